This design comes from an exercise in tuning for small area, a short achievable clock period and few clock cycles per item on the open sky130 flow, not from production work. The RTL was checked by simulation tests, not by an equivalence proof against the original design. Order is by start time. A run may have started before the one above it ended, and the first run may already hold edits. Not every run is shown, and edits may drop behaviour that the tests do not exercise. Power figures rest on the tool's default switching activity, not on a simulated workload.

--- design.v ---
`timescale 1ns/1ps
package offload_pkg;
    localparam int xlen = 32;
    localparam int hart_num = 2;
    localparam int reg_addr_w = 5;
    typedef logic [xlen-1:0] xlen_t;
    typedef logic [$clog2(hart_num)-1:0] hart_id_t;
    typedef logic [reg_addr_w-1:0] reg_addr_t;
    localparam logic [6:0] opcode_op = 7'b0110011;
    localparam logic [6:0] funct7_muldiv = 7'b0000001;
    localparam logic [6:0] opcode_custom1 = 7'b0101011;
    typedef logic [2:0] muldiv_op_e;
    localparam logic [2:0] mul    = 3'd0;
    localparam logic [2:0] mulh   = 3'd1;
    localparam logic [2:0] mulhsu = 3'd2;
    localparam logic [2:0] mulhu  = 3'd3;
    localparam logic [2:0] div    = 3'd4;
    localparam logic [2:0] divu   = 3'd5;
    localparam logic [2:0] rem    = 3'd6;
    localparam logic [2:0] remu   = 3'd7;
    typedef logic [2:0] accel_op_e;
    localparam logic [2:0] popc  = 3'd0;
    localparam logic [2:0] clz   = 3'd1;
    localparam logic [2:0] brev  = 3'd2;
    localparam logic [2:0] bswap = 3'd3;
    localparam logic [2:0] min   = 3'd4;
    localparam logic [2:0] max   = 3'd5;
    localparam logic [2:0] minu  = 3'd6;
    localparam logic [2:0] maxu  = 3'd7;
endpackage
`timescale 1ns/1ps
module op_dispatch (
    input  logic                             clk,
    input  logic                             rst_n,
    input  logic                             issue,
    input  offload_pkg::hart_id_t            issue_hart,
    input  logic [31:0]                      issue_inst,
    input  offload_pkg::xlen_t               rs1_val,
    input  offload_pkg::xlen_t               rs2_val,
    input  logic                             wb_we,
    input  offload_pkg::hart_id_t            wb_hart,
    output logic                             muldiv_req_start,
    output logic [2:0]                       muldiv_req_op,
    output offload_pkg::xlen_t               muldiv_req_a,
    output offload_pkg::xlen_t               muldiv_req_b,
    output offload_pkg::hart_id_t            muldiv_req_hart,
    output offload_pkg::reg_addr_t           muldiv_req_rd,
    output logic                             accel_req_start,
    output logic [2:0]                       accel_req_op,
    output offload_pkg::xlen_t               accel_req_a,
    output offload_pkg::xlen_t               accel_req_b,
    output offload_pkg::hart_id_t            accel_req_hart,
    output offload_pkg::reg_addr_t           accel_req_rd,
    input  logic                             muldiv_rsp_busy,
    input  logic                             accel_rsp_busy,
    output logic [offload_pkg::hart_num-1:0] hart_blocked
);
    logic [6:0] opcode;
    logic [6:0] funct7;
    logic [2:0] funct3;
    offload_pkg::reg_addr_t  rd;
    logic       is_muldiv;
    logic       is_accel;
    offload_pkg::muldiv_op_e md_op;
    offload_pkg::accel_op_e  ac_op;
    logic       muldiv_free;
    logic       accel_free;
    logic       hart_free;
    logic       muldiv_accept;
    logic       accel_accept;
    assign opcode = issue_inst[6:0];
    assign rd     = issue_inst[11:7];
    assign funct3 = issue_inst[14:12];
    assign funct7 = issue_inst[31:25];
    assign is_muldiv = (opcode == offload_pkg::opcode_op) && (funct7 == offload_pkg::funct7_muldiv);
    assign is_accel  = (opcode == offload_pkg::opcode_custom1);
    assign md_op     = offload_pkg::muldiv_op_e'(funct3);
    assign ac_op     = offload_pkg::accel_op_e'(funct3);
    assign muldiv_free = !muldiv_rsp_busy && !muldiv_req_start;
    assign accel_free  = !accel_rsp_busy && !accel_req_start;
    assign hart_free   = !hart_blocked[issue_hart];
    assign muldiv_accept = issue && is_muldiv && hart_free && muldiv_free;
    assign accel_accept  = issue && is_accel && hart_free && accel_free;
    always_ff @(posedge clk) begin
        if (!rst_n) begin
            muldiv_req_start <= 1'b0;
            accel_req_start  <= 1'b0;
            hart_blocked     <= '0;
        end else begin
            muldiv_req_start <= muldiv_accept;
            accel_req_start  <= accel_accept;
            if (wb_we) begin
                hart_blocked[wb_hart] <= 1'b0;
            end
            if (muldiv_accept || accel_accept) begin
                hart_blocked[issue_hart] <= 1'b1;
            end
        end
    end
    always_ff @(posedge clk) begin
        if (muldiv_accept) begin
            muldiv_req_op   <= md_op;
            muldiv_req_a    <= rs1_val;
            muldiv_req_b    <= rs2_val;
            muldiv_req_hart <= issue_hart;
            muldiv_req_rd   <= rd;
        end
        if (accel_accept) begin
            accel_req_op   <= ac_op;
            accel_req_a    <= rs1_val;
            accel_req_b    <= rs2_val;
            accel_req_hart <= issue_hart;
            accel_req_rd   <= rd;
        end
    end
endmodule
`timescale 1ns/1ps
module muldiv_unit (
    input  logic     clk,
    input  logic     rst_n,
    input  logic                   req_start,
    input  logic [2:0]             req_op,
    input  offload_pkg::xlen_t     req_a,
    input  offload_pkg::xlen_t     req_b,
    input  offload_pkg::hart_id_t  req_hart,
    input  offload_pkg::reg_addr_t req_rd,
    output logic                   rsp_busy,
    output logic                   rsp_done,
    output offload_pkg::xlen_t     rsp_result,
    output offload_pkg::hart_id_t  rsp_hart,
    output offload_pkg::reg_addr_t rsp_rd
);
    localparam int cnt_w = $clog2(offload_pkg::xlen);
    offload_pkg::muldiv_op_e          op_in;
    logic                a_signed;
    logic                b_signed;
    logic                a_neg;
    logic                b_neg;
    logic                in_div;
    offload_pkg::xlen_t               a_abs;
    offload_pkg::xlen_t               b_abs;
    offload_pkg::muldiv_op_e          op_q;
    logic                neg_q;
    logic                neg_r_q;
    offload_pkg::xlen_t               opb;
    logic [2*offload_pkg::xlen-1:0]   acc;
    logic [2*offload_pkg::xlen-1:0]   acc_next;
    logic [offload_pkg::xlen:0]       mul_sum;
    logic [offload_pkg::xlen+1:0]     div_diff;
    logic [cnt_w-1:0]    step_cnt;
    logic                last_step;
    logic [2*offload_pkg::xlen-1:0]   prod_fix;
    offload_pkg::xlen_t               quo_fix;
    offload_pkg::xlen_t               rem_fix;
    offload_pkg::xlen_t               result_next;
    assign op_in    = offload_pkg::muldiv_op_e'(req_op);
    assign a_signed = ((op_in == offload_pkg::mulh) || (op_in == offload_pkg::mulhsu) || (op_in == offload_pkg::div) || (op_in == offload_pkg::rem));
    assign b_signed = ((op_in == offload_pkg::mulh) || (op_in == offload_pkg::div) || (op_in == offload_pkg::rem));
    assign in_div   = ((op_in == offload_pkg::div) || (op_in == offload_pkg::divu) || (op_in == offload_pkg::rem) || (op_in == offload_pkg::remu));
    assign a_neg    = a_signed && req_a[offload_pkg::xlen-1];
    assign b_neg    = b_signed && req_b[offload_pkg::xlen-1];
    assign a_abs    = a_neg ? -req_a : req_a;
    assign b_abs    = b_neg ? -req_b : req_b;
    always_comb begin
        mul_sum  = {1'b0, acc[2*offload_pkg::xlen-1:offload_pkg::xlen]} + (acc[0] ? {1'b0, opb} : '0);
        div_diff = {1'b0, acc[2*offload_pkg::xlen-1:offload_pkg::xlen-1]} - {2'b00, opb};
        if (((op_q == offload_pkg::div) || (op_q == offload_pkg::divu) || (op_q == offload_pkg::rem) || (op_q == offload_pkg::remu))) begin
            if (!div_diff[offload_pkg::xlen+1]) begin
                acc_next = {div_diff[offload_pkg::xlen-1:0], acc[offload_pkg::xlen-2:0], 1'b1};
            end else begin
                acc_next = {acc[2*offload_pkg::xlen-2:0], 1'b0};
            end
        end else begin
            acc_next = {mul_sum, acc[offload_pkg::xlen-1:1]};
        end
    end
    assign prod_fix = neg_q ? -acc_next : acc_next;
    assign quo_fix  = neg_q ? -acc_next[offload_pkg::xlen-1:0] : acc_next[offload_pkg::xlen-1:0];
    assign rem_fix  = neg_r_q ? -acc_next[2*offload_pkg::xlen-1:offload_pkg::xlen] : acc_next[2*offload_pkg::xlen-1:offload_pkg::xlen];
    always_comb begin
        case (op_q)
            offload_pkg::mul:                 result_next = acc_next[offload_pkg::xlen-1:0];
            offload_pkg::mulh, offload_pkg::mulhsu, offload_pkg::mulhu: result_next = prod_fix[2*offload_pkg::xlen-1:offload_pkg::xlen];
            offload_pkg::div, offload_pkg::divu:           result_next = quo_fix;
            default:             result_next = rem_fix;
        endcase
    end
    assign last_step = (step_cnt == cnt_w'(offload_pkg::xlen - 1));
    always_ff @(posedge clk) begin
        if (!rst_n) begin
            rsp_busy <= 1'b0;
            rsp_done <= 1'b0;
            step_cnt <= '0;
        end else begin
            rsp_done <= 1'b0;
            if (req_start) begin
                rsp_busy <= 1'b1;
                step_cnt <= '0;
            end else if (rsp_busy) begin
                step_cnt <= step_cnt + 1'b1;
                if (last_step) begin
                    rsp_busy <= 1'b0;
                    rsp_done <= 1'b1;
                end
            end
        end
    end
    always_ff @(posedge clk) begin
        if (req_start) begin
            op_q     <= op_in;
            neg_q    <= (a_neg ^ b_neg) && !(in_div && (req_b == '0));
            neg_r_q  <= a_neg;
            acc      <= {{offload_pkg::xlen{1'b0}}, (in_div ? a_abs : b_abs)};
            opb      <= in_div ? b_abs : a_abs;
            rsp_hart <= req_hart;
            rsp_rd   <= req_rd;
        end else if (rsp_busy) begin
            acc <= acc_next;
            if (last_step) begin
                rsp_result <= result_next;
            end
        end
    end
endmodule
`timescale 1ns/1ps
module accel_unit #(
    parameter int accel_latency = 4
) (
    input  logic     clk,
    input  logic     rst_n,
    input  logic                   req_start,
    input  logic [2:0]             req_op,
    input  offload_pkg::xlen_t     req_a,
    input  offload_pkg::xlen_t     req_b,
    input  offload_pkg::hart_id_t  req_hart,
    input  offload_pkg::reg_addr_t req_rd,
    output logic                   rsp_busy,
    output logic                   rsp_done,
    output offload_pkg::xlen_t     rsp_result,
    output offload_pkg::hart_id_t  rsp_hart,
    output offload_pkg::reg_addr_t rsp_rd
);
    localparam int cnt_w = $clog2(accel_latency + 1);
    offload_pkg::accel_op_e        op_in;
    offload_pkg::xlen_t            result_in;
    logic [cnt_w-1:0] cnt;
    logic             seen_one;
    assign op_in = offload_pkg::accel_op_e'(req_op);
    always_comb begin
        result_in = '0;
        seen_one  = 1'b0;
        case (op_in)
            offload_pkg::popc: begin
                for (int i = 0; i < offload_pkg::xlen; i++) begin
                    result_in = result_in + offload_pkg::xlen_t'(req_a[i]);
                end
            end
            offload_pkg::clz: begin
                for (int i = offload_pkg::xlen - 1; i >= 0; i--) begin
                    seen_one = seen_one | req_a[i];
                    result_in = result_in + offload_pkg::xlen_t'(!seen_one);
                end
            end
            offload_pkg::brev: begin
                for (int i = 0; i < offload_pkg::xlen; i++) begin
                    result_in[i] = req_a[offload_pkg::xlen-1-i];
                end
            end
            offload_pkg::bswap:   result_in = {req_a[7:0], req_a[15:8], req_a[23:16], req_a[31:24]};
            offload_pkg::min:     result_in = ($signed(req_a) < $signed(req_b)) ? req_a : req_b;
            offload_pkg::max:     result_in = ($signed(req_a) < $signed(req_b)) ? req_b : req_a;
            offload_pkg::minu:    result_in = (req_a < req_b) ? req_a : req_b;
            default: result_in = (req_a < req_b) ? req_b : req_a;
        endcase
    end
    always_ff @(posedge clk) begin
        if (!rst_n) begin
            rsp_busy <= 1'b0;
            rsp_done <= 1'b0;
            cnt      <= '0;
        end else begin
            rsp_done <= 1'b0;
            if (req_start) begin
                rsp_busy <= 1'b1;
                cnt      <= cnt_w'(accel_latency - 1);
            end else if (rsp_busy) begin
                cnt <= cnt - 1'b1;
                if (cnt == cnt_w'(1)) begin
                    rsp_busy <= 1'b0;
                    rsp_done <= 1'b1;
                end
            end
        end
    end
    always_ff @(posedge clk) begin
        if (req_start) begin
            rsp_result <= result_in;
            rsp_hart   <= req_hart;
            rsp_rd     <= req_rd;
        end
    end
endmodule
`timescale 1ns/1ps
module wb_arbiter (
    input  logic                   clk,
    input  logic                   rst_n,
    input  logic                   muldiv_rsp_done,
    input  offload_pkg::xlen_t     muldiv_rsp_result,
    input  offload_pkg::hart_id_t  muldiv_rsp_hart,
    input  offload_pkg::reg_addr_t muldiv_rsp_rd,
    input  logic                   accel_rsp_done,
    input  offload_pkg::xlen_t     accel_rsp_result,
    input  offload_pkg::hart_id_t  accel_rsp_hart,
    input  offload_pkg::reg_addr_t accel_rsp_rd,
    output logic                   wb_we,
    output offload_pkg::hart_id_t  wb_hart,
    output offload_pkg::reg_addr_t wb_rd,
    output offload_pkg::xlen_t     wb_data
);
    logic [1:0] cap_done;
    offload_pkg::xlen_t      cap_result [2];
    offload_pkg::hart_id_t   cap_hart [2];
    offload_pkg::reg_addr_t  cap_rd [2];
    logic [1:0] slot_valid;
    offload_pkg::xlen_t      slot_result [2];
    offload_pkg::hart_id_t   slot_hart [2];
    offload_pkg::reg_addr_t  slot_rd [2];
    logic [1:0] slot_fire;
    logic       sel;
    assign cap_done      = {accel_rsp_done, muldiv_rsp_done};
    assign cap_result[0] = muldiv_rsp_result;
    assign cap_result[1] = accel_rsp_result;
    assign cap_hart[0]   = muldiv_rsp_hart;
    assign cap_hart[1]   = accel_rsp_hart;
    assign cap_rd[0]     = muldiv_rsp_rd;
    assign cap_rd[1]     = accel_rsp_rd;
    assign slot_fire[0] = slot_valid[0];
    assign slot_fire[1] = slot_valid[1] && !slot_valid[0];
    assign sel          = slot_valid[0] ? 1'b0 : 1'b1;
    assign wb_we   = |slot_valid;
    assign wb_hart = slot_hart[sel];
    assign wb_rd   = slot_rd[sel];
    assign wb_data = slot_result[sel];
    always_ff @(posedge clk) begin
        if (!rst_n) begin
            slot_valid <= '0;
        end else begin
            for (int i = 0; i < 2; i++) begin
                if (cap_done[i]) begin
                    slot_valid[i] <= 1'b1;
                end else if (slot_fire[i]) begin
                    slot_valid[i] <= 1'b0;
                end
            end
        end
    end
    always_ff @(posedge clk) begin
        for (int i = 0; i < 2; i++) begin
            if (cap_done[i]) begin
                slot_result[i] <= cap_result[i];
                slot_hart[i]   <= cap_hart[i];
                slot_rd[i]     <= cap_rd[i];
            end
        end
    end
endmodule
`timescale 1ns/1ps
module offload_top #(
    parameter int accel_latency = 4
) (
    input  logic                             clk,
    input  logic                             rst_n,
    input  logic                             issue,
    input  offload_pkg::hart_id_t            issue_hart,
    input  logic [31:0]                      issue_inst,
    input  offload_pkg::xlen_t               rs1_val,
    input  offload_pkg::xlen_t               rs2_val,
    output logic [offload_pkg::hart_num-1:0] hart_blocked,
    output logic                             muldiv_busy,
    output logic                             accel_busy,
    output logic                             wb_we,
    output offload_pkg::hart_id_t            wb_hart,
    output offload_pkg::reg_addr_t           wb_rd,
    output offload_pkg::xlen_t               wb_data
);
    logic      muldiv_req_start;
    logic [2:0] muldiv_req_op;
    offload_pkg::xlen_t     muldiv_req_a;
    offload_pkg::xlen_t     muldiv_req_b;
    offload_pkg::hart_id_t  muldiv_req_hart;
    offload_pkg::reg_addr_t muldiv_req_rd;
    logic      accel_req_start;
    logic [2:0] accel_req_op;
    offload_pkg::xlen_t     accel_req_a;
    offload_pkg::xlen_t     accel_req_b;
    offload_pkg::hart_id_t  accel_req_hart;
    offload_pkg::reg_addr_t accel_req_rd;
    logic      muldiv_rsp_busy;
    logic      muldiv_rsp_done;
    offload_pkg::xlen_t     muldiv_rsp_result;
    offload_pkg::hart_id_t  muldiv_rsp_hart;
    offload_pkg::reg_addr_t muldiv_rsp_rd;
    logic      accel_rsp_busy;
    logic      accel_rsp_done;
    offload_pkg::xlen_t     accel_rsp_result;
    offload_pkg::hart_id_t  accel_rsp_hart;
    offload_pkg::reg_addr_t accel_rsp_rd;
    assign muldiv_busy = muldiv_rsp_busy;
    assign accel_busy  = accel_rsp_busy;
    op_dispatch u_dispatch (
        .clk(clk),
        .rst_n(rst_n),
        .issue(issue),
        .issue_hart(issue_hart),
        .issue_inst(issue_inst),
        .rs1_val(rs1_val),
        .rs2_val(rs2_val),
        .wb_we(wb_we),
        .wb_hart(wb_hart),
        .muldiv_req_start(muldiv_req_start),
        .muldiv_req_op(muldiv_req_op),
        .muldiv_req_a(muldiv_req_a),
        .muldiv_req_b(muldiv_req_b),
        .muldiv_req_hart(muldiv_req_hart),
        .muldiv_req_rd(muldiv_req_rd),
        .accel_req_start(accel_req_start),
        .accel_req_op(accel_req_op),
        .accel_req_a(accel_req_a),
        .accel_req_b(accel_req_b),
        .accel_req_hart(accel_req_hart),
        .accel_req_rd(accel_req_rd),
        .muldiv_rsp_busy(muldiv_rsp_busy),
        .accel_rsp_busy(accel_rsp_busy),
        .hart_blocked(hart_blocked)
    );
    muldiv_unit u_muldiv (
        .clk(clk),
        .rst_n(rst_n),
        .req_start(muldiv_req_start),
        .req_op(muldiv_req_op),
        .req_a(muldiv_req_a),
        .req_b(muldiv_req_b),
        .req_hart(muldiv_req_hart),
        .req_rd(muldiv_req_rd),
        .rsp_busy(muldiv_rsp_busy),
        .rsp_done(muldiv_rsp_done),
        .rsp_result(muldiv_rsp_result),
        .rsp_hart(muldiv_rsp_hart),
        .rsp_rd(muldiv_rsp_rd)
    );
    accel_unit #(
        .accel_latency(accel_latency)
    ) u_accel (
        .clk(clk),
        .rst_n(rst_n),
        .req_start(accel_req_start),
        .req_op(accel_req_op),
        .req_a(accel_req_a),
        .req_b(accel_req_b),
        .req_hart(accel_req_hart),
        .req_rd(accel_req_rd),
        .rsp_busy(accel_rsp_busy),
        .rsp_done(accel_rsp_done),
        .rsp_result(accel_rsp_result),
        .rsp_hart(accel_rsp_hart),
        .rsp_rd(accel_rsp_rd)
    );
    wb_arbiter u_arbiter (
        .clk(clk),
        .rst_n(rst_n),
        .muldiv_rsp_done(muldiv_rsp_done),
        .muldiv_rsp_result(muldiv_rsp_result),
        .muldiv_rsp_hart(muldiv_rsp_hart),
        .muldiv_rsp_rd(muldiv_rsp_rd),
        .accel_rsp_done(accel_rsp_done),
        .accel_rsp_result(accel_rsp_result),
        .accel_rsp_hart(accel_rsp_hart),
        .accel_rsp_rd(accel_rsp_rd),
        .wb_we(wb_we),
        .wb_hart(wb_hart),
        .wb_rd(wb_rd),
        .wb_data(wb_data)
    );
endmodule
--- run.sh ---
#!/bin/bash
# synth_recipe.tcl (not shown) runs the flow's synth.tcl, then flattens the netlist and writes it again
# the make line also repeats each setting of config.mk as NAME=value (left out here)
make -C /OpenROAD-flow-scripts/flow DESIGN_CONFIG=/design/flow/config.mk WORK_HOME=/design/flow/orfs CLKGATE_MAP_FILE= SYNTH_SCRIPT=/design/flow/synth_recipe.tcl finish
--- config.mk ---
export PLATFORM = sky130hd
export DESIGN_NAME = offload_top
export DESIGN_NICKNAME = offload_top
export VERILOG_FILES = /design/flow/design.v
export SDC_FILE = /design/flow/constraint.sdc
export NUM_CORES = 4
export LEC_CHECK = 0
export CAP_MARGIN = 20
export CORE_MARGIN = 2
export CORE_UTILIZATION = 40
export SLEW_MARGIN = 20
--- constraint.sdc ---
create_clock -name core_clock -period 12.0 [get_ports {clk}]
set_input_delay 2.4000 -clock core_clock [delete_from_list [all_inputs] [get_ports {clk}]]
set_output_delay 2.4000 -clock core_clock [all_outputs]
set_load 0.01 [all_outputs]
==> flow_summary.yaml, run 1 <==
worst_hold_path:
  min_path_type: "reg2reg"
pwr:
  ir_drop_mv: 0.0956
  power_density_mw_per_mm2: 109
  p_leak_nw: 11.7
synthesis:
  synth-seq-area-share_pct: 43.1
  ys_types: 98
  syn_inst: 2847
  ys_ff_latch: 417
  async_flop_share_pct: 0
  synth.cells.most_frequent: "edfxtp_1, nor2_1, nand2_1"
  synth_warnings: 10
  synth-edff-count: 367
  synth.top_cells.by_area: "edfxtp_1, ha_1, nor2_1"
  synth_nets: 3115
  syn_area_mm2: 0.0279
  syn-mean-instance-area_um2: 9.80
  synth_area_leader_cell: "edfxtp_1"
  synth_ff_type: "edfxtp_1"
  yosys.cell_count.top_type: "edfxtp_1"
  synth_top_cell_area_share_pct: 39.5
job:
  cap_violations: 0
routing:
  route.vias.total: 23200
  postRouteAntennaNets: 0
  first_pass_iters: 6
  routedWlPerCell_um: 24.9
  via_per_inst: 5.95
  drt-initial-drc-count: 2931
  drc: 0
  wl_mm: 96.9
sta:
  worst_pin_slew_ns: 1.11
  clock_skew_ns: 0.0300
  setup_tns_ns: 0
  setup_viol: 0
  period_share_pct: 83.4
  maxSlewViolCount: 0
  hold_viol_final: 0
  fin_crit_ns: 10.01
  fmax_mhz: 99.9
  rsz0062_at_grt: "false"
  setup_ws_ns: 1.99
  maxSlewHeadroom_pct: 24.7
global_route:
  grt_pass1_wl_mm: 144
  grt_max_degree: 89
  antenna_found_initial: 4
  grt_pass1_vias: 22100
  overflow: 0
  gr-usage-all-layers_pct: 26.8
clock_network:
  cts_num_sinks: 417
  ctsResizeCount: 0
  clk_pin_slew_ns: 0.07
  tritoncts: "built"
  cts_buffer_depth: 3
  cts_root_buf: "clkbuf_16"
  cts_hold_buf: 0
  clk_latency_ns: 0.59
  htreeDepth: 2
  post_cts_buffers: 0
  cts_buffers: 46
floorplanning:
  start_util_pct: 40.6
  core_mm2: 0.0688
  die_x_um: 268
  die-area_mm2: 0.0719
  die_height_um: 268
  ios: 143
  num_rows: 96
outcome:
  status: "complete, no violations"
worst_setup_path:
  crit_path_max_fanout: 10
  cp.required_ns: 12.35
  critPathKind: "reg2reg"
  endpoint_kind: "flip-flop"
  max_stage_delay_ns: 0.66
  worstPathArrival_ns: 10.35
  crit_slowest_cell: "nor4_1"
  worstSetupStartpointType: "flip-flop"
  crit_top_cell: "fa_1"
placement:
  port_buffers: 132
  pre_cts_slack_ns: 1.99
  gp_congestion: 0.974
  dpl.hpwl_mm: 73.6
layout:
  nets: 3200
  syn2layout_area_growth_pct: 13.3
  nFillCells: 6461
  multi_input_area_mm2: 0.0147
  drive_gt1_share_pct: 8.29
  regArea_mm2: 0.0120
## where the power goes
group | internal (mW) | total [mW] | switching (mW)
clock | 0.742 | 1.36 | 0.615
combinational | 0.186 | 0.475 | 0.289
sequential | 1.58 | 1.60 | 0.0212
## logic make-up (layout without fill, tap and decap cells)
group / Yosys count / count (layout) / synth area share, %
and+or+nand+nor: 849 / 849 / 14.4
AOI/OAI and AO/OA: 750 / 750 / 17.4
DFF: 417 / 417 / 43.1
buffers and inverters: 322 / 442 / 4.47
xor gates and xnor gates: 173 / 173 / 5.43
adders and majority gates: 168 / 168 / 8.85
muxes: 168 / 168 / 6.31
other: 0 / 1 / 0
## layer usage
layer  share of wire [%]  GRT usage [%]  vias up
li1                    -              -    10600
met1                  44           38.2    11400
met2                  45           41.9      956
met3                 6.8           3.24      168
met4                 3.8           9.72        6
met5               0.036              0        -
## worst max-delay path: cells and delay by family (launching register included)
| kind | cells | cell delay (ns) |
|---|---|---|
| flops | 1 | 0.57 |
| xor+xnor | 1 | 0.08 |
| compound gates | 4 | 0.62 |
| buf+inv | 2 | 0.13 |
| fa+ha+maj | 8 | 3.37 |
| simple gates | 17 | 4.98 |
## worst paths after layout
check | start | endpoint | slack [ns] | cells past startpoint
worst min register to register | u_accel.rsp_result[11] | u_arbiter.slot_result[1][11] | 0.42 | 0
worst min-delay path | u_accel.rsp_result[11] | u_arbiter.slot_result[1][11] | 0.42 | 0
worst max register to register | u_dispatch.accel_req_a[30] | u_accel.rsp_result[4] | 1.99 | 32
worst max-delay path | u_dispatch.accel_req_a[30] | u_accel.rsp_result[4] | 1.99 | 32
## area by class of cell
cell class,instances,share of cell area [%]
diodes,1,0.00791
inverters,185,2.20
repair buffers,174,5.20
well taps,931,3.68
multi-input cells,2108,46.4
clock inverters,30,0.756
clock buffers,53,3.75
flip-flops and latches,417,38.0
## flip-flops by register name, summed over array words and instances, names as in the netlist, 10 cells and up
register / count
u_dispatch.accel_req_b: 32
u_dispatch.muldiv_req_b: 32
u_dispatch.muldiv_req_a: 32
u_arbiter.slot_rd: 10
u_accel.rsp_result: 32
u_arbiter.slot_result: 64
u_muldiv.acc: 64
u_muldiv.opb: 32
u_dispatch.accel_req_a: 32
u_muldiv.rsp_result: 32
## cell usage in the layout (no fill, tap or decap), drive strengths merged, types with 41 or more instances in the layout
master,Yosys,layout
edfxtp,367,367
nor2,300,300
nand2,223,223
a21oi,222,222
inv,185,189
o21ai,166,166
clkdlybuf4s50,0,132
ha,119,119
mux2i,105,105
xnor2,96,96
xor2,77,77
mux2,63,63
nor3,62,62
clkbuf,98,54
dfxtp,50,50
fa,49,49
nand3,45,45
buf,39,41
## stage by stage
step / area (µm²) / std cells / utilization, % / power (mW) / hold WS, ns
2_1_floorplan: 27900 / 2847 / - / 1.93 / 0.400
3_3_place_gp: 30200 / 3813 / 43.8 / 2.09 / 0.401
3_5_place_dp: 30200 / 3813 / 43.8 / 2.09 / 0.405
4_1_cts: 31600 / 3896 / 45.9 / 3.45 / 0.416
5_1_grt: 31600 / 3898 / 45.9 / 3.55 / 0.422
6_report: 31600 / 3899 / 46.0 / 3.43 / 0.416
Testbench counts, summed over its fixed seeds: cycles 42,881, items 2,560.
==> run 2: changes to the inputs <==
==> design.v (replaced) <==
`timescale 1ns/1ps
package offload_pkg;
    localparam int xlen = 32;
    localparam int hart_num = 2;
    localparam int reg_addr_w = 5;
    typedef logic [xlen-1:0] xlen_t;
    typedef logic [$clog2(hart_num)-1:0] hart_id_t;
    typedef logic [reg_addr_w-1:0] reg_addr_t;
    localparam logic [6:0] opcode_op = 7'b0110011;
    localparam logic [6:0] funct7_muldiv = 7'b0000001;
    localparam logic [6:0] opcode_custom1 = 7'b0101011;
    typedef logic [2:0] muldiv_op_e;
    localparam logic [2:0] mul    = 3'd0;
    localparam logic [2:0] mulh   = 3'd1;
    localparam logic [2:0] mulhsu = 3'd2;
    localparam logic [2:0] mulhu  = 3'd3;
    localparam logic [2:0] div    = 3'd4;
    localparam logic [2:0] divu   = 3'd5;
    localparam logic [2:0] rem    = 3'd6;
    localparam logic [2:0] remu   = 3'd7;
    typedef logic [2:0] accel_op_e;
    localparam logic [2:0] popc  = 3'd0;
    localparam logic [2:0] clz   = 3'd1;
    localparam logic [2:0] brev  = 3'd2;
    localparam logic [2:0] bswap = 3'd3;
    localparam logic [2:0] min   = 3'd4;
    localparam logic [2:0] max   = 3'd5;
    localparam logic [2:0] minu  = 3'd6;
    localparam logic [2:0] maxu  = 3'd7;
endpackage
`timescale 1ns/1ps
module op_dispatch (
    input  logic                             clk,
    input  logic                             rst_n,
    input  logic                             issue,
    input  offload_pkg::hart_id_t            issue_hart,
    input  logic [31:0]                      issue_inst,
    input  logic                             md_free,
    input  logic                             ac_free,
    input  logic                             wb_we,
    input  offload_pkg::hart_id_t            wb_hart,
    output logic                             md_accept,
    output logic                             ac_accept,
    output logic [offload_pkg::hart_num-1:0] hart_blocked
);
    logic is_muldiv;
    logic is_accel;
    logic hart_free;
    assign is_muldiv = (issue_inst[6:0] == offload_pkg::opcode_op) &&
                       (issue_inst[31:25] == offload_pkg::funct7_muldiv);
    assign is_accel  = (issue_inst[6:0] == offload_pkg::opcode_custom1);
    assign hart_free = !hart_blocked[issue_hart];
    assign md_accept = issue && is_muldiv && hart_free && md_free;
    assign ac_accept = issue && is_accel && hart_free && ac_free;
    always_ff @(posedge clk) begin
        if (!rst_n) begin
            hart_blocked <= '0;
        end else begin
            for (int h = 0; h < offload_pkg::hart_num; h++) begin
                hart_blocked[h] <= (hart_blocked[h] && !(wb_we && (wb_hart == h[0]))) ||
                                   ((md_accept || ac_accept) && (issue_hart == h[0]));
            end
        end
    end
endmodule
`timescale 1ns/1ps
module muldiv_unit (
    input  logic                   clk,
    input  logic                   rst_n,
    input  logic                   accept,
    output logic                   free,
    input  logic [2:0]             in_op,
    input  offload_pkg::xlen_t     in_a,
    input  offload_pkg::xlen_t     in_b,
    input  offload_pkg::hart_id_t  in_hart,
    input  offload_pkg::reg_addr_t in_rd,
    output logic                   busy,
    output logic                   done,
    output offload_pkg::xlen_t     result,
    output offload_pkg::hart_id_t  hart,
    output offload_pkg::reg_addr_t rd
);
    localparam logic [2:0] S_IDLE = 3'd0;
    localparam logic [2:0] S_PREP = 3'd1;
    localparam logic [2:0] S_NORM = 3'd2;
    localparam logic [2:0] S_STEP = 3'd3;
    localparam logic [2:0] S_FIX  = 3'd4;
    logic [2:0]  state;
    logic [2:0]  op;
    logic [31:0] x;       
    logic [31:0] y;       
    logic [31:0] h;       
    logic [4:0]  cnt;
    logic [5:0]  clzx;
    logic [5:0]  clzy;
    logic        neg;
    logic        is_div;
    logic        a_signed, b_signed;
    logic        sa, sb;
    logic [31:0] xa, ya;
    logic [5:0]  clz_xa, clz_ya;
    assign is_div   = op[2];
    assign a_signed = (op == offload_pkg::mulh) || (op == offload_pkg::mulhsu) ||
                      (op == offload_pkg::div) || (op == offload_pkg::rem);
    assign b_signed = (op == offload_pkg::mulh) || (op == offload_pkg::div) ||
                      (op == offload_pkg::rem);
    assign sa = a_signed && x[31];
    assign sb = b_signed && y[31];
    assign xa = sa ? -x : x;
    assign ya = sb ? -y : y;
    function automatic logic [5:0] clz32(input logic [31:0] v);
        clz32 = 6'd32;
        for (int i = 0; i < 32; i++) begin
            if (v[i]) clz32 = 31 - i;
        end
    endfunction
    assign clz_xa = clz32(xa);
    assign clz_ya = clz32(ya);
    logic [4:0]  shamt;
    logic [31:0] y_shl;
    logic        b_zero;
    logic        a_small;
    assign b_zero  = clzy[5];
    assign a_small = clzx > clzy;
    assign shamt   = is_div ? (clzy[4:0] - clzx[4:0]) : {clzy[4:1], 1'b0};
    assign y_shl   = y << shamt;
    logic [32:0] diff;
    logic        ge;
    assign diff = {1'b0, x} - {1'b0, y};
    assign ge   = !diff[32];
    logic [1:0]  dig;
    logic [34:0] msum;
    logic [29:0] yinc;
    assign dig  = y[31:30];
    assign msum = {1'b0, h, 2'b00} + (dig[0] ? {3'b000, x} : 35'd0) +
                  (dig[1] ? {2'b00, x, 1'b0} : 35'd0);
    assign yinc = y[29:0] + {29'd0, msum[34]};
    logic [31:0] src;
    logic        cin;
    always_comb begin
        case (op)
            offload_pkg::mul, offload_pkg::div, offload_pkg::divu: src = h;
            offload_pkg::rem, offload_pkg::remu:                   src = x;
            default:                                               src = y;
        endcase
        cin = (op[2] || (op == offload_pkg::mul)) ? 1'b1 : (h == '0);
    end
    assign result = neg ? (~src + {31'd0, cin}) : src;
    assign free = (state == S_IDLE) || (state == S_FIX);
    assign done = (state == S_FIX);
    assign busy = (state != S_IDLE);
    always_ff @(posedge clk) begin
        if (!rst_n) begin
            state <= S_IDLE;
        end else begin
            case (state)
                S_PREP: state <= S_NORM;
                S_NORM: begin
                    if (is_div ? (b_zero || a_small) : clzy[5]) state <= S_FIX;
                    else state <= S_STEP;
                end
                S_STEP: if (cnt == '0) state <= S_FIX;
                default: state <= accept ? S_PREP : S_IDLE;
            endcase
        end
    end
    always_ff @(posedge clk) begin
        case (state)
            S_PREP: begin
                x    <= xa;
                y    <= ya;
                clzx <= clz_xa;
                clzy <= clz_ya;
                if (!op[2]) neg <= sa ^ sb;
                else if (!op[1]) neg <= (sa ^ sb) && (y != '0);
                else neg <= sa;
            end
            S_NORM: begin
                y   <= y_shl;
                h   <= (is_div && b_zero) ? '1 : '0;
                cnt <= is_div ? shamt : ~clzy[4:1] & 5'hf;
            end
            S_STEP: begin
                cnt <= cnt - 5'd1;
                if (is_div) begin
                    if (ge) x <= diff[31:0];
                    h <= {h[30:0], ge};
                    y <= {1'b0, y[31:1]};
                end else begin
                    h <= msum[31:0];
                    y <= {yinc, msum[33:32]};
                end
            end
            default: begin
                if (free) begin
                    x    <= in_a;
                    y    <= in_b;
                    op   <= in_op;
                    hart <= in_hart;
                    rd   <= in_rd;
                end
            end
        endcase
    end
endmodule
`timescale 1ns/1ps
module accel_unit #(
    parameter int accel_latency = 4
) (
    input  logic                   clk,
    input  logic                   rst_n,
    input  logic                   accept,
    output logic                   free,
    input  logic                   grant,
    input  logic [2:0]             in_op,
    input  offload_pkg::xlen_t     in_a,
    input  offload_pkg::xlen_t     in_b,
    input  offload_pkg::hart_id_t  in_hart,
    input  offload_pkg::reg_addr_t in_rd,
    output logic                   busy,
    output logic                   done,
    output offload_pkg::xlen_t     result,
    output offload_pkg::hart_id_t  hart,
    output offload_pkg::reg_addr_t rd
);
    logic        pend;
    logic [2:0]  op;
    logic [31:0] a;
    logic [31:0] b;
    assign free = !pend || grant;
    assign done = pend;
    assign busy = pend;
    always_ff @(posedge clk) begin
        if (!rst_n) begin
            pend <= 1'b0;
        end else if (free) begin
            pend <= accept;
        end
    end
    always_ff @(posedge clk) begin
        if (free) begin
            a    <= in_a;
            b    <= in_b;
            op   <= in_op;
            hart <= in_hart;
            rd   <= in_rd;
        end
    end
    logic [5:0]  pop;
    logic [5:0]  lz;
    logic        lt_s, lt_u, lt;
    logic [31:0] rev;
    always_comb begin
        pop = '0;
        for (int i = 0; i < 32; i++) pop = pop + {5'd0, a[i]};
        lz = 6'd32;
        for (int i = 0; i < 32; i++) if (a[i]) lz = 31 - i;
        for (int i = 0; i < 32; i++) rev[i] = a[31-i];
    end
    assign lt_u = a < b;
    assign lt_s = $signed(a) < $signed(b);
    assign lt   = op[1] ? lt_u : lt_s;
    always_comb begin
        case (op)
            offload_pkg::popc:  result = {26'd0, pop};
            offload_pkg::clz:   result = {26'd0, lz};
            offload_pkg::brev:  result = rev;
            offload_pkg::bswap: result = {a[7:0], a[15:8], a[23:16], a[31:24]};
            default:            result = (lt ^ op[0]) ? a : b;
        endcase
    end
endmodule
`timescale 1ns/1ps
module wb_arbiter (
    input  logic                   clk,
    input  logic                   rst_n,
    input  logic                   md_done,
    input  offload_pkg::xlen_t     md_result,
    input  offload_pkg::hart_id_t  md_hart,
    input  offload_pkg::reg_addr_t md_rd,
    input  logic                   ac_done,
    input  offload_pkg::xlen_t     ac_result,
    input  offload_pkg::hart_id_t  ac_hart,
    input  offload_pkg::reg_addr_t ac_rd,
    output logic                   ac_grant,
    output logic                   wb_we,
    output offload_pkg::hart_id_t  wb_hart,
    output offload_pkg::reg_addr_t wb_rd,
    output offload_pkg::xlen_t     wb_data
);
    assign ac_grant = ac_done && !md_done;
    always_ff @(posedge clk) begin
        if (!rst_n) begin
            wb_we <= 1'b0;
        end else begin
            wb_we <= md_done || ac_done;
        end
    end
    always_ff @(posedge clk) begin
        if (md_done) begin
            wb_data <= md_result;
            wb_hart <= md_hart;
            wb_rd   <= md_rd;
        end else begin
            wb_data <= ac_result;
            wb_hart <= ac_hart;
            wb_rd   <= ac_rd;
        end
    end
endmodule
`timescale 1ns/1ps
module offload_top #(
    parameter int accel_latency = 4
) (
    input  logic                             clk,
    input  logic                             rst_n,
    input  logic                             issue,
    input  offload_pkg::hart_id_t            issue_hart,
    input  logic [31:0]                      issue_inst,
    input  offload_pkg::xlen_t               rs1_val,
    input  offload_pkg::xlen_t               rs2_val,
    output logic [offload_pkg::hart_num-1:0] hart_blocked,
    output logic                             muldiv_busy,
    output logic                             accel_busy,
    output logic                             wb_we,
    output offload_pkg::hart_id_t            wb_hart,
    output offload_pkg::reg_addr_t           wb_rd,
    output offload_pkg::xlen_t               wb_data
);
    logic        md_free, ac_free;
    logic        md_accept, ac_accept;
    logic        md_done, ac_done, ac_grant;
    logic [31:0] md_result, ac_result;
    logic        md_hart, ac_hart;
    logic [4:0]  md_rd, ac_rd;
    op_dispatch u_dispatch (
        .clk(clk),
        .rst_n(rst_n),
        .issue(issue),
        .issue_hart(issue_hart),
        .issue_inst(issue_inst),
        .md_free(md_free),
        .ac_free(ac_free),
        .wb_we(wb_we),
        .wb_hart(wb_hart),
        .md_accept(md_accept),
        .ac_accept(ac_accept),
        .hart_blocked(hart_blocked)
    );
    muldiv_unit u_muldiv (
        .clk(clk),
        .rst_n(rst_n),
        .accept(md_accept),
        .free(md_free),
        .in_op(issue_inst[14:12]),
        .in_a(rs1_val),
        .in_b(rs2_val),
        .in_hart(issue_hart),
        .in_rd(issue_inst[11:7]),
        .busy(muldiv_busy),
        .done(md_done),
        .result(md_result),
        .hart(md_hart),
        .rd(md_rd)
    );
    accel_unit #(
        .accel_latency(accel_latency)
    ) u_accel (
        .clk(clk),
        .rst_n(rst_n),
        .accept(ac_accept),
        .free(ac_free),
        .grant(ac_grant),
        .in_op(issue_inst[14:12]),
        .in_a(rs1_val),
        .in_b(rs2_val),
        .in_hart(issue_hart),
        .in_rd(issue_inst[11:7]),
        .busy(accel_busy),
        .done(ac_done),
        .result(ac_result),
        .hart(ac_hart),
        .rd(ac_rd)
    );
    wb_arbiter u_arbiter (
        .clk(clk),
        .rst_n(rst_n),
        .md_done(md_done),
        .md_result(md_result),
        .md_hart(md_hart),
        .md_rd(md_rd),
        .ac_done(ac_done),
        .ac_result(ac_result),
        .ac_hart(ac_hart),
        .ac_rd(ac_rd),
        .ac_grant(ac_grant),
        .wb_we(wb_we),
        .wb_hart(wb_hart),
        .wb_rd(wb_rd),
        .wb_data(wb_data)
    );
endmodule
==> flow_summary.yaml, run 2 <==
sta:
  clock_skew_ns: 0.0281
  maxSlewViolCount: 0
  maxSlewHeadroom_pct: 24.7
  fin_crit_ns: 7.93
  setup_tns_ns: 0
  fmax_mhz: 126
  period_share_pct: 66.0
  worst_pin_slew_ns: 1.13
  fin_hold_ws_ns: 0.431
  setup_viol: 0
  rsz0062_at_grt: "false"
  hold_viol_final: 0
  setup_ws_ns: 4.07
layout:
  syn2layout_area_growth_pct: 12.6
  regArea_mm2: 0.00679
  nets: 3163
  final_cell_count_no_fill: 3668
  fin_util_pct: 45.7
  final_common_cell: "nand2_1"
  nFillCells: 5757
  stdcell_area_mm2: 0.0265
  num_antenna_cells: 0
  drive_gt1_share_pct: 4.86
  multi_input_area_mm2: 0.0151
  final_cell_mix: "nand2_1, inv_1, a21oi_1"
placement:
  placed_cells: 3612
  gp_congestion: 0.979
  placed_cell_area_mm2: 0.0254
  port_buffers: 132
  pre_cts_slack_ns: 4.27
  dpl.hpwl_mm: 73.3
floorplanning:
  die_x_um: 246
  start_util_pct: 40.6
  ios: 143
  die-area_mm2: 0.0607
  num_rows: 88
  die_height_um: 246
  core_mm2: 0.0579
synthesis:
  synth-seq-area-share_pct: 28.9
  synth_nets: 3145
  ys_ff_latch: 241
  synthMuxAreaShare_pct: 6.67
  syn_area_mm2: 0.0235
  synth_ff_type: "edfxtp_1"
  syn-mean-instance-area_um2: 8.21
  async_flop_share_pct: 0
  syn_inst: 2861
  synth_warnings: 4
  synth_area_leader_cell: "edfxtp_1"
  synth-compound-area-share_pct: 22.3
  synth-edff-count: 196
  synth_top_cell_area_share_pct: 25.0
  yosys.area_share.adder_pct: 11.6
  synth.top_cells.by_area: "edfxtp_1, ha_1, mux2i_1"
  yosys.cell_count.top_type: "nand2_1"
  synth.cells.most_frequent: "nand2_1, inv_1, a21oi_1"
  synth_xor_area_share_pct: 6.48
  synth_comb_area_leader: "compound AO/OA/AOI/OAI gates"
  synth-simple-area-share_pct: 16.8
  ys_types: 92
pwr:
  switching_share_pct: 35.7
  total_power_mw: 3.06
  power_frac_seq_pct: 33.5
  power_density_mw_per_mm2: 116
  power_frac_clock_pct: 32.2
  p_int_mw: 1.97
  ir_drop_mv: 0.206
  p_leak_nw: 10.9
  combPwrFrac_pct: 34.3
  p_sw_mw: 1.09
worst_setup_path:
  endpoint_kind: "flip-flop"
  crit_path_max_fanout: 31
  crit_top_cell: "nand2_1"
  cp.required_ns: 12.31
  worstPathArrival_ns: 8.24
  max_stage_delay_ns: 0.62
  worstSetupStartpointType: "flip-flop"
  crit_slowest_cell: "nor3_1"
  critPathKind: "reg2reg"
routing:
  first_pass_iters: 8
  drc: 0
  postRouteAntennaNets: 0
  drt-met1-wl_mm: 38.4
  drt-initial-drc-count: 2769
  routedWlPerCell_um: 25.9
  route.vias.total: 22700
  via_per_inst: 6.18
  wl_met2_mm: 42.8
  routed.top_layer: "met5"
  wl_mm: 94.9
  met3WireLength_mm: 8.57
global_route:
  antenna_found_initial: 8
  gr-usage-all-layers_pct: 30.7
  grt_pass1_vias: 21500
  overflow: 0
  grt_pass1_wl_mm: 139
  grt_max_degree: 75
clock_network:
  cts_hold_buf: 0
  tritoncts: "built"
  htreeDepth: 1
  ctsResizeCount: 0
  cts_num_sinks: 241
  cts_root_buf: "clkbuf_16"
  cts_buffer_depth: 3
  cts_buffers: 30
  post_cts_buffers: 0
  clk_latency_ns: 0.61
  clk_pin_slew_ns: 0.07
outcome:
  status: "complete, no violations"
worst_hold_path:
  min_path_type: "reg2reg"
job:
  cap_violations: 0
## run 2: cell count changes in the layout (fill, tap and decap cells not counted), sizes merged, moves of 23 or more
cell    before  now
nor2       300  200
a21oi      222  245
xnor2       96  120
nand3       45   73
xor2        77   54
inv        189  257
nand2      223  301
mux2i      105  134
mux2        63   12
edfxtp     367  196
o21ai      166  206
o22ai       14   38
## run 2: area by class of cell
class,instances,share of cell area [%]
tap,765,3.62
clock inverter,16,0.629
clock buffer,40,3.34
multi-input combinational,2180,57.1
inverter,256,3.63
timing repair buffer,170,6.07
sequential,241,25.7
## run 2: path summary, 6_finish.rpt
path	startpoint	to	slack [ns]	depth (start not counted)
setup / recovery	u_muldiv.y[30]	u_muldiv.y[28]	4.07	29
hold / removal	u_muldiv.rd[4]	u_arbiter.wb_rd[4]	0.43	2
setup reg to reg	u_muldiv.y[30]	u_muldiv.y[28]	4.07	29
hold reg to reg	u_muldiv.rd[4]	u_arbiter.wb_rd[4]	0.43	2
## run 2: kinds of logic (layout without fill, tap and decap cells)
kind of cell | Yosys count | in the layout
simple gates | 843 | 843
mux | 150 | 150
buf+inv | 440 | 482
compound gates | 829 | 829
fa+ha+maj | 184 | 184
xor+xnor | 174 | 174
flops | 241 | 241
## run 2: power groups by stage
| stage | sequential, mW | combinational (mW) | clock [mW] |
|---|---|---|---|
| after floorplan | 1.00 | 0.709 | 0 |
| after global placement | 1.04 | 1.02 | 0 |
| after detailed placement | 1.04 | 1.04 | 0 |
| after CTS | 1.02 | 1.05 | 1.01 |
| after global routing | 1.03 | 1.16 | 1.03 |
| final | 1.02 | 1.05 | 0.987 |
## run 2: critical path: cells and delay by family (launching register included)
kind | cells | cell delay [ns]
and+or+nand+nor | 11 | 2.42
adders and majority gates | 5 | 1.45
AOI/OAI and AO/OA | 9 | 2.51
buffers and inverters | 3 | 0.52
xor gates and xnor gates | 1 | 0.19
DFF | 1 | 0.50
## run 2: metal layers
layer | global-route usage, % | vias to the layer above
met5 | 0 | -
met4 | 14.8 | 6
met3 | 6.39 | 221
met2 | 49.3 | 1161
met1 | 39.3 | 10900
li1 | - | 10400
Testbench counts for the RTL of run 2, summed over its fixed seeds: cycles 16,010, items 2,560.
==> run 3: changes to the inputs <==
--- a/design.v
+++ b/design.v
@@ -122,6 +122,10 @@
     logic        a_small;
+    logic        mswap;
+    logic [5:0]  mclz;
     assign b_zero  = clzy[5];
     assign a_small = clzx > clzy;
-    assign shamt   = is_div ? (clzy[4:0] - clzx[4:0]) : {clzy[4:1], 1'b0};
-    assign y_shl   = y << shamt;
+    assign mswap   = !is_div && a_small;
+    assign mclz    = mswap ? clzx : clzy;
+    assign shamt   = is_div ? (clzy[4:0] - clzx[4:0]) : {mclz[4:1], 1'b0};
+    assign y_shl   = (mswap ? x : y) << shamt;
     logic [32:0] diff;
@@ -158,3 +162,3 @@
                 S_NORM: begin
-                    if (is_div ? (b_zero || a_small) : clzy[5]) state <= S_FIX;
+                    if (is_div ? (b_zero || a_small) : mclz[5]) state <= S_FIX;
                     else state <= S_STEP;
@@ -179,4 +183,5 @@
                 y   <= y_shl;
+                if (mswap) x <= y;
                 h   <= (is_div && b_zero) ? '1 : '0;
-                cnt <= is_div ? shamt : ~clzy[4:1] & 5'hf;
+                cnt <= is_div ? shamt : {1'b0, ~mclz[4:1]};
             end
==> flow_summary.yaml, run 3 <==
outcome:
  status: "complete, no violations"
synthesis:
  synthMuxAreaShare_pct: 6.65
  yosys.cell_count.top_type: "nand2_1"
  synth_comb_area_leader: "compound AO/OA/AOI/OAI gates"
  ys_types: 100
  yosys.area_share.adder_pct: 11.0
  synth_ff_type: "edfxtp_1"
  ys_ff_latch: 241
  synth_nets: 3321
  synth-edff-count: 196
  syn-mean-instance-area_um2: 8.20
  synth-simple-area-share_pct: 16.4
  async_flop_share_pct: 0
  syn_inst: 3037
  syn_area_mm2: 0.0249
  synth-compound-area-share_pct: 25.2
  synth_area_leader_cell: "edfxtp_1"
  synth_top_cell_area_share_pct: 23.6
  synth-seq-area-share_pct: 27.2
  synth_xor_area_share_pct: 6.32
  synth.cells.most_frequent: "nand2_1, o21ai_0, inv_1"
  synth.top_cells.by_area: "edfxtp_1, ha_1, o21ai_0"
  synth_warnings: 4
sta:
  maxSlewViolCount: 0
  hold_viol_final: 0
  setup_viol: 0
  fmax_mhz: 131
  fin_hold_ws_ns: 0.469
  period_share_pct: 63.5
  rsz0062_at_grt: "false"
  fin_crit_ns: 7.62
  setup_tns_ns: 0
  worst_pin_slew_ns: 1.31
  maxSlewHeadroom_pct: 12.0
  clock_skew_ns: 0.0214
global_route:
  grt_pass1_wl_mm: 165
  antenna_found_initial: 6
  gr-usage-all-layers_pct: 35.4
  overflow: 0
  use_met2_pct: 55.0
  use_met3_pct: 9.17
  grt_pass1_vias: 23900
  grt_max_degree: 147
  met1_usage_pct: 44.4
  top_usage_layer: "met2"
floorplanning:
  die_height_um: 254
  core_mm2: 0.0616
  start_util_pct: 40.4
  num_rows: 91
  die_x_um: 254
  die-area_mm2: 0.0643
  ios: 143
worst_setup_path:
  rr_worst_depth: 26
  critical_path_depth: 26
  crit_top_cell: "ha_1"
  rrSetupSlack_ns: 4.38
  crit_family: "compound AO/OA/AOI/OAI gates"
  rr_endpoint: "u_muldiv.y[30]"
  critPathKind: "reg2reg"
  crit_path_max_fanout: 41
  startpoint: "u_muldiv.y[30]"
  crit_slowest_cell: "o32ai_1"
  worstPathArrival_ns: 7.95
  worstSetupStartpointType: "flip-flop"
  max_stage_delay_ns: 0.84
  r2r-start: "u_muldiv.y[30]"
  cp.required_ns: 12.34
  path_buf_inv: 3
  worstSetupEndpoint: "u_muldiv.y[30]"
  endpoint_kind: "flip-flop"
layout:
  final_cell_mix: "nand2_1, inv_1, o21ai_0"
  nFillCells: 6144
  final_cell_count_no_fill: 3928
  final_common_cell: "nand2_1"
  nets: 3347
  syn2layout_area_growth_pct: 13.3
  stdcell_area_mm2: 0.0282
  drive_gt1_share_pct: 7.77
routing:
  via_per_inst: 6.49
  postRouteAntennaNets: 0
  wl_mm: 117
  first_pass_iters: 9
  route.vias.total: 25500
  drt-initial-drc-count: 3258
  routedWlPerCell_um: 29.7
  drc: 0
clock_network:
  cts_num_sinks: 241
  post_cts_buffers: 0
  cts_root_buf: "clkbuf_16"
  tritoncts: "built"
  cts_buffer_depth: 3
  clk_latency_ns: 0.58
  clk_pin_slew_ns: 0.07
  cts_buffers: 35
  ctsResizeCount: 0
  htreeDepth: 2
  cts_hold_buf: 0
placement:
  placed_cells: 3863
  gp_congestion: 1.03
  placed_cell_area_mm2: 0.0270
  port_buffers: 132
  dpl.hpwl_mm: 87.6
pwr:
  p_leak_nw: 11.2
  power_density_mw_per_mm2: 115
  ir_drop_mv: 0.0961
worst_hold_path:
  min_path_type: "reg2reg"
job:
  cap_violations: 0
==> run 3: cell count changes in the layout (fill, tap and decap cells not counted), sizes merged, moves of 17 or more <==
cell	before	now
a222oi	6	27
mux2i	134	116
mux2	12	40
clkinv	11	28
o31ai	42	61
buf	38	68
o21ai	206	243
==> run 3: layout make-up <==
class | instances | area [µm²] | share of cell area (%)
clock buffers | 44 | 962 | 3.41
well taps | 837 | 1050 | 3.71
clock inverters | 20 | 200 | 0.709
repair buffers | 200 | 1840 | 6.54
diodes | 1 | 2.50 | 0.00887
inverters | 256 | 961 | 3.41
flip-flops and latches | 241 | 6790 | 24.1
multi-input cells | 2329 | 16400 | 58.2
==> run 3: stage by stage <==
stage	power [mW]	setup slack, ns	util, %
after floorplan	1.74	6.12	-
after global placement	2.13	4.77	43.9
after detailed placement	2.16	4.70	43.9
after CTS	3.24	4.65	45.8
after global routing	3.38	4.24	45.8
final	3.24	4.38	45.8
==> run 3: how the worst min path moves through the flow <==
stage	depth (start not counted)	slack [ns]	from	end
floorplan	1	0.45	u_muldiv.hart	u_arbiter.wb_hart
finish	1	0.47	u_accel.rd[1]	u_arbiter.wb_rd[1]
global placement	1	0.45	u_muldiv.rd[4]	u_arbiter.wb_rd[4]
global route	1	0.49	u_accel.rd[1]	u_arbiter.wb_rd[1]
CTS	1	0.47	u_muldiv.hart	u_arbiter.wb_hart
detailed placement	1	0.45	u_muldiv.hart	u_arbiter.wb_hart
==> run 3: metal layers <==
layer / vias up / routed length (µm)
met5: - / 24
met4: 4 / 7540
met3: 325 / 12900
met2: 1574 / 51500
met1: 12400 / 44600
li1: 11200 / -
==> run 3: report_power, final <==
part	switching (mW)	internal [mW]
clock network	0.452	0.622
logic	0.677	0.471
registers	0.0670	0.952
==> run 3: cells by family after synthesis <==
kind of cell,Yosys count
AO/OA/AOI/OAI,957
AND/OR/NAND/NOR,851
buffers and inverters,467
flip-flops,241
adder cells (fa/ha/maj),184
XOR/XNOR,179
multiplexers,158
==> run 3: worst reg2reg max path, stage by stage, from the launching register on <==
cell and delay, ns:
edfxtp_1 0.32, buf_4 0.45, inv_1 0.33, nor2_1 0.17, ha_1 0.27, ha_1 0.29, inv_1 0.08, fa_1 0.42
nor2b_1 0.13, o21a_1 0.13, o21a_1 0.16, o31a_1 0.22, o31ai_1 0.18, o32ai_1 0.85, a31oi_1 0.41, o21ai_0 0.30
o31a_1 0.44, ha_1 0.33, ha_1 0.27, and3_1 0.38, and2_1 0.30, nand2_1 0.08, nor2_1 0.15, xnor2_1 0.08
o211ai_1 0.17, o211ai_1 0.15, o32a_1 0.34
Testbench counts for the RTL of run 3, summed over its fixed seeds: cycles 14,048, items 2,560.
==> run 4: changes to the inputs <==
==> flow/run.sh (new file) <==
#!/bin/bash
set -euo pipefail
MARGIN=$(cat flow/margin.txt)
bash standard.sh SETUP_SLACK_MARGIN=$MARGIN finish > standard_flow.log 2>&1
==> flow/margin.txt (new file) <==
6.5
==> standard.sh (new file) <==
#!/bin/bash
# synth_recipe.tcl (not shown) runs the flow's synth.tcl, then flattens the netlist and writes it again
# the make line also repeats each setting of config.mk as NAME=value (left out here)
make -C /OpenROAD-flow-scripts/flow DESIGN_CONFIG=/design/flow/config.mk WORK_HOME=/design/flow/orfs CLKGATE_MAP_FILE= SYNTH_SCRIPT=/design/flow/synth_recipe.tcl "${@:-finish}"
removed: run.sh
==> flow_summary.yaml, run 4 <==
routing:
  wl_mm: 116
  routedWlPerCell_um: 29.3
  postRouteAntennaNets: 0
  drt-initial-drc-count: 3686
  via_per_inst: 6.54
  route.vias.total: 26000
  drc: 0
  first_pass_iters: 9
synthesis:
  synth_ff_type: "edfxtp_1"
  synth_nets: 3321
  synth.top_cells.by_area: "edfxtp_1, ha_1, o21ai_0"
  synth_warnings: 4
  yosys.cell_count.top_type: "nand2_1"
  syn-mean-instance-area_um2: 8.20
  syn_area_mm2: 0.0249
  synth_top_cell_area_share_pct: 23.6
  syn_inst: 3037
  ys_ff_latch: 241
  synth_area_leader_cell: "edfxtp_1"
  ys_types: 100
  synth-seq-area-share_pct: 27.2
  synth-edff-count: 196
  async_flop_share_pct: 0
  synth.cells.most_frequent: "nand2_1, o21ai_0, inv_1"
sta:
  maxSlewHeadroom_pct: 23.2
  setup_ws_ns: 6.30
  setup_tns_ns: 0
  worst_pin_slew_ns: 1.12
  fmax_mhz: 175
  period_share_pct: 47.5
  maxSlewViolCount: 0
  fin_crit_ns: 5.70
  hold_viol_final: 0
  rsz0062_at_grt: "true"
  fin_hold_ws_ns: 0.468
  setup_viol: 0
  clock_skew_ns: 0.0372
worst_setup_path:
  rrSetupSlack_ns: 6.30
  cp.required_ns: 12.31
  critPathKind: "reg2reg"
  endpoint_kind: "flip-flop"
  worstSetupStartpointType: "flip-flop"
  max_stage_delay_ns: 0.62
  crit_path_max_fanout: 4
  worstPathArrival_ns: 6.01
  crit_slowest_cell: "edfxtp_1"
clock_network:
  cts_buffers: 34
  cts_hold_buf: 0
  cts_buffer_depth: 3
  clk_latency_ns: 0.57
  clk_pin_slew_ns: 0.06
  htreeDepth: 2
  cts_root_buf: "clkbuf_16"
  cts_num_sinks: 241
  tritoncts: "built"
placement:
  placed_cell_area_mm2: 0.0270
  pre_cts_slack_ns: 5.31
  port_buffers: 132
  dpl.hpwl_mm: 85.3
  gp_congestion: 1.03
global_route:
  grt_pass1_wl_mm: 166
  use_met3_pct: 9.46
  met1_usage_pct: 43.6
  top_usage_layer: "met2"
  grt_pass1_vias: 24500
  antenna_found_initial: 3
  overflow: 0
  use_met2_pct: 54.8
  grt_max_degree: 93
  gr-usage-all-layers_pct: 35.3
floorplanning:
  die_x_um: 254
  num_rows: 91
  die_height_um: 254
  die-area_mm2: 0.0643
  start_util_pct: 40.4
  core_mm2: 0.0616
  ios: 143
layout:
  syn2layout_area_growth_pct: 16.2
  multi_input_area_mm2: 0.0167
  regArea_mm2: 0.00679
  final_cell_mix: "nand2_1, inv_1, o21ai_0, a21oi_1, edfxtp_1"
  nFillCells: 5975
  drive_gt1_share_pct: 10.5
  final_common_cell: "nand2_1"
  stdcell_area_mm2: 0.0290
  nets: 3394
job:
  cap_violations: 0
outcome:
  status: "complete, no violations"
pwr:
  power_density_mw_per_mm2: 115
  total_power_mw: 3.33
  ir_drop_mv: 0.102
  p_leak_nw: 11.5
worst_hold_path:
  min_path_type: "reg2reg"
-- run 4: cell types whose count changed in the layout (fill, tap and decap cells not counted), sizes merged --
cell	previous run	this run
inv	245	246
bufbuf	0	4
diode	1	4
clkbuf	44	39
clkinv	28	26
clkinvlp	1	2
buf	68	111
bufinv	2	3
-- run 4: critical path, delay by kind of cell (launching register included) --
kind            cells  cell delay [ns]
buf+inv             2             0.11
compound gates     11             2.46
xor+xnor            1             0.07
flops               1             0.62
simple gates        6             0.84
fa+ha+maj           5             1.35
-- run 4: layer usage --
layer | share of wire [%] | wire length [µm]
met2 | 44 | 50700
met5 | 0 | 0
met4 | 7.5 | 8710
met1 | 37 | 43000
met3 | 12 | 14000
-- run 4: cell families after synthesis --
group | count (synthesis) | synth area share, %
AOI/OAI and AO/OA | 957 | 25.2
and+or+nand+nor | 851 | 16.4
buffers and inverters | 467 | 7.27
DFF | 241 | 27.2
adders and majority gates | 184 | 11.0
xor gates and xnor gates | 179 | 6.32
muxes | 158 | 6.65
-- run 4: timing repair --
| action | CTS | global route |
|---|---|---|
| resized for setup | 48 | 30 |
| setup endpoints to repair | 36 | 29 |
| setup buffers | 31 | 12 |
| gates cloned | 4 | 1 |
| pin swaps | 25 | 41 |
-- run 4: area by class of cell --
cell class / instances / share of cell area [%]
clock buffers: 38 / 3.10
multi-input cells: 2329 / 57.6
repair buffers: 248 / 8.13
inverters: 256 / 3.33
clock inverters: 21 / 0.722
flip-flops and latches: 241 / 23.4
well taps: 837 / 3.62
diodes: 4 / 0.0346
-- run 4: final timing paths --
path,from,endpoint,cells after the start
worst max-delay path,u_muldiv.x[1],u_muldiv.y[30],25
worst min-delay path,u_accel.rd[2],u_arbiter.wb_rd[2],1
worst max register to register,u_muldiv.x[1],u_muldiv.y[30],25
worst min register to register,u_accel.rd[2],u_arbiter.wb_rd[2],1
-- run 4: metrics by stage --
step	instances	utilization, %
after floorplan	3037	-
after CTS	3957	46.6
final	3974	47.0
after detailed placement	3863	43.9
after global placement	3863	43.9
after global routing	3970	47.0
-- run 4: power by group --
| part | leakage [nW] | internal [mW] | switching [mW] |
|---|---|---|---|
| combinational | 8.60 | 0.529 | 0.744 |
| sequential | 2.36 | 0.952 | 0.0663 |
| clock | 0.547 | 0.607 | 0.436 |
==> run 5: changes to the inputs <==
--- a/design.v
+++ b/design.v
@@ -82,8 +82,6 @@
 );
-    localparam logic [2:0] S_IDLE = 3'd0;
-    localparam logic [2:0] S_PREP = 3'd1;
-    localparam logic [2:0] S_NORM = 3'd2;
-    localparam logic [2:0] S_STEP = 3'd3;
-    localparam logic [2:0] S_FIX  = 3'd4;
-    logic [2:0]  state;
+    logic        st_prep;
+    logic        st_norm;
+    logic        st_step;
+    logic        st_fix;
     logic [2:0]  op;
@@ -93,4 +91,2 @@
     logic [4:0]  cnt;
-    logic [5:0]  clzx;
-    logic [5:0]  clzy;
     logic        neg;
@@ -100,3 +96,3 @@
     logic [31:0] xa, ya;
-    logic [5:0]  clz_xa, clz_ya;
+    logic [5:0]  clzx, clzy;
     assign is_div   = op[2];
@@ -108,3 +104,2 @@
     assign sb = b_signed && y[31];
-    assign xa = sa ? -x : x;
     assign ya = sb ? -y : y;
@@ -116,4 +111,10 @@
     endfunction
-    assign clz_xa = clz32(xa);
-    assign clz_ya = clz32(ya);
+    assign clzx = clz32(x);
+    assign clzy = clz32(y);
+    logic        in_as, in_bs, in_prep;
+    assign in_as   = (in_op == offload_pkg::mulh) || (in_op == offload_pkg::mulhsu) ||
+                     (in_op == offload_pkg::div) || (in_op == offload_pkg::rem);
+    assign in_bs   = (in_op == offload_pkg::mulh) || (in_op == offload_pkg::div) ||
+                     (in_op == offload_pkg::rem);
+    assign in_prep = (in_as && in_a[31]) || (in_bs && in_b[31]);
     logic [4:0]  shamt;
@@ -130,40 +131,74 @@
     assign y_shl   = (mswap ? x : y) << shamt;
-    logic [32:0] diff;
-    logic        ge;
-    assign diff = {1'b0, x} - {1'b0, y};
-    assign ge   = !diff[32];
-    logic [1:0]  dig;
-    logic [34:0] msum;
-    logic [29:0] yinc;
-    assign dig  = y[31:30];
-    assign msum = {1'b0, h, 2'b00} + (dig[0] ? {3'b000, x} : 35'd0) +
-                  (dig[1] ? {2'b00, x, 1'b0} : 35'd0);
-    assign yinc = y[29:0] + {29'd0, msum[34]};
     logic [31:0] src;
     logic        cin;
+    logic        do_neg;
     always_comb begin
-        case (op)
-            offload_pkg::mul, offload_pkg::div, offload_pkg::divu: src = h;
-            offload_pkg::rem, offload_pkg::remu:                   src = x;
-            default:                                               src = y;
-        endcase
-        cin = (op[2] || (op == offload_pkg::mul)) ? 1'b1 : (h == '0);
+        if (st_prep) begin
+            src    = x;
+            cin    = 1'b1;
+            do_neg = sa;
+        end else begin
+            case (op)
+                offload_pkg::mul, offload_pkg::div, offload_pkg::divu: src = h;
+                offload_pkg::rem, offload_pkg::remu:                   src = x;
+                default:                                               src = y;
+            endcase
+            cin    = (op[2] || (op == offload_pkg::mul)) ? 1'b1 : (h == '0);
+            do_neg = neg;
+        end
     end
-    assign result = neg ? (~src + {31'd0, cin}) : src;
-    assign free = (state == S_IDLE) || (state == S_FIX);
-    assign done = (state == S_FIX);
-    assign busy = (state != S_IDLE);
+    logic [1:0]  dig;
+    logic [34:0] p0, p1, p2;
+    logic        acin;
+    logic [34:0] asum;
+    assign dig = y[31:30];
+    always_comb begin
+        p0   = '0;
+        p1   = '0;
+        p2   = '0;
+        acin = 1'b0;
+        if (st_step) begin
+            if (is_div) begin
+                p0   = {3'b000, x};
+                p1   = {3'b000, ~y};
+                acin = 1'b1;
+            end else begin
+                p0 = {1'b0, h, 2'b00};
+                p1 = dig[0] ? {3'b000, x} : 35'd0;
+                p2 = dig[1] ? {2'b00, x, 1'b0} : 35'd0;
+            end
+        end else begin
+            p1   = {3'b000, do_neg ? ~src : src};
+            acin = do_neg && cin;
+        end
+    end
+    assign asum = p0 + p1 + p2 + {34'd0, acin};
+    logic [32:0] diff;
+    logic        ge;
+    logic [34:0] msum;
+    logic [29:0] yp1;
+    logic [29:0] yinc;
+    assign diff = asum[32:0];
+    assign ge   = asum[32];
+    assign msum = asum;
+    assign yp1  = y[29:0] + 30'd1;
+    assign yinc = msum[34] ? yp1 : y[29:0];
+    assign result = asum[31:0];
+    assign xa     = asum[31:0];
+    logic skip;
+    assign skip = is_div ? (b_zero || a_small) : mclz[5];
+    assign free = !(st_prep || st_norm || st_step);
+    assign done = st_fix;
+    assign busy = st_prep || st_norm || st_step || st_fix;
     always_ff @(posedge clk) begin
         if (!rst_n) begin
-            state <= S_IDLE;
+            st_prep <= 1'b0;
+            st_norm <= 1'b0;
+            st_step <= 1'b0;
+            st_fix  <= 1'b0;
         end else begin
-            case (state)
-                S_PREP: state <= S_NORM;
-                S_NORM: begin
-                    if (is_div ? (b_zero || a_small) : mclz[5]) state <= S_FIX;
-                    else state <= S_STEP;
-                end
-                S_STEP: if (cnt == '0) state <= S_FIX;
-                default: state <= accept ? S_PREP : S_IDLE;
-            endcase
+            st_prep <= free && accept && in_prep;
+            st_norm <= st_prep || (free && accept && !in_prep);
+            st_step <= (st_norm && !skip) || (st_step && (cnt != '0));
+            st_fix  <= (st_norm && skip) || (st_step && (cnt == '0));
         end
@@ -171,39 +206,31 @@
     always_ff @(posedge clk) begin
-        case (state)
-            S_PREP: begin
-                x    <= xa;
-                y    <= ya;
-                clzx <= clz_xa;
-                clzy <= clz_ya;
-                if (!op[2]) neg <= sa ^ sb;
-                else if (!op[1]) neg <= (sa ^ sb) && (y != '0);
-                else neg <= sa;
-            end
-            S_NORM: begin
-                y   <= y_shl;
-                if (mswap) x <= y;
-                h   <= (is_div && b_zero) ? '1 : '0;
-                cnt <= is_div ? shamt : {1'b0, ~mclz[4:1]};
-            end
-            S_STEP: begin
-                cnt <= cnt - 5'd1;
-                if (is_div) begin
-                    if (ge) x <= diff[31:0];
-                    h <= {h[30:0], ge};
-                    y <= {1'b0, y[31:1]};
-                end else begin
-                    h <= msum[31:0];
-                    y <= {yinc, msum[33:32]};
-                end
-            end
-            default: begin
-                if (free) begin
-                    x    <= in_a;
-                    y    <= in_b;
-                    op   <= in_op;
-                    hart <= in_hart;
-                    rd   <= in_rd;
-                end
+        if (st_prep) begin
+            x    <= xa;
+            y    <= ya;
+            if (!op[2]) neg <= sa ^ sb;
+            else if (!op[1]) neg <= (sa ^ sb) && (y != '0);
+            else neg <= sa;
+        end else if (st_norm) begin
+            y   <= y_shl;
+            if (mswap) x <= y;
+            h   <= (is_div && b_zero) ? '1 : '0;
+            cnt <= is_div ? shamt : {1'b0, ~mclz[4:1]};
+        end else if (st_step) begin
+            cnt <= cnt - 5'd1;
+            if (is_div) begin
+                if (ge) x <= diff[31:0];
+                h <= {h[30:0], ge};
+                y <= {1'b0, y[31:1]};
+            end else begin
+                h <= msum[31:0];
+                y <= {yinc, msum[33:32]};
             end
-        endcase
+        end else begin
+            x    <= in_a;
+            y    <= in_b;
+            op   <= in_op;
+            hart <= in_hart;
+            rd   <= in_rd;
+            neg  <= 1'b0;
+        end
     end
@@ -231,5 +258,4 @@
     logic        pend;
-    logic [2:0]  op;
-    logic [31:0] a;
-    logic [31:0] b;
+    logic [1:0]  op;      
+    logic [31:0] v;
     assign free = !pend || grant;
@@ -237,2 +263,18 @@
     assign busy = pend;
+    logic        sflip;
+    logic        lt;
+    logic [31:0] rev;
+    logic [31:0] v_in;
+    assign sflip = !in_op[1];
+    assign lt    = {in_a[31] ^ sflip, in_a[30:0]} < {in_b[31] ^ sflip, in_b[30:0]};
+    always_comb begin
+        for (int i = 0; i < 32; i++) rev[i] = in_a[31-i];
+        case (in_op)
+            offload_pkg::brev:  v_in = rev;
+            offload_pkg::bswap: v_in = {in_a[7:0], in_a[15:8], in_a[23:16], in_a[31:24]};
+            offload_pkg::popc,
+            offload_pkg::clz:   v_in = in_a;
+            default:            v_in = (lt ^ in_op[0]) ? in_a : in_b;
+        endcase
+    end
     always_ff @(posedge clk) begin
@@ -246,5 +288,4 @@
         if (free) begin
-            a    <= in_a;
-            b    <= in_b;
-            op   <= in_op;
+            v    <= v_in;
+            op   <= (in_op == offload_pkg::popc) ? 2'd1 : (in_op == offload_pkg::clz) ? 2'd2 : 2'd0;
             hart <= in_hart;
@@ -253,23 +294,15 @@
     end
-    logic [5:0]  pop;
-    logic [5:0]  lz;
-    logic        lt_s, lt_u, lt;
-    logic [31:0] rev;
+    logic [5:0] pop;
+    logic [5:0] lz;
     always_comb begin
         pop = '0;
-        for (int i = 0; i < 32; i++) pop = pop + {5'd0, a[i]};
+        for (int i = 0; i < 32; i++) pop = pop + {5'd0, v[i]};
         lz = 6'd32;
-        for (int i = 0; i < 32; i++) if (a[i]) lz = 31 - i;
-        for (int i = 0; i < 32; i++) rev[i] = a[31-i];
+        for (int i = 0; i < 32; i++) if (v[i]) lz = 31 - i;
     end
-    assign lt_u = a < b;
-    assign lt_s = $signed(a) < $signed(b);
-    assign lt   = op[1] ? lt_u : lt_s;
     always_comb begin
         case (op)
-            offload_pkg::popc:  result = {26'd0, pop};
-            offload_pkg::clz:   result = {26'd0, lz};
-            offload_pkg::brev:  result = rev;
-            offload_pkg::bswap: result = {a[7:0], a[15:8], a[23:16], a[31:24]};
-            default:            result = (lt ^ op[0]) ? a : b;
+            2'd1:    result = {26'd0, pop};
+            2'd2:    result = {26'd0, lz};
+            default: result = v;
         endcase
==> flow/margin.txt (replaced) <==
7.0
==> flow_summary.yaml, run 5 <==
floorplanning:
  die-area_mm2: 0.0548
  core_mm2: 0.0524
  num_rows: 84
  die_height_um: 234
  die_x_um: 234
  ios: 143
  start_util_pct: 40.4
placement:
  dpl.hpwl_mm: 71.9
  placed_cell_area_mm2: 0.0232
  port_buffers: 132
  placed_cells: 3312
  gp_congestion: 1.06
global_route:
  overflow: 0
  antenna_found_initial: 5
  grt_max_degree: 86
  gr-usage-all-layers_pct: 39.0
  grt_pass1_vias: 22700
  grt_pass1_wl_mm: 155
synthesis:
  synth_area_leader_cell: "edfxtp_1"
  ys_ff_latch: 197
  syn_area_mm2: 0.0212
  synth_nets: 2892
  synth-edff-count: 151
  synth_ff_type: "edfxtp_1"
  synth.top_cells.by_area: "edfxtp_1, ha_1, fa_1"
  ys_types: 98
  synth.cells.most_frequent: "nand2_1, a21oi_1, nor2_1"
  yosys.cell_count.top_type: "nand2_1"
  async_flop_share_pct: 0
  synth_top_cell_area_share_pct: 21.4
  synth_warnings: 4
  syn_inst: 2641
  syn-mean-instance-area_um2: 8.02
  synth-seq-area-share_pct: 25.8
outcome:
  status: "complete, no violations"
layout:
  drive_gt1_share_pct: 29.6
  nFillCells: 4592
  syn2layout_area_growth_pct: 40.1
  final_common_cell: "nand2_1"
  multi_input_area_mm2: 0.0168
  final_cell_count_no_fill: 3648
  stdcell_area_mm2: 0.0297
  regArea_mm2: 0.00546
  final_cell_mix: "nand2_1, buf_4, nor2_1"
  nets: 3194
  fin_util_pct: 56.6
worst_setup_path:
  critPathKind: "reg2reg"
  cp.required_ns: 12.40
  worstSetupStartpointType: "flip-flop"
  endpoint_kind: "flip-flop"
  worstPathArrival_ns: 5.84
  crit_path_max_fanout: 2
sta:
  fmax_mhz: 184
  maxSlewHeadroom_pct: 32.2
  rsz0062_at_grt: "true"
  hold_viol_final: 0
  setup_viol: 0
  maxSlewViolCount: 0
  clock_skew_ns: 0.0253
  setup_tns_ns: 0
  period_share_pct: 45.4
  worst_pin_slew_ns: 1.01
  fin_crit_ns: 5.44
routing:
  route.vias.total: 24500
  wl_mm: 110
  via_per_inst: 6.70
  routedWlPerCell_um: 30.0
  drt-initial-drc-count: 4060
  drc: 0
  first_pass_iters: 10
  postRouteAntennaNets: 0
clock_network:
  cts_root_buf: "clkbuf_16"
  cts_buffers: 17
  htreeDepth: 4
  cts_num_sinks: 197
  tritoncts: "built"
  clk_pin_slew_ns: 0.09
  cts_buffer_depth: 2
  clk_latency_ns: 0.53
pwr:
  p_leak_nw: 12.0
  total_power_mw: 3.94
  ir_drop_mv: 0.539
  power_density_mw_per_mm2: 133
job:
  cap_violations: 0
worst_hold_path:
  min_path_type: "reg2reg"
run 5: cell type report:
cell class	instances	share of cell area (%)
flip-flops and latches	197	18.4
well taps	688	2.90
clock inverters	15	0.725
multi-input cells	2024	56.8
diodes	4	0.0337
repair buffers	481	16.8
repair inverters	1	0.0295
clock buffers	17	1.43
inverters	221	2.94
run 5: stage by stage:
step           hold slack [ns]  setup WS [ns]
2_1_floorplan            0.443           6.83
3_3_place_gp             0.451           5.02
3_5_place_dp             0.456           5.01
4_1_cts                  0.481           6.48
5_1_grt                  0.489           6.38
6_report                 0.477           6.56
run 5: kinds of logic (layout without fill, tap and decap cells):
| logic type | Yosys count | after routing | synth area share, % |
|---|---|---|---|
| simple gates | 807 | 810 | 18.2 |
| compound gates | 805 | 808 | 25.3 |
| buf+inv | 426 | 735 | 7.97 |
| flops | 197 | 197 | 25.8 |
| fa+ha+maj | 151 | 151 | 11.0 |
| mux | 135 | 135 | 6.90 |
| xor+xnor | 120 | 120 | 4.96 |
| other cells | 0 | 4 | 0 |
run 5: timing repair:
item,CTS,global route
endpoints found under the setup margin,187,161
setup buffers,199,75
pin swaps,145,162
endpoints found under the hold margin,0,0
hold buffers,0,0
resized for setup,515,207
gates cloned,24,2
run 5: routing by layer:
layer | part of all wire (%) | routed length, µm | up-vias | GRT usage, %
li1 | - | - | 10200 | -
met1 | 37 | 40500 | 11700 | 49.4
met2 | 41 | 45400 | 2022 | 57.1
met3 | 13 | 14600 | 538 | 11.2
met4 | 8.3 | 9090 | 2 | 26.6
met5 | 0.012 | 13 | - | 1.52
run 5: where the power goes:
group / leakage [nW] / internal [mW] / switching (mW)
registers: 1.94 / 0.788 / 0.0648
logic: 9.71 / 1.20 / 1.23
clock network: 0.310 / 0.296 / 0.361
run 5: final timing paths:
kind | start | end | slack (ns) | depth (start not counted)
worst max-delay path | u_accel.v[1] | u_arbiter.wb_data[4] | 6.56 | 18
worst min-delay path | u_accel.rd[3] | u_arbiter.wb_rd[3] | 0.48 | 1
worst max register to register | u_accel.v[1] | u_arbiter.wb_data[4] | 6.56 | 18
worst min register to register | u_accel.rd[3] | u_arbiter.wb_rd[3] | 0.48 | 1
run 5: critical path: stages (launching register included):
cell,delay (ns)
edfxtp_1,0.38
inv_2,0.07
ha_4,0.26
inv_2,0.03
fa_1,0.48
fa_1,0.46
fa_1,0.54
fa_1,0.44
fa_1,0.54
fa_1,0.43
fa_2,0.38
fa_2,0.36
inv_2,0.06
a21o_1,0.14
a21oi_2,0.06
xnor2_1,0.14
a221oi_2,0.25
a211o_1,0.23
o21ai_1,0.08
Testbench counts for the RTL of run 5, summed over its fixed seeds: cycles 13,269, items 2,560.
==> run 6: changes to the inputs <==
--- a/design.v
+++ b/design.v
@@ -93,14 +93,5 @@
     logic        is_div;
-    logic        a_signed, b_signed;
-    logic        sa, sb;
-    logic [31:0] xa, ya;
+    logic        fa, fb;      
     logic [5:0]  clzx, clzy;
     assign is_div   = op[2];
-    assign a_signed = (op == offload_pkg::mulh) || (op == offload_pkg::mulhsu) ||
-                      (op == offload_pkg::div) || (op == offload_pkg::rem);
-    assign b_signed = (op == offload_pkg::mulh) || (op == offload_pkg::div) ||
-                      (op == offload_pkg::rem);
-    assign sa = a_signed && x[31];
-    assign sb = b_signed && y[31];
-    assign ya = sb ? -y : y;
     function automatic logic [5:0] clz32(input logic [31:0] v);
@@ -118,3 +109,8 @@
                      (in_op == offload_pkg::rem);
-    assign in_prep = (in_as && in_a[31]) || (in_bs && in_b[31]);
+    logic        in_na, in_nb, in_neg;
+    assign in_na   = in_as && in_a[31];
+    assign in_nb   = in_bs && in_b[31];
+    assign in_prep = in_na || in_nb;
+    assign in_neg  = !in_op[2] ? (in_na ^ in_nb) :
+                     !in_op[1] ? ((in_na ^ in_nb) && (in_b != '0)) : in_na;
     logic [4:0]  shamt;
@@ -136,5 +132,5 @@
         if (st_prep) begin
-            src    = x;
+            src    = fa ? x : y;
             cin    = 1'b1;
-            do_neg = sa;
+            do_neg = 1'b1;
         end else begin
@@ -186,3 +182,2 @@
     assign result = asum[31:0];
-    assign xa     = asum[31:0];
     logic skip;
@@ -191,3 +186,2 @@
     assign done = st_fix;
-    assign busy = st_prep || st_norm || st_step || st_fix;
     always_ff @(posedge clk) begin
@@ -198,5 +192,7 @@
             st_fix  <= 1'b0;
+            busy    <= 1'b0;
         end else begin
-            st_prep <= free && accept && in_prep;
-            st_norm <= st_prep || (free && accept && !in_prep);
+            busy    <= (free && accept) || st_prep || st_norm || st_step;
+            st_prep <= (free && accept && in_prep) || (st_prep && fa && fb);
+            st_norm <= (st_prep && !(fa && fb)) || (free && accept && !in_prep);
             st_step <= (st_norm && !skip) || (st_step && (cnt != '0));
@@ -207,7 +203,9 @@
         if (st_prep) begin
-            x    <= xa;
-            y    <= ya;
-            if (!op[2]) neg <= sa ^ sb;
-            else if (!op[1]) neg <= (sa ^ sb) && (y != '0);
-            else neg <= sa;
+            if (fa) begin
+                x  <= asum[31:0];
+                fa <= 1'b0;
+            end else begin
+                y  <= asum[31:0];
+                fb <= 1'b0;
+            end
         end else if (st_norm) begin
@@ -233,3 +231,5 @@
             rd   <= in_rd;
-            neg  <= 1'b0;
+            neg  <= in_neg;
+            fa   <= in_na;
+            fb   <= in_nb;
         end
@@ -263,2 +263,44 @@
     assign busy = pend;
+    function automatic logic [3:0] popc8(input logic [7:0] b);
+        logic s0, c0, s1, c1, s2, c2, t0, t1, u0, u1, v0, v1;
+        s0 = b[0] ^ b[1] ^ b[2];
+        c0 = (b[0] & b[1]) | (b[0] & b[2]) | (b[1] & b[2]);
+        s1 = b[3] ^ b[4] ^ b[5];
+        c1 = (b[3] & b[4]) | (b[3] & b[5]) | (b[4] & b[5]);
+        s2 = b[6] ^ b[7];
+        c2 = b[6] & b[7];
+        t0 = s0 ^ s1 ^ s2;
+        t1 = (s0 & s1) | (s0 & s2) | (s1 & s2);
+        u0 = c0 ^ c1 ^ c2;
+        u1 = (c0 & c1) | (c0 & c2) | (c1 & c2);
+        v0 = t1 ^ u0;
+        v1 = t1 & u0;
+        popc8 = {u1 & v1, u1 ^ v1, v0, t0};
+    endfunction
+    function automatic logic less32(input logic [31:0] a, input logic [31:0] b);
+        logic [31:0] lt1, eq1;
+        logic [15:0] lt2, eq2;
+        logic [7:0]  lt3, eq3;
+        logic [3:0]  lt4, eq4;
+        logic [1:0]  lt5, eq5;
+        lt1 = ~a & b;
+        eq1 = ~(a ^ b);
+        for (int i = 0; i < 16; i++) begin
+            lt2[i] = lt1[2*i+1] | (eq1[2*i+1] & lt1[2*i]);
+            eq2[i] = eq1[2*i+1] & eq1[2*i];
+        end
+        for (int i = 0; i < 8; i++) begin
+            lt3[i] = lt2[2*i+1] | (eq2[2*i+1] & lt2[2*i]);
+            eq3[i] = eq2[2*i+1] & eq2[2*i];
+        end
+        for (int i = 0; i < 4; i++) begin
+            lt4[i] = lt3[2*i+1] | (eq3[2*i+1] & lt3[2*i]);
+            eq4[i] = eq3[2*i+1] & eq3[2*i];
+        end
+        for (int i = 0; i < 2; i++) begin
+            lt5[i] = lt4[2*i+1] | (eq4[2*i+1] & lt4[2*i]);
+            eq5[i] = eq4[2*i+1] & eq4[2*i];
+        end
+        less32 = lt5[1] | (eq5[1] & lt5[0]);
+    endfunction
     logic        sflip;
@@ -267,6 +309,8 @@
     logic [31:0] v_in;
+    logic [3:0]  bytecnt [4];
     assign sflip = !in_op[1];
-    assign lt    = {in_a[31] ^ sflip, in_a[30:0]} < {in_b[31] ^ sflip, in_b[30:0]};
+    assign lt    = less32({in_a[31] ^ sflip, in_a[30:0]}, {in_b[31] ^ sflip, in_b[30:0]});
     always_comb begin
         for (int i = 0; i < 32; i++) rev[i] = in_a[31-i];
+        for (int j = 0; j < 4; j++) bytecnt[j] = popc8(in_a[8*j +: 8]);
         case (in_op)
@@ -274,3 +318,3 @@
             offload_pkg::bswap: v_in = {in_a[7:0], in_a[15:8], in_a[23:16], in_a[31:24]};
-            offload_pkg::popc,
+            offload_pkg::popc:  v_in = {16'd0, bytecnt[3], bytecnt[2], bytecnt[1], bytecnt[0]};
             offload_pkg::clz:   v_in = in_a;
@@ -297,4 +341,3 @@
     always_comb begin
-        pop = '0;
-        for (int i = 0; i < 32; i++) pop = pop + {5'd0, v[i]};
+        pop = {2'd0, v[3:0]} + {2'd0, v[7:4]} + {2'd0, v[11:8]} + {2'd0, v[15:12]};
         lz = 6'd32;
==> flow/run.sh (replaced) <==
#!/bin/bash
set -euo pipefail
MARGIN=$(cat flow/margin.txt)
TNS=$(cat flow/tns.txt)
bash standard.sh SETUP_SLACK_MARGIN=$MARGIN TNS_END_PERCENT=$TNS finish > standard_flow.log 2>&1
==> flow/margin.txt (replaced) <==
6.5
==> flow/tns.txt (new file) <==
0
--- a/config.mk
+++ b/config.mk
@@ -9,3 +9,3 @@
 export CORE_MARGIN = 2
-export CORE_UTILIZATION = 40
+export CORE_UTILIZATION = 60
 export SLEW_MARGIN = 20
==> flow_summary.yaml, run 6 <==
layout:
  final_common_cell: "nand2_1"
  nets: 2884
  drive_gt1_share_pct: 13.8
  nFillCells: 2612
  syn2layout_area_growth_pct: 18.9
  final_cell_mix: "nand2_1, a21oi_1, o21ai_0"
  final_cell_count_no_fill: 3091
  fin_util_pct: 72.9
  stdcell_area_mm2: 0.0246
sta:
  worst_pin_slew_ns: 1.15
  maxSlewHeadroom_pct: 22.9
  hold_viol_final: 0
  setup_ws_ns: 5.88
  fin_crit_ns: 6.12
  fmax_mhz: 163
  maxSlewViolCount: 0
  period_share_pct: 51.0
  clock_skew_ns: 0.0229
  setup_tns_ns: 0
  setup_viol: 0
  rsz0062_at_grt: "true"
placement:
  gp_congestion: 1.07
  pre_cts_slack_ns: 4.44
  placed_cells: 2982
  port_buffers: 132
  placed_cell_area_mm2: 0.0221
  dpl.hpwl_mm: 64.3
clock_network:
  cts_root_buf: "clkbuf_16"
  clk_latency_ns: 0.49
  clk_pin_slew_ns: 0.10
  tritoncts: "built"
  htreeDepth: 4
  cts_buffers: 17
  cts_buffer_depth: 2
  cts_num_sinks: 200
worst_setup_path:
  max_stage_delay_ns: 0.62
  worstPathArrival_ns: 6.36
  worstSetupStartpointType: "flip-flop"
  rr_endpoint: "u_muldiv.y[25]"
  critPathKind: "reg2reg"
  endpoint_kind: "flip-flop"
  rr_worst_depth: 27
  crit_family: "compound AO/OA/AOI/OAI gates"
  path_buf_inv: 3
  crit_slowest_cell: "o21ai_0"
  crit_path_max_fanout: 13
  rrSetupSlack_ns: 5.88
  r2r-start: "u_muldiv.y[1]"
  cp.required_ns: 12.24
synthesis:
  synth-seq-area-share_pct: 26.7
  async_flop_share_pct: 0
  synth_top_cell_area_share_pct: 22.1
  ys_ff_latch: 200
  synth.top_cells.by_area: "edfxtp_1, ha_1, a21oi_1"
  synth_area_leader_cell: "edfxtp_1"
  syn-mean-instance-area_um2: 8.01
  yosys.cell_count.top_type: "nand2_1"
  ys_types: 87
  synth-edff-count: 152
  synth_ff_type: "edfxtp_1"
  syn_area_mm2: 0.0207
  syn_inst: 2580
  synth_warnings: 5
  synth_nets: 2837
  synth.cells.most_frequent: "nand2_1, a21oi_1, o21ai_0"
worst_hold_path:
  min_path_type: "reg2reg"
  min_path_cells: 1
  min_to: "u_arbiter.wb_rd[0]"
  worstHoldStart: "u_accel.rd[0]"
routing:
  first_pass_iters: 11
  route.vias.total: 23200
  routedWlPerCell_um: 30.3
  via_per_inst: 7.52
  drt-initial-drc-count: 4790
  postRouteAntennaNets: 0
  wl_mm: 93.7
  drc: 0
floorplanning:
  die_height_um: 190
  die_x_um: 190
  start_util_pct: 61.3
  num_rows: 67
  core_mm2: 0.0337
  die-area_mm2: 0.0359
  ios: 143
global_route:
  antenna_found_initial: 8
  gr-usage-all-layers_pct: 50.1
  grt_pass1_vias: 21300
  grt_max_degree: 67
  grt_pass1_wl_mm: 134
  overflow: 0
pwr:
  power_density_mw_per_mm2: 112
  ir_drop_mv: 0.107
  p_leak_nw: 9.69
outcome:
  status: "complete, no violations"
job:
  cap_violations: 0
==> run 6: changes by cell type after synthesis, moves of 13 or more <==
cell	delta
a221o_1	-31
a221oi_1	+27
clkbuf_1	+32
inv_1	-31
mux2_2	-16
nand3_1	+13
nor2_1	-41
nor3_1	-20
o21ai_0	+52
o311ai_0	+17
xnor2_1	+19
xor2_1	-24
==> run 6: per-layer routing <==
metal	share of wire [%]	GRT usage (%)	vias up	routed length, µm
met5	0.18	1.92	-	170
met4	8.5	29.0	12	8010
met3	18	19.8	631	16400
met2	40	71.4	2292	37100
met1	34	64.4	10800	32100
li1	-	-	9537	-
==> run 6: timing repair <==
item,in CTS,in global routing
pin swaps,35,30
gates cloned,11,4
hold buffers,0,0
endpoints found under the setup margin,157,150
resized for setup,168,68
setup buffers,43,16
==> run 6: kinds of logic after synthesis <==
family	Yosys count	synth area share, %
adder cells (fa/ha/maj)	157	11.5
multiplexers	116	5.96
flip-flops	200	26.7
buffers and inverters	407	7.64
AO/OA/AOI/OAI	859	26.6
AND/OR/NAND/NOR	726	16.6
XOR/XNOR	115	4.88
==> run 6: how the worst max path moves through the flow <==
| stage | startpoint | to | slack (ns) | cells past startpoint |
|---|---|---|---|---|
| 2_1_floorplan | u_muldiv.op[2] | u_muldiv.x[0] | 6.47 | 29 |
| 3_3_place_gp | u_muldiv.st_prep | u_muldiv.x[26] | 4.58 | 23 |
| 3_5_place_dp | u_muldiv.op[2] | u_muldiv.x[30] | 4.44 | 25 |
| 4_1_cts | u_muldiv.y[1] | u_muldiv.y[28] | 6.23 | 29 |
| 5_1_grt | u_muldiv.y[1] | u_muldiv.y[28] | 5.77 | 30 |
| 6_report | u_muldiv.y[1] | u_muldiv.y[25] | 5.88 | 27 |
==> run 6: where the power goes <==
group          internal [mW]  switching [mW]
logic                  0.490           0.734
registers              0.806          0.0893
clock network          0.290           0.352
total                   1.59            1.18
==> run 6: cell type report <==
class	instances	area, µm²	share of cell area (%)
antenna	3	7.51	0.0306
clock inverter	14	188	0.764
timing repair buffer	249	2600	10.6
clock buffer	18	429	1.75
multi-input combinational	1975	14500	59.2
tap	448	561	2.28
inverter	184	712	2.90
sequential	200	5530	22.5
==> run 6: per-stage QoR <==
stage | hold slack, ns | power, mW
floorplan | 0.434 | 1.52
global placement | 0.448 | 1.87
detailed placement | 0.460 | 1.90
CTS | 0.480 | 2.63
global route | 0.495 | 2.83
finish | 0.475 | 2.76
Testbench counts for the RTL of run 6, summed over its fixed seeds: cycles 13,311, items 2,560.
==> run 7: changes to the inputs <==
==> design.v (replaced) <==
`timescale 1ns/1ps
package offload_pkg;
    localparam int xlen = 32;
    localparam int hart_num = 2;
    localparam int reg_addr_w = 5;
    typedef logic [xlen-1:0] xlen_t;
    typedef logic [$clog2(hart_num)-1:0] hart_id_t;
    typedef logic [reg_addr_w-1:0] reg_addr_t;
    localparam logic [6:0] opcode_op = 7'b0110011;
    localparam logic [6:0] funct7_muldiv = 7'b0000001;
    localparam logic [6:0] opcode_custom1 = 7'b0101011;
    typedef logic [2:0] muldiv_op_e;
    localparam logic [2:0] mul    = 3'd0;
    localparam logic [2:0] mulh   = 3'd1;
    localparam logic [2:0] mulhsu = 3'd2;
    localparam logic [2:0] mulhu  = 3'd3;
    localparam logic [2:0] div    = 3'd4;
    localparam logic [2:0] divu   = 3'd5;
    localparam logic [2:0] rem    = 3'd6;
    localparam logic [2:0] remu   = 3'd7;
    typedef logic [2:0] accel_op_e;
    localparam logic [2:0] popc  = 3'd0;
    localparam logic [2:0] clz   = 3'd1;
    localparam logic [2:0] brev  = 3'd2;
    localparam logic [2:0] bswap = 3'd3;
    localparam logic [2:0] min   = 3'd4;
    localparam logic [2:0] max   = 3'd5;
    localparam logic [2:0] minu  = 3'd6;
    localparam logic [2:0] maxu  = 3'd7;
endpackage
`timescale 1ns/1ps
module op_dispatch (
    input  logic                             clk,
    input  logic                             rst_n,
    input  logic                             issue,
    input  offload_pkg::hart_id_t            issue_hart,
    input  logic [31:0]                      issue_inst,
    input  logic                             free,
    input  logic                             wb_we,
    input  offload_pkg::hart_id_t            wb_hart,
    output logic                             accept,
    output logic                             is_accel,
    output logic [offload_pkg::hart_num-1:0] hart_blocked
);
    logic is_muldiv;
    logic hart_free;
    assign is_muldiv = (issue_inst[6:0] == offload_pkg::opcode_op) &&
                       (issue_inst[31:25] == offload_pkg::funct7_muldiv);
    assign is_accel  = (issue_inst[6:0] == offload_pkg::opcode_custom1);
    assign hart_free = !hart_blocked[issue_hart];
    assign accept = issue && (is_muldiv || is_accel) && hart_free && free;
    always_ff @(posedge clk) begin
        if (!rst_n) begin
            hart_blocked <= '0;
        end else begin
            for (int h = 0; h < offload_pkg::hart_num; h++) begin
                hart_blocked[h] <= (hart_blocked[h] && !(wb_we && (wb_hart == h[0]))) ||
                                   (accept && (issue_hart == h[0]));
            end
        end
    end
endmodule
`timescale 1ns/1ps
module muldiv_unit #(
    parameter int accel_latency = 4
) (
    input  logic                   clk,
    input  logic                   rst_n,
    input  logic                   accept,
    output logic                   free,
    input  logic                   in_accel,
    input  logic [2:0]             in_op,
    input  offload_pkg::xlen_t     in_a,
    input  offload_pkg::xlen_t     in_b,
    input  offload_pkg::hart_id_t  in_hart,
    input  offload_pkg::reg_addr_t in_rd,
    output logic                   md_busy,
    output logic                   ac_busy,
    output logic                   done,
    output offload_pkg::xlen_t     result,
    output offload_pkg::hart_id_t  hart,
    output offload_pkg::reg_addr_t rd
);
    logic        st_prep;
    logic        st_norm;
    logic        st_step;
    logic        st_fix;
    logic        st_acc;
    logic [2:0]  op;
    logic        lt;      
    logic [31:0] x;       
    logic [31:0] y;       
    logic [31:0] h;       
    logic [33:0] t3;      
    logic [4:0]  cnt;
    logic        neg;
    logic        direct;   
    logic        is_div;
    logic        fa, fb;      
    logic [5:0]  clzx, clzy;
    assign is_div   = op[2];
    function automatic logic [5:0] clz32(input logic [31:0] v);
        clz32 = 6'd32;
        for (int i = 0; i < 32; i++) begin
            if (v[i]) clz32 = 31 - i;
        end
    endfunction
    assign clzx = clz32(x);
    assign clzy = clz32(y);
    logic        in_as, in_bs, in_prep;
    assign in_as   = (in_op == offload_pkg::mulh) || (in_op == offload_pkg::mulhsu) ||
                     (in_op == offload_pkg::div) || (in_op == offload_pkg::rem);
    assign in_bs   = (in_op == offload_pkg::mulh) || (in_op == offload_pkg::div) ||
                     (in_op == offload_pkg::rem);
    logic        in_na, in_nb, in_neg;
    assign in_na   = in_as && in_a[31];
    assign in_nb   = in_bs && in_b[31];
    assign in_prep = !in_accel && (in_na || in_nb);
    assign in_neg  = !in_op[2] ? (in_na ^ in_nb) :
                     !in_op[1] ? ((in_na ^ in_nb) && (in_b != '0)) : in_na;
    logic [4:0]  shamt;
    logic [31:0] y_shl;
    logic        b_zero;
    logic        a_small;
    logic        mswap;
    logic [5:0]  mclz;
    assign b_zero  = clzy[5];
    assign a_small = clzx > clzy;
    function automatic logic [3:0] lznib(input logic [31:0] v);
        lznib = 4'd8;
        for (int i = 0; i < 8; i++) begin
            if (v[4*i +: 4] != 4'd0) lznib = 7 - i;
        end
    endfunction
    logic        mswap_q;
    logic        in_swap;
    assign in_swap = !in_accel && !in_op[2] &&
                     (lznib(in_na ? ~in_a : in_a) > lznib(in_nb ? ~in_b : in_b));
    assign mswap   = mswap_q;
    assign mclz    = mswap ? clzx : clzy;
    assign shamt   = is_div ? (clzy[4:0] - clzx[4:0]) : {mclz[4:2], 2'b00};
    assign y_shl   = (mswap ? x : y) << shamt;
    logic [31:0] src;
    logic        cin;
    logic        do_neg;
    always_comb begin
        if (st_prep) begin
            src    = fa ? x : y;
            cin    = 1'b1;
            do_neg = 1'b1;
        end else begin
            case (op)
                offload_pkg::mul, offload_pkg::div, offload_pkg::divu: src = h;
                offload_pkg::rem, offload_pkg::remu:                   src = x;
                default:                                               src = y;
            endcase
            cin    = (op[2] || (op == offload_pkg::mul)) ? 1'b1 : (h == '0);
            do_neg = neg;
        end
    end
    logic [3:0]  dig;
    logic [33:0] mlo, mhi;
    logic [31:0] mcand;
    logic [36:0] p0, p1, p2;
    logic        acin;
    logic [36:0] asum;
    assign dig   = y[31:28];
    assign mcand = mswap ? y : x;
    always_comb begin
        case (dig[1:0])
            2'd0:    mlo = '0;
            2'd1:    mlo = {2'b00, x};
            2'd2:    mlo = {1'b0, x, 1'b0};
            default: mlo = t3;
        endcase
        case (dig[3:2])
            2'd0:    mhi = '0;
            2'd1:    mhi = {2'b00, x};
            2'd2:    mhi = {1'b0, x, 1'b0};
            default: mhi = t3;
        endcase
    end
    always_comb begin
        p0   = '0;
        p1   = '0;
        p2   = '0;
        acin = 1'b0;
        if (st_step) begin
            if (is_div) begin
                p0   = {5'b00000, x};
                p1   = {5'b00000, ~y};
                acin = 1'b1;
            end else begin
                p0 = {1'b0, h, 4'b0000};
                p1 = {3'b000, mlo};
                p2 = {1'b0, mhi, 2'b00};
            end
        end else if (st_norm) begin
            p0 = {5'b00000, mcand};
            p1 = {4'b0000, mcand, 1'b0};
        end else begin
            p1   = {5'b00000, do_neg ? ~src : src};
            acin = do_neg && cin;
        end
    end
    assign asum = p0 + p1 + p2 + {36'd0, acin};
    logic [32:0] diff;
    logic        ge;
    logic [36:0] msum;
    logic [27:0] yp1;
    logic [27:0] yinc;
    assign diff = asum[32:0];
    assign ge   = asum[32];
    assign msum = asum;
    assign yp1  = y[27:0] + 28'd1;
    assign yinc = msum[36] ? yp1 : y[27:0];
    logic [15:0] in_bytecnt;
    logic        in_lt;
    logic [31:0] ac_result;
    accel_unit #(
        .accel_latency(accel_latency)
    ) u_accel (
        .in_op(in_op),
        .in_a(in_a),
        .in_b(in_b),
        .in_bytecnt(in_bytecnt),
        .in_lt(in_lt),
        .op(op),
        .a(x),
        .b(y),
        .lt(lt),
        .lz(clzx),
        .result(ac_result)
    );
    assign result = h;
    logic skip;
    assign skip = is_div ? (b_zero || a_small) : mclz[5];
    logic last, fin;
    assign last = st_step && (cnt == '0);
    assign fin  = direct && ((st_norm && skip) || last);
    assign free = !(st_prep || st_norm || st_step) || fin;
    assign done = st_fix || st_acc || fin;
    logic take_md, take_ac;
    assign take_md = free && accept && !in_accel;
    assign take_ac = free && accept && in_accel;
    always_ff @(posedge clk) begin
        if (!rst_n) begin
            st_prep <= 1'b0;
            st_norm <= 1'b0;
            st_step <= 1'b0;
            st_fix  <= 1'b0;
            st_acc  <= 1'b0;
            md_busy <= 1'b0;
            ac_busy <= 1'b0;
        end else begin
            md_busy <= take_md || st_prep || ((st_norm || st_step) && !fin);
            ac_busy <= take_ac;
            st_acc  <= take_ac;
            st_prep <= (take_md && in_prep) || (st_prep && fa && fb);
            st_norm <= (st_prep && !(fa && fb)) || (take_md && !in_prep);
            st_step <= (st_norm && !skip) || (st_step && (cnt != '0));
            st_fix  <= ((st_norm && skip) || last) && !direct;
        end
    end
    always_ff @(posedge clk) begin
        if (st_norm) begin
            h <= (is_div && b_zero) ? '1 : '0;
        end else if (st_step) begin
            h <= is_div ? {h[30:0], ge} : msum[31:0];
        end else if (st_fix) begin
            h <= asum[31:0];
        end else if (st_acc) begin
            h <= ac_result;
        end
    end
    always_ff @(posedge clk) begin
        if (free) begin
            x      <= in_a;
            y      <= (in_accel && (in_op == offload_pkg::popc)) ? {16'd0, in_bytecnt} : in_b;
            lt     <= in_lt;
            op     <= in_op;
            hart   <= in_hart;
            rd     <= in_rd;
            neg    <= in_neg;
            fa     <= in_na;
            fb     <= in_nb;
            mswap_q <= in_swap;
            direct <= !in_accel && ((in_op == offload_pkg::mul) ||
                                    ((in_op[2:1] == 2'b10) && !in_neg));
        end else if (st_prep) begin
            if (fa) begin
                x  <= asum[31:0];
                fa <= 1'b0;
            end else begin
                y  <= asum[31:0];
                fb <= 1'b0;
            end
        end else if (st_norm) begin
            y   <= y_shl;
            if (mswap) x <= y;
            cnt <= is_div ? shamt : {2'b00, ~mclz[4:2]};
            t3  <= asum[33:0];
        end else if (st_step) begin
            cnt <= cnt - 5'd1;
            if (is_div) begin
                if (ge) x <= diff[31:0];
                y <= {1'b0, y[31:1]};
            end else begin
                y <= {yinc, msum[35:32]};
            end
        end
    end
endmodule
`timescale 1ns/1ps
module accel_unit #(
    parameter int accel_latency = 4
) (
    input  logic [2:0]         in_op,
    input  offload_pkg::xlen_t in_a,
    input  offload_pkg::xlen_t in_b,
    output logic [15:0]        in_bytecnt,
    output logic               in_lt,
    input  logic [2:0]         op,
    input  offload_pkg::xlen_t a,
    input  offload_pkg::xlen_t b,      
    input  logic               lt,
    input  logic [5:0]         lz,
    output offload_pkg::xlen_t result
);
    function automatic logic [3:0] popc8(input logic [7:0] v);
        logic s0, c0, s1, c1, s2, c2, t0, t1, u0, u1, v0, v1;
        s0 = v[0] ^ v[1] ^ v[2];
        c0 = (v[0] & v[1]) | (v[0] & v[2]) | (v[1] & v[2]);
        s1 = v[3] ^ v[4] ^ v[5];
        c1 = (v[3] & v[4]) | (v[3] & v[5]) | (v[4] & v[5]);
        s2 = v[6] ^ v[7];
        c2 = v[6] & v[7];
        t0 = s0 ^ s1 ^ s2;
        t1 = (s0 & s1) | (s0 & s2) | (s1 & s2);
        u0 = c0 ^ c1 ^ c2;
        u1 = (c0 & c1) | (c0 & c2) | (c1 & c2);
        v0 = t1 ^ u0;
        v1 = t1 & u0;
        popc8 = {u1 & v1, u1 ^ v1, v0, t0};
    endfunction
    function automatic logic less32(input logic [31:0] p, input logic [31:0] q);
        logic [31:0] lt1, eq1;
        logic [15:0] lt2, eq2;
        logic [7:0]  lt3, eq3;
        logic [3:0]  lt4, eq4;
        logic [1:0]  lt5, eq5;
        lt1 = ~p & q;
        eq1 = ~(p ^ q);
        for (int i = 0; i < 16; i++) begin
            lt2[i] = lt1[2*i+1] | (eq1[2*i+1] & lt1[2*i]);
            eq2[i] = eq1[2*i+1] & eq1[2*i];
        end
        for (int i = 0; i < 8; i++) begin
            lt3[i] = lt2[2*i+1] | (eq2[2*i+1] & lt2[2*i]);
            eq3[i] = eq2[2*i+1] & eq2[2*i];
        end
        for (int i = 0; i < 4; i++) begin
            lt4[i] = lt3[2*i+1] | (eq3[2*i+1] & lt3[2*i]);
            eq4[i] = eq3[2*i+1] & eq3[2*i];
        end
        for (int i = 0; i < 2; i++) begin
            lt5[i] = lt4[2*i+1] | (eq4[2*i+1] & lt4[2*i]);
            eq5[i] = eq4[2*i+1] & eq4[2*i];
        end
        less32 = lt5[1] | (eq5[1] & lt5[0]);
    endfunction
    logic sflip;
    assign sflip      = !in_op[1];
    assign in_lt      = less32({in_a[31] ^ sflip, in_a[30:0]}, {in_b[31] ^ sflip, in_b[30:0]});
    assign in_bytecnt = {popc8(in_a[31:24]), popc8(in_a[23:16]), popc8(in_a[15:8]), popc8(in_a[7:0])};
    logic [5:0]  pop;
    logic [31:0] rev;
    always_comb begin
        pop = {2'd0, b[3:0]} + {2'd0, b[7:4]} + {2'd0, b[11:8]} + {2'd0, b[15:12]};
        for (int i = 0; i < 32; i++) rev[i] = a[31-i];
        case (op)
            offload_pkg::popc:  result = {26'd0, pop};
            offload_pkg::clz:   result = {26'd0, lz};
            offload_pkg::brev:  result = rev;
            offload_pkg::bswap: result = {a[7:0], a[15:8], a[23:16], a[31:24]};
            default:            result = (lt ^ op[0]) ? a : b;
        endcase
    end
endmodule
`timescale 1ns/1ps
module wb_arbiter (
    input  logic                   clk,
    input  logic                   rst_n,
    input  logic                   done,
    input  offload_pkg::xlen_t     result,
    input  offload_pkg::hart_id_t  res_hart,
    input  offload_pkg::reg_addr_t res_rd,
    output logic                   wb_we,
    output offload_pkg::hart_id_t  wb_hart,
    output offload_pkg::reg_addr_t wb_rd,
    output offload_pkg::xlen_t     wb_data
);
    always_ff @(posedge clk) begin
        if (!rst_n) begin
            wb_we <= 1'b0;
        end else begin
            wb_we <= done;
        end
    end
    assign wb_data = result;
    always_ff @(posedge clk) begin
        wb_hart <= res_hart;
        wb_rd   <= res_rd;
    end
endmodule
`timescale 1ns/1ps
module offload_top #(
    parameter int accel_latency = 4
) (
    input  logic                             clk,
    input  logic                             rst_n,
    input  logic                             issue,
    input  offload_pkg::hart_id_t            issue_hart,
    input  logic [31:0]                      issue_inst,
    input  offload_pkg::xlen_t               rs1_val,
    input  offload_pkg::xlen_t               rs2_val,
    output logic [offload_pkg::hart_num-1:0] hart_blocked,
    output logic                             muldiv_busy,
    output logic                             accel_busy,
    output logic                             wb_we,
    output offload_pkg::hart_id_t            wb_hart,
    output offload_pkg::reg_addr_t           wb_rd,
    output offload_pkg::xlen_t               wb_data
);
    logic        free;
    logic        accept;
    logic        is_accel;
    logic        done;
    logic [31:0] result;
    logic        res_hart;
    logic [4:0]  res_rd;
    op_dispatch u_dispatch (
        .clk(clk),
        .rst_n(rst_n),
        .issue(issue),
        .issue_hart(issue_hart),
        .issue_inst(issue_inst),
        .free(free),
        .wb_we(wb_we),
        .wb_hart(wb_hart),
        .accept(accept),
        .is_accel(is_accel),
        .hart_blocked(hart_blocked)
    );
    muldiv_unit #(
        .accel_latency(accel_latency)
    ) u_muldiv (
        .clk(clk),
        .rst_n(rst_n),
        .accept(accept),
        .free(free),
        .in_accel(is_accel),
        .in_op(issue_inst[14:12]),
        .in_a(rs1_val),
        .in_b(rs2_val),
        .in_hart(issue_hart),
        .in_rd(issue_inst[11:7]),
        .md_busy(muldiv_busy),
        .ac_busy(accel_busy),
        .done(done),
        .result(result),
        .hart(res_hart),
        .rd(res_rd)
    );
    wb_arbiter u_arbiter (
        .clk(clk),
        .rst_n(rst_n),
        .done(done),
        .result(result),
        .res_hart(res_hart),
        .res_rd(res_rd),
        .wb_we(wb_we),
        .wb_hart(wb_hart),
        .wb_rd(wb_rd),
        .wb_data(wb_data)
    );
endmodule
==> flow/margin.txt (replaced) <==
6.8
--- a/config.mk
+++ b/config.mk
@@ -9,3 +9,3 @@
 export CORE_MARGIN = 2
-export CORE_UTILIZATION = 60
+export CORE_UTILIZATION = 45
 export SLEW_MARGIN = 20
==> flow_summary.yaml, run 7 <==
outcome:
  status: "complete, no violations"
layout:
  final_cell_mix: "nand2_1, o21ai_0, a21oi_1"
  nets: 3147
  regArea_mm2: 0.00481
  fin_util_pct: 54.5
  final_common_cell: "nand2_1"
  final_cell_count_no_fill: 3570
  top_register: "u_muldiv.t3"
  multi_input_area_mm2: 0.0171
  stdcell_area_mm2: 0.0272
  nFillCells: 4739
  syn2layout_area_growth_pct: 20.6
  drive_gt1_share_pct: 17.0
  largest_register_ffs: 34
global_route:
  gr-usage-all-layers_pct: 42.2
  grt_pass1_vias: 23200
  grt_max_degree: 88
  grt_pass1_wl_mm: 162
  antenna_found_initial: 3
  overflow: 0
sta:
  maxSlewHeadroom_pct: 21.7
  period_share_pct: 47.7
  worst_pin_slew_ns: 1.17
  setup_tns_ns: 0
  fin_crit_ns: 5.72
  hold_viol_final: 0
  fin_hold_ws_ns: 0.348
  fmax_mhz: 175
  maxSlewViolCount: 0
  clock_skew_ns: 0.0122
  setup_viol: 0
  rsz0062_at_grt: "true"
  setup_ws_ns: 6.28
synthesis:
  synth-seq-area-share_pct: 21.3
  ys_types: 89
  async_flop_share_pct: 0
  synth-edff-count: 150
  syn_inst: 2821
  synth_area_leader_cell: "edfxtp_1"
  synth_warnings: 4
  yosys.cell_count.top_type: "nand2_1"
  syn-mean-instance-area_um2: 7.99
  synth.top_cells.by_area: "edfxtp_1, mux2i_1, o21ai_0"
  synth_nets: 3085
  ys_ff_latch: 165
  synth_ff_type: "edfxtp_1"
  synth.cells.most_frequent: "nand2_1, o21ai_0, a21oi_1"
  syn_area_mm2: 0.0226
  synth_top_cell_area_share_pct: 20.0
pwr:
  power_density_mw_per_mm2: 91.1
  ir_drop_mv: 0.0855
  total_power_mw: 2.48
  p_leak_nw: 10.7
placement:
  gp_congestion: 1.00
  dpl.hpwl_mm: 77.0
  port_buffers: 132
  placed_cells: 3436
  placed_cell_area_mm2: 0.0244
  pre_cts_slack_ns: 4.73
clock_network:
  htreeDepth: 4
  cts_buffer_depth: 2
  cts_hold_buf: 0
  clk_latency_ns: 0.52
  cts_root_buf: "clkbuf_16"
  clk_pin_slew_ns: 0.08
  cts_buffers: 17
  tritoncts: "built"
  cts_num_sinks: 165
routing:
  drt-initial-drc-count: 3860
  first_pass_iters: 7
  postRouteAntennaNets: 0
  via_per_inst: 7.01
  route.vias.total: 25000
  routedWlPerCell_um: 31.6
  drc: 0
  wl_mm: 113
floorplanning:
  start_util_pct: 45.2
  num_rows: 82
  core_mm2: 0.0499
  die_height_um: 228
  die-area_mm2: 0.0519
  ios: 143
  die_x_um: 228
worst_setup_path:
  crit_path_max_fanout: 36
  critPathKind: "reg2reg"
  worstPathArrival_ns: 5.98
  endpoint_kind: "flip-flop"
  cp.required_ns: 12.26
  worstSetupStartpointType: "flip-flop"
job:
  cap_violations: 0
worst_hold_path:
  min_path_type: "reg2reg"
==> run 7: worst max-delay path, stage by stage (launching register included) <==
cell and delay, ns:
edfxtp_1 0.98, inv_1 0.35, a2111oi_0 0.47, o31a_1 0.20
nor3_1 0.05, nor2_1 0.50, inv_1 0.10, ha_1 0.36
nor2b_4 0.14, buf_12 0.25, mux4_2 0.59, a21oi_2 0.35
mux2i_2 0.21, mux2i_1 0.38, o211ai_1 0.14, a21oi_1 0.25
a221oi_2 0.09
==> run 7: path summary, 6_finish.rpt <==
| check | end | slack, ns | startpoint | cells after the start |
|---|---|---|---|---|
| max reg2reg | u_muldiv.y[30] | 6.28 | u_muldiv.x[19] | 16 |
| min | u_arbiter.wb_rd[1] | 0.35 | u_muldiv.rd[1] | 0 |
| min reg2reg | u_arbiter.wb_rd[1] | 0.35 | u_muldiv.rd[1] | 0 |
| max | u_muldiv.y[30] | 6.28 | u_muldiv.x[19] | 16 |
==> run 7: cell families (layout without fill, tap and decap cells) <==
group                    after synthesis  in the layout  share of synthesized area [%]
AND/OR/NAND/NOR                      733            733                           15.1
multiplexers                         284            284                           14.8
flip-flops                           165            165                           21.3
adder cells (fa/ha/maj)              164            164                           11.1
XOR/XNOR                              90             90                           3.50
other                                  0              2                              0
buffers and inverters                458            533                           7.79
AO/OA/AOI/OAI                        927            927                           26.5
==> run 7: power breakdown <==
part	internal, mW	switching (mW)
sequential	0.655	0.0545
clock	0.302	0.322
combinational	0.456	0.687
total	1.41	1.06
==> run 7: layout make-up <==
cell class,instances,share of cell area (%)
Antenna cell,2,0.0184
Clock buffer,17,1.56
Tap cell,672,3.09
Sequential cell,165,17.7
Clock inverter,15,0.727
Multi-Input combinational cell,2198,62.9
Inverter,198,2.83
Timing Repair Buffer,303,11.2
==> run 7: metal layers <==
| metal | global-route usage, % | vias up | part of all wire, % |
|---|---|---|---|
| li1 | - | 10600 | - |
| met3 | 12.2 | 495 | 13 |
| met2 | 60.6 | 1993 | 41 |
| met4 | 27.9 | 2 | 8.0 |
| met1 | 55.1 | 12000 | 38 |
| met5 | 0 | - | 0.012 |
==> run 7: what timing repair did <==
| action | 4_1_cts | 5_1_grt |
|---|---|---|
| gates cloned | 7 | 1 |
| setup buffers | 70 | 22 |
| setup endpoints to repair | 244 | 231 |
| gates resized for setup | 196 | 76 |
| pin swaps | 47 | 33 |
Testbench counts for the RTL of run 7, summed over its fixed seeds: cycles 11,376, items 2,560.
==> run 8: changes to the inputs <==
==> flow/margin.txt (replaced) <==
6.9
==> flow/tns.txt (replaced) <==
20
--- a/config.mk
+++ b/config.mk
@@ -9,3 +9,3 @@
 export CORE_MARGIN = 2
-export CORE_UTILIZATION = 45
+export CORE_UTILIZATION = 50
 export SLEW_MARGIN = 20
==> flow_summary.yaml, run 8 <==
clock_network:
  cts_buffer_depth: 2
  htreeDepth: 4
  cts_buffers: 17
  clk_pin_slew_ns: 0.09
  cts_hold_buf: 0
  cts_num_sinks: 165
  cts_root_buf: "clkbuf_16"
  tritoncts: "built"
  clk_latency_ns: 0.53
worst_setup_path:
  cp_cell_sequence: "buf_4 > nor2b_1 > buf_4 > a22o_1 > nand2_1 > fa_1 > inv_1 > ha_2 > o211ai_1 > o21ai_2 > nand3_1 > a21o_1 > a2111o_2 > nand4_1 > a21boi_4 > mux2_4 > a211oi_4 > a211oi_2"
  worstSetupStartpointType: "flip-flop"
  crit_top_cell: "buf_4"
  crit_family: "compound AO/OA/AOI/OAI gates"
  crit_slowest_cell: "nor2b_1"
  worstPathArrival_ns: 6.01
  critPathKind: "reg2reg"
  cp.required_ns: 12.28
  path_buf_inv: 3
  max_stage_delay_ns: 0.70
  endpoint_kind: "flip-flop"
  crit_path_max_fanout: 27
synthesis:
  yosys.cell_count.top_type: "nand2_1"
  synth-seq-area-share_pct: 21.3
  ys_ff_latch: 165
  synth_nets: 3085
  ys_types: 89
  synth.cells.most_frequent: "nand2_1, o21ai_0, a21oi_1"
  synth_warnings: 4
  synth.top_cells.by_area: "edfxtp_1, mux2i_1, o21ai_0"
  async_flop_share_pct: 0
  synth-edff-count: 150
  synth_area_leader_cell: "edfxtp_1"
  synth_ff_type: "edfxtp_1"
  syn_area_mm2: 0.0226
  syn-mean-instance-area_um2: 7.99
  synth_top_cell_area_share_pct: 20.0
  syn_inst: 2821
placement:
  placed_cell_area_mm2: 0.0243
  gp_congestion: 1.04
  dpl.hpwl_mm: 75.7
  port_buffers: 132
layout:
  stdcell_area_mm2: 0.0280
  drive_gt1_share_pct: 19.4
  regArea_mm2: 0.00481
  final_cell_mix: "nand2_1, o21ai_0, a21oi_1"
  fin_util_pct: 63.0
  nets: 3179
  nFillCells: 3846
  syn2layout_area_growth_pct: 24.0
  largest_register_ffs: 34
  multi_input_area_mm2: 0.0174
  final_common_cell: "nand2_1"
  top_register: "u_muldiv.t3"
routing:
  route.vias.total: 25900
  via_per_inst: 7.37
  routedWlPerCell_um: 33.5
  first_pass_iters: 8
  drt-initial-drc-count: 4161
  drc: 0
  postRouteAntennaNets: 0
  wl_mm: 118
global_route:
  antenna_found_initial: 6
  grt_max_degree: 87
  gr-usage-all-layers_pct: 49.0
  grt_pass1_wl_mm: 167
  overflow: 0
  grt_pass1_vias: 24000
sta:
  setup_tns_ns: 0
  fin_crit_ns: 5.73
  clock_skew_ns: 0.0153
  rsz0062_at_grt: "true"
  maxSlewViolCount: 0
  setup_viol: 0
  maxSlewHeadroom_pct: 9.17
  worst_pin_slew_ns: 1.35
  fin_hold_ws_ns: 0.351
  hold_viol_final: 0
  period_share_pct: 47.8
  fmax_mhz: 174
floorplanning:
  ios: 143
  start_util_pct: 50.8
  core_mm2: 0.0444
  die_height_um: 216
  die-area_mm2: 0.0468
  num_rows: 77
  die_x_um: 216
outcome:
  status: "complete, no violations"
worst_hold_path:
  min_path_type: "reg2reg"
pwr:
  p_leak_nw: 11.1
  ir_drop_mv: 0.103
  power_density_mw_per_mm2: 90.2
  total_power_mw: 2.52
job:
  cap_violations: 0
## run 8: path summary, 6_finish.rpt
kind	slack, ns	cells past startpoint	end	start
max reg2reg	6.27	18	u_muldiv.y[29]	u_muldiv.y[30]
min reg2reg	0.35	0	u_arbiter.wb_rd[1]	u_muldiv.rd[1]
min	0.35	0	u_arbiter.wb_rd[1]	u_muldiv.rd[1]
max	6.27	18	u_muldiv.y[29]	u_muldiv.y[30]
## run 8: final cells by class
| class | instances | share of cell area (%) |
|---|---|---|
| Clock buffer | 17 | 1.52 |
| Tap cell | 592 | 2.65 |
| Timing Repair Buffer | 335 | 12.8 |
| Multi-Input combinational cell | 2198 | 62.3 |
| Antenna cell | 2 | 0.0179 |
| Clock inverter | 15 | 0.729 |
| Sequential cell | 165 | 17.2 |
| Inverter | 198 | 2.76 |
## run 8: power by group
part | switching, mW | total, mW | internal (mW)
Clock | 0.337 | 0.623 | 0.286
Sequential | 0.0545 | 0.710 | 0.655
Combinational | 0.716 | 1.19 | 0.474
## run 8: kinds of logic after synthesis
logic type / share of synthesized area, %
AO/OA/AOI/OAI: 26.5
AND/OR/NAND/NOR: 15.1
buffers and inverters: 7.79
multiplexers: 14.8
flip-flops: 21.3
adder cells (fa/ha/maj): 11.1
XOR/XNOR: 3.50
## run 8: routing by layer
metal  GRT usage, %  wire length (µm)  vias up
li1               -                 -    10700
met1           62.4             42500    12400
met2           69.0             47900     2254
met3           18.5             17900      611
met4           31.8              9610        6
met5              0                74        -
## run 8: timing repair
action,in CTS,in global routing
gates resized for setup,276,98
pin swaps,76,58
cloned,13,3
setup buffers,81,35
endpoints found under the setup margin,247,235
## run 8: stage by stage
| step | cells | setup slack, ns |
|---|---|---|
| finish | 3522 | 6.27 |
| global placement | 3356 | 4.67 |
| CTS | 3482 | 6.47 |
| floorplan | 2821 | 6.77 |
| global route | 3520 | 6.14 |
| detailed placement | 3356 | 4.56 |
==> run 9: changes to the inputs <==
==> flow/margin.txt (replaced) <==
6.8
==> flow/tns.txt (replaced) <==
0
--- a/config.mk
+++ b/config.mk
@@ -9,3 +9,3 @@
 export CORE_MARGIN = 2
-export CORE_UTILIZATION = 50
+export CORE_UTILIZATION = 38
 export SLEW_MARGIN = 20
==> flow_summary.yaml, run 9 <==
outcome:
  status: "complete, no violations"
layout:
  final_cell_mix: "nand2_1, o21ai_0, a21oi_1"
  largest_register_ffs: 34
  multi_input_area_mm2: 0.0174
  syn2layout_area_growth_pct: 23.8
  drive_gt1_share_pct: 18.7
  nets: 3167
  final_common_cell: "nand2_1"
  regArea_mm2: 0.00481
  top_register: "u_muldiv.t3"
  nFillCells: 5674
synthesis:
  yosys.cell_count.top_type: "nand2_1"
  synth_warnings: 4
  synth_area_leader_cell: "edfxtp_1"
  synth_top_cell_area_share_pct: 20.0
  syn_inst: 2821
  synth_ff_type: "edfxtp_1"
  synth.top_cells.by_area: "edfxtp_1, mux2i_1, o21ai_0"
  async_flop_share_pct: 0
  synth.cells.most_frequent: "nand2_1, o21ai_0, a21oi_1"
  synth_nets: 3085
  syn-mean-instance-area_um2: 7.99
  ys_ff_latch: 165
  syn_area_mm2: 0.0226
  synth-edff-count: 150
  synth-seq-area-share_pct: 21.3
  ys_types: 89
routing:
  routed.top_layer: "met4"
  postRouteAntennaNets: 0
  via_per_inst: 6.84
  first_pass_iters: 7
  drt-met1-wl_mm: 42.6
  wl_met2_mm: 47.4
  drt-initial-drc-count: 3660
  wl_mm: 115
  routedWlPerCell_um: 31.0
  route.vias.total: 25300
  drc: 0
  met3WireLength_mm: 14.2
sta:
  setup_tns_ns: 0
  maxSlewHeadroom_pct: 21.7
  period_share_pct: 47.5
  fin_hold_ws_ns: 0.348
  rsz0062_at_grt: "true"
  fin_crit_ns: 5.70
  fmax_mhz: 175
  maxSlewViolCount: 0
  clock_skew_ns: 0.0178
  setup_viol: 0
  worst_pin_slew_ns: 1.16
  hold_viol_final: 0
floorplanning:
  start_util_pct: 38.4
  die_x_um: 248
  num_rows: 89
  core_mm2: 0.0588
  die-area_mm2: 0.0613
  die_height_um: 248
  ios: 143
clock_network:
  tritoncts: "built"
  htreeDepth: 4
  clk_latency_ns: 0.52
  cts_buffers: 17
  cts_hold_buf: 0
  cts_root_buf: "clkbuf_16"
  clk_pin_slew_ns: 0.08
  cts_num_sinks: 165
  cts_buffer_depth: 2
pwr:
  ir_drop_mv: 0.128
  combPwrFrac_pct: 47.8
  power_frac_clock_pct: 24.0
  p_int_mw: 1.43
  p_leak_nw: 10.9
  p_sw_mw: 1.08
  power_density_mw_per_mm2: 90.0
  power_frac_seq_pct: 28.2
  switching_share_pct: 43.0
worst_setup_path:
  crit_path_max_fanout: 18
  endpoint_kind: "flip-flop"
  cp.required_ns: 12.26
  worstSetupStartpointType: "flip-flop"
  critPathKind: "reg2reg"
  r2r-start: "u_muldiv.x[5]"
  worstPathArrival_ns: 5.97
  startpoint: "u_muldiv.x[5]"
global_route:
  antenna_found_initial: 1
  gr-usage-all-layers_pct: 36.6
  overflow: 0
  grt_pass1_vias: 23600
  grt_pass1_wl_mm: 164
  grt_max_degree: 76
placement:
  port_buffers: 132
  dpl.hpwl_mm: 76.4
  gp_congestion: 1.02
worst_hold_path:
  worstHoldStart: "u_muldiv.rd[4]"
  min_path_type: "reg2reg"
job:
  cap_violations: 0
[run 9: cell counts after synthesis]
Identical to the previous run, type by type.
[run 9: layout make-up]
| cell class | instances | share of cell area, % |
|---|---|---|
| clock buffer | 18 | 1.61 |
| inverter | 198 | 2.78 |
| antenna | 1 | 0.00896 |
| multi-input combinational | 2199 | 62.4 |
| timing repair buffer | 322 | 11.9 |
| sequential | 165 | 17.2 |
| clock inverter | 14 | 0.542 |
| tap | 773 | 3.46 |
[run 9: power by group through the flow]
stage	Combinational (mW)	Sequential [mW]	Clock, mW
finish	1.20	0.709	0.603
global route	1.26	0.707	0.625
CTS	1.11	0.704	0.610
detailed placement	0.955	0.727	0
global placement	0.947	0.726	0
floorplan	0.652	0.683	0
[run 9: final timing paths]
| check | to | slack [ns] | depth (start not counted) |
|---|---|---|---|
| max | u_muldiv.y[11] | 6.30 | 17 |
| min | u_arbiter.wb_rd[4] | 0.35 | 0 |
| max reg2reg | u_muldiv.y[11] | 6.30 | 17 |
| min reg2reg | u_arbiter.wb_rd[4] | 0.35 | 0 |
[run 9: metal layers]
metal | GRT usage, % | up-vias
li1 | - | 10600
met1 | 46.3 | 12200
met2 | 52.2 | 1971
met3 | 11.2 | 514
met4 | 27.2 | 0
met5 | 0 | -
[run 9: per-stage QoR]
| stage | power [mW] | setup WS (ns) | instance area, µm² | instances | utilization (%) |
|---|---|---|---|---|---|
| floorplan | 1.33 | 6.75 | 22600 | 2821 | - |
| global placement | 1.67 | 4.40 | 24400 | 3534 | 41.6 |
| detailed placement | 1.68 | 4.34 | 24400 | 3534 | 41.6 |
| CTS | 2.42 | 6.56 | 27400 | 3673 | 46.7 |
| global route | 2.59 | 6.27 | 27900 | 3689 | 47.5 |
| finish | 2.51 | 6.30 | 27900 | 3690 | 47.5 |
[run 9: logic make-up (layout without fill, tap and decap cells)]
kind of cell,count (synthesis),after routing,synth area share [%]
buffers and inverters,458,552,7.79
other,0,1,0
flip-flops,165,165,21.3
AO/OA/AOI/OAI,927,928,26.5
XOR/XNOR,90,90,3.50
AND/OR/NAND/NOR,733,733,15.1
multiplexers,284,284,14.8
adder cells (fa/ha/maj),164,164,11.1
[run 9: repair_timing]
action                                  4_1_cts  5_1_grt
pin swaps                                    71       33
gates cloned                                 12        3
setup buffers                                95       12
resized for setup                           275       74
endpoints found under the setup margin      248      225
[run 9: critical path, stage by stage, from the launching register on]
cell and delay, ns:
edfxtp_1 0.83, inv_1 0.25, a21oi_1 0.21, o311ai_0 0.18, a21oi_1 0.33, o31a_1 0.16, nor3_1 0.05, nor2_1 0.55
inv_1 0.10, ha_1 0.34, nor2b_4 0.25, buf_12 0.22, mux4_2 0.55, mux2i_2 0.36, mux2i_1 0.19, a21oi_2 0.36
o21ai_1 0.23, o31a_1 0.28

-- separate check: timing with driven ports --
In the flow no input, the clock included, has a driving cell. The finished layouts below were timed again as built, in two steps.
Step 1 sets driving cells, clkbuf_16 on the clock port and buf_2 on the other inputs (assumed; they add their load-dependent delay and slew).
Step 2 also shifts input and output timing later by t, the mid clock arrival at the registers, as if the neighbouring blocks saw the same clock.
Slacks: ideal / step 1 / step 2; pairs: ideal / step 1.
| run | t, ns | setup WS [ns] | worst setup path at the end |
|---|---|---|---|
| run 1 | 0.641 | 1.991 / 1.991 / 1.991 | register to register |
| run 2 | 0.654 | 4.075 / 4.075 / 4.075 | register to register |
| run 3 | 0.632 | 4.381 / 4.381 / 4.381 | register to register |
| run 4 | 0.623 | 6.301 / 6.301 / 6.301 | register to register |
| run 5 | 0.585 | 6.556 / 6.556 / 6.235 | input to register |
| run 6 | 0.536 | 5.882 / 5.882 / 5.689 | input to register |
| run 7 | 0.576 | 6.280 / 6.280 / 5.887 | input to register |
| run 8 | 0.585 | 6.268 / 6.268 / 5.813 | input to register |
| run 9 | 0.572 | 6.299 / 6.299 / 5.985 | input to register |
After both steps setup and hold are still met in every run listed. For run 8, which loses most, drivers alone change the setup slack by 0.000 ns; drivers and shift together by -0.455 ns.
